Background: an optimization exercise with open tools, aiming at small area. Do not read the settings as production practice.
Function was checked by simulation only, so behaviour that the tests miss may differ from the original.
Runs are listed by start time; runs that overlapped did not see each other's results, and the first one shown may already differ from the original design.
The series may have gaps, and a smaller design here may also do less where the tests do not look. The clock port is modelled as an ideal driver; clocking choices that lean on that would not hold on a real chip.

File: flow/design.v
package dcache_pkg;
  typedef logic [31:0] word_t;
  typedef enum logic [2:0] {IDLE, WB, FETCH, FLUSH, HITCNT, FLUSHED} dcache_state_t;
endpackage
module lru_rank_set (
  input  logic       CLK,
  input  logic       upd,
  input  logic [1:0] upd_way,
  output logic [5:0] pairs
);
  logic [3:0] t;
  assign t = 4'b0001 << upd_way;
  always_ff @(posedge CLK) begin
    if (upd && (t[0] | t[1])) pairs[0] <= t[0];
    if (upd && (t[0] | t[2])) pairs[1] <= t[0];
    if (upd && (t[0] | t[3])) pairs[2] <= t[0];
    if (upd && (t[1] | t[2])) pairs[3] <= t[1];
    if (upd && (t[1] | t[3])) pairs[4] <= t[1];
    if (upd && (t[2] | t[3])) pairs[5] <= t[2];
  end
endmodule
module dcache_assoc #(
  parameter int    CPUID       = 0,
  parameter int    NSETS       = 8,
  parameter int    NWAYS       = 4,
  parameter int    BLKWORDS    = 2,
  parameter logic [31:0] HITCNT_ADDR = 32'h3100
) (
  input  logic  CLK,
  input  logic  nRST,
  input  logic  halt,
  input  logic  dmemREN,
  input  logic  dmemWEN,
  input  logic [31:0] dmemaddr,
  input  logic [31:0] dmemstore,
  output logic  dhit,
  output logic [31:0] dmemload,
  output logic  flushed,
  output logic  dREN,
  output logic  dWEN,
  output logic [31:0] daddr,
  output logic [31:0] dstore,
  input  logic  dwait,
  input  logic [31:0] dload
);
  if (NSETS != 8 || NWAYS != 4 || BLKWORDS != 2 || CPUID < 0 || HITCNT_ADDR[2:0] != 3'b000)
  begin : g_bad_cfg
    $error("dcache_assoc: unsupported configuration");
  end
  dcache_pkg::dcache_state_t state_q;
  logic       wcnt_q;             
  logic [4:0] cnt_q;              
  dcache_pkg::word_t hitcnt;
  logic [7:0][3:0] valid;         
  logic [3:0]      dirty [8];     
  logic [25:0]     tags  [32];      
  dcache_pkg::word_t data [64];     
  logic [7:0][5:0] lru;
  logic [25:0] rtag;
  logic [2:0]  ridx;
  logic        rblk;
  logic        req, idle, fetch, wb, flush, hcst;
  logic [2:0]  a_set;
  logic [1:0]  a_way, hway, vic;
  logic        a_word;
  logic [3:0]  hv, sv, sd;
  logic [25:0] st [4];
  logic [5:0]  sl;
  logic        hit, miss, vic_dirty, line_dirty;
  logic        fill_we, fill_done, hit_wr, dhit_c, xfer_last;
  logic [25:0] a_tag;
  dcache_pkg::word_t rdata, wdata;
  assign rtag  = dmemaddr[31:6];
  assign ridx  = dmemaddr[5:3];
  assign rblk  = dmemaddr[2];
  assign req   = dmemREN | dmemWEN;
  assign idle  = state_q == dcache_pkg::IDLE;
  assign wb    = state_q == dcache_pkg::WB;
  assign fetch = state_q == dcache_pkg::FETCH;
  assign flush = state_q == dcache_pkg::FLUSH;
  assign hcst  = state_q == dcache_pkg::HITCNT;
  assign a_set  = (flush | hcst) ? cnt_q[4:2] : ridx;
  assign a_way  = idle ? hway : cnt_q[1:0];
  assign a_word = idle ? rblk : wcnt_q;
  assign sv = valid[a_set];
  assign sd = dirty[a_set];
  assign sl = lru[a_set];
  logic [7:0]  set_oh;
  logic [31:0] line_oh;
  logic [63:0] word_oh;
  assign set_oh = 8'd1 << a_set;
  always_comb begin
    for (int l = 0; l < 32; l++) line_oh[l] = set_oh[l / 4] & (a_way == 2'(l % 4));
    for (int i = 0; i < 64; i++) word_oh[i] = line_oh[i / 2] & (a_word == 1'(i % 2));
  end
  always_comb
    for (int w = 0; w < 4; w++) begin
      st[w] = '0;
      for (int s = 0; s < 8; s++) st[w] |= {26{set_oh[s]}} & tags[s * 4 + w];
    end
  always_comb begin
    for (int w = 0; w < 4; w++) hv[w] = sv[w] && st[w] == rtag;
    hit  = |hv;
    hway = {hv[3] | hv[2], hv[3] | hv[1]};
  end
  always_comb begin
    if (!sv[3]) vic = {sv[1], (sv[0] & ~sv[1]) | sv[2]};
    else if (!sl[0] && !sl[1] && !sl[2]) vic = 2'd0;
    else if ( sl[0] && !sl[3] && !sl[4]) vic = 2'd1;
    else if ( sl[1] &&  sl[3] && !sl[5]) vic = 2'd2;
    else                                 vic = 2'd3;
  end
  assign vic_dirty  = sd[vic] & sv[vic];
  assign line_dirty = sd[a_way] & sv[a_way];
  assign dhit_c    = idle & req & hit & ~halt;
  assign miss      = idle & req & ~hit & ~halt;
  assign hit_wr    = dhit_c & dmemWEN;
  assign fill_we   = fetch & ~dwait;
  assign fill_done = fill_we & wcnt_q;
  assign xfer_last = ~dwait & wcnt_q;
  always_comb begin
    rdata = '0;
    for (int i = 0; i < 64; i++) rdata |= {32{word_oh[i]}} & data[i];
  end
  assign a_tag = st[a_way];
  assign wdata = fetch ? dload : dmemstore;
  always_ff @(posedge CLK) begin
    for (int i = 0; i < 64; i++)
      if ((hit_wr | fill_we) && word_oh[i]) data[i] <= wdata;
    for (int l = 0; l < 32; l++)
      if (fill_done && line_oh[l]) tags[l] <= rtag;
    if (hit_wr | fill_done) dirty[a_set][a_way] <= hit_wr;
  end
  for (genvar s = 0; s < 8; s++) begin : g_lru
    lru_rank_set u_lru (
      .CLK    (CLK),
      .upd    (dhit_c && ridx == 3'(s)),
      .upd_way(hway),
      .pairs  (lru[s])
    );
  end
  always_ff @(posedge CLK) begin
    if (idle) cnt_q <= halt ? 5'd0 : {3'd0, vic};
    else if (flush && (!line_dirty || xfer_last)) cnt_q <= cnt_q + 5'd1;
  end
  always_ff @(posedge CLK, negedge nRST) begin
    if (!nRST) begin
      state_q <= dcache_pkg::IDLE;
      wcnt_q  <= 1'b0;
      hitcnt  <= '0;
      valid   <= '0;
    end else begin
      if (dhit_c && hitcnt != '1) hitcnt <= hitcnt + 32'd1;
      if (fill_done) valid[a_set][a_way] <= 1'b1;
      case (state_q)
        dcache_pkg::IDLE: begin
          if (halt)      state_q <= dcache_pkg::FLUSH;
          else if (miss) state_q <= vic_dirty ? dcache_pkg::WB : dcache_pkg::FETCH;
        end
        dcache_pkg::WB: begin
          if (!dwait) wcnt_q <= ~wcnt_q;
          if (xfer_last) state_q <= dcache_pkg::FETCH;
        end
        dcache_pkg::FETCH: begin
          if (!dwait) wcnt_q <= ~wcnt_q;
          if (xfer_last) state_q <= dcache_pkg::IDLE;
        end
        dcache_pkg::FLUSH: begin
          if (line_dirty && !dwait) wcnt_q <= ~wcnt_q;
          if ((!line_dirty || xfer_last) && cnt_q == 5'd31) state_q <= dcache_pkg::HITCNT;
        end
        dcache_pkg::HITCNT: if (!dwait) state_q <= dcache_pkg::FLUSHED;
        dcache_pkg::FLUSHED: ;
        default: state_q <= dcache_pkg::IDLE;
      endcase
    end
  end
  assign dhit     = dhit_c;
  assign dmemload = rdata;
  assign flushed  = state_q == dcache_pkg::FLUSHED;
  assign dREN     = fetch;
  assign dWEN     = wb | hcst | (flush & line_dirty);
  assign daddr    = hcst  ? HITCNT_ADDR
                  : fetch ? {rtag, ridx, wcnt_q, 2'b00}
                  :         {a_tag, a_set, wcnt_q, 2'b00};
  assign dstore   = hcst ? hitcnt : rdata;
endmodule
module dcache_top (
  input  logic        CLK,
  input  logic        nRST,
  input  logic        halt,
  input  logic        dmemREN,
  input  logic        dmemWEN,
  input  logic [31:0] dmemaddr,
  input  logic [31:0] dmemstore,
  output logic        dhit,
  output logic [31:0] dmemload,
  output logic        flushed,
  output logic        dREN,
  output logic        dWEN,
  output logic [31:0] daddr,
  output logic [31:0] dstore,
  input  logic        dwait,
  input  logic [31:0] dload
);
  dcache_assoc #(
    .CPUID      (0),
    .NSETS      (8),
    .NWAYS      (4),
    .BLKWORDS   (2),
    .HITCNT_ADDR(32'h3100)
  ) u_dcache (
    .CLK      (CLK),
    .nRST     (nRST),
    .halt     (halt),
    .dmemREN  (dmemREN),
    .dmemWEN  (dmemWEN),
    .dmemaddr (dmemaddr),
    .dmemstore(dmemstore),
    .dhit     (dhit),
    .dmemload (dmemload),
    .flushed  (flushed),
    .dREN     (dREN),
    .dWEN     (dWEN),
    .daddr    (daddr),
    .dstore   (dstore),
    .dwait    (dwait),
    .dload    (dload)
  );
endmodule
File: flow/run.sh
#!/bin/bash
# synth_recipe.tcl (not shown) runs the flow's synth.tcl, then flattens the netlist and writes it again
# the make line also repeats each setting of config.mk as NAME=value (left out here)
make -C /OpenROAD-flow-scripts/flow DESIGN_CONFIG=/design/flow/config.mk WORK_HOME=/design/flow/orfs CLKGATE_MAP_FILE= SYNTH_SCRIPT=/design/flow/synth_recipe.tcl finish
File: flow/config.mk
export PLATFORM = sky130hd
export DESIGN_NAME = dcache_top
export DESIGN_NICKNAME = dcache_top
export VERILOG_FILES = /design/flow/design.v
export SDC_FILE = /design/flow/constraint.sdc
export NUM_CORES = 4
export LEC_CHECK = 0
export CAP_MARGIN = 20
export CORE_MARGIN = 2
export CORE_UTILIZATION = 25
export PLACE_DENSITY = 0.4
export SETUP_SLACK_MARGIN = 0.2
export SLEW_MARGIN = 20
File: flow/constraint.sdc
create_clock -name core_clock -period 14.0 [get_ports {CLK}]
set_input_delay 2.8000 -clock core_clock [delete_from_list [all_inputs] [get_ports {CLK}]]
set_output_delay 2.8000 -clock core_clock [all_outputs]
set_load 0.01 [all_outputs]
==> impl_metrics.csv, run 1 <==
group,metric,value,unit
floorplan,fp.dieW,689,µm
drt,vias,80461,
grt,grt_pass1_vias,75851,
placement,dpl.hpwl,350,mm
setup_path,slowest_stage,"or4_4",
drt,wirelength,564,mm
min_path,min_path_cells,1,
yosys,synth_edf_count,2965,
clock_tree,cts_buffers,334,
finish,final_nets,8488,
yosys,yosys.area.top_type,"edfxtp_1",
setup_path,slowest_delay,0.61,ns
drt,first_pass_iters,6,
clock_tree,insertion_delay,0.99,ns
clock_tree,clk_path_buf_depth,4,
finish,fillers,45743,
floorplan,start_util,25.1,%
yosys,seq_area_frac_synth,77.3,%
grt,antenna_found_initial,46,
grt,grt_max_degree,69,
finish,design_area,0.147,mm²
setup_path,rrSetupSlack,4.41,ns
min_path,worstHoldStart,"u_dcache.valid[6]",
placement,numPortBuffers,197,
finish,final_cell_mix,"2965 x edfxtp_1, 862 x buf_4, 647 x a22oi_1",
sta,period_needed,13.76,ns
min_path,hold_class,"reg -> reg",
grt,track_usage,22.9,%
clock_tree,root_buffer,"clkbuf_16",
clock_tree,cts.htree.levels,5,
drt,drt_iter0_drc,12620,
yosys,syn_area,0.117,mm²
setup_path,timing.rr.end,"u_dcache.data[48][5]",
setup_path,ff2ff_path_depth,21,
sta,fin_setup_tns,0,ns
sta,drv_slew,0,
clock_tree,holdBufCountCts,0,
yosys,yosys_register_bits,3033,
placement,dpl_cell_area,0.136,mm²
yosys,synthTopCellsByArea,"edfxtp_1 76%, a22oi_1 4.2%, nand2_1 1.9%, dfrtp_1 1.4%, a221oi_1 1.2%",
clock_tree,numClockSinks,3033,
yosys,ys_warn_count,5,
setup_path,crit_arrival,10.96,ns
floorplan,fp.dieH,689,µm
floorplan,core_area,0.468,mm²
min_path,whs_endpoint,"u_dcache.valid[6]",
drt,ant_nets,0,
sta,max_freq,72.7,MHz
yosys,async_reset_ff_share,2.24,%
sta,tightest_slew,1.24,ns
finish,drive_gt1_share,22.0,%
yosys,synth.distinct_cells,103,
floorplan,io_pins,202,
setup_path,path_delay_family,"buffers and inverters",
setup_path,worstSetupEndpointType,"primary output",
yosys,syn_inst,7292,
setup_path,crit_required,11.20,ns
setup_path,cp-start-kind,"primary input",
drt,wl_met2,257,mm
drt,routedWlPerCell,37.9,µm
yosys,syn_area_per_cell,16.1,µm²
drt,routed.top_layer,"met5",
yosys,synth_top_area_share,75.8,%
floorplan,row_count,251,
sta,period_share,98.3,%
sta,rsz0062_at_grt,"no",
sta,setup_viol,0,
drt,viasPerCell,5.41,
placement,gp_congestion,0.862,
yosys,synth_flop_cell,"edfxtp_1",
sta,relSlewSlack,17.1,%
setup_path,worst-path-buf-inv,14,
grt,grt_pass1_wl,733,mm
sta,fin_worst_skew,0.0830,ns
setup_path,worstSetupPathType,"in -> out",
clock_tree,cts_tree,"done",
drt,wl_met3,47.1,mm
drt,drc,0,
setup_path,r2r-start,"u_dcache.state_q[0]",
floorplan,die_area,0.475,mm²
sta,hold_viol,0,
drt,wl_met1,235,mm
finish,final_common_cell,"edfxtp_1",
clock_tree,clk_pin_slew,0.06,ns
finish,area_delta_synth_final,25.3,%
run,max-cap-violations,0,
status,status,"complete, no violations",
grt,gr-total-overflow,0,
setup_path,worst-path-max-fanout,26,
[state kept, by name (all words and copies together), names as in the netlist]
| name | count |
|---|---|
| u_dcache.cnt_q | 5 |
| u_dcache.data | 2048 |
| u_dcache.dirty | 32 |
| u_dcache.g_lru.u_lru.pairs | 48 |
| u_dcache.hitcnt | 32 |
| u_dcache.state_q | 3 |
| u_dcache.tags | 832 |
| u_dcache.valid | 32 |
| u_dcache.wcnt_q | 1 |
[cells in the mapped netlist, types with 108 or more instances]
| master | count |
|---|---|
| edfxtp_1 | 2965 |
| a22oi_1 | 649 |
| nand2_1 | 598 |
| nor2_1 | 267 |
| clkbuf_1 | 264 |
| nand3_1 | 218 |
| a21oi_1 | 190 |
| nand4_1 | 188 |
| a221oi_1 | 159 |
| a211oi_1 | 144 |
| and3_1 | 144 |
| a22o_1 | 114 |
| nor3_1 | 108 |
[worst max-delay path by stage]
stage / start / endpoint / slack (ns) / depth (start not counted)
final: dmemaddr[4] / dstore[18] / 0.24 / 33
after global routing: dmemaddr[4] / dstore[18] / 0.20 / 33
after CTS: dmemaddr[3] / dstore[18] / 0.12 / 33
after detailed placement: dmemaddr[5] / dstore[18] / -0.34 / 35
after global placement: dmemaddr[5] / dstore[18] / -0.44 / 35
after floorplan: dmemaddr[3] / dstore[19] / 2.75 / 27
[layout make-up]
class	instances	area, µm²	share of cell area [%]
clock buffers	417	8840	6.01
multi-input cells	3733	25900	17.6
well taps	6198	7750	5.27
repair buffers	1237	11900	8.11
clock inverters	191	1800	1.22
inverters	34	138	0.0935
diodes	16	40.0	0.0272
flip-flops and latches	3033	90700	61.7
[layer usage]
layer	vias to the layer above	track usage [%]
li1	31898	-
met1	43060	31.4
met2	4585	36.4
met3	912	3.89
met4	6	8.63
met5	-	0
[worst reg2reg max path, delay by kind of cell (launching register included)]
kind	cells	cell delay, ns
flip-flops	1	0.90
AND/OR/NAND/NOR	9	2.94
AO/OA/AOI/OAI	5	2.59
buffers and inverters	7	2.85
[through the flow]
stage | worst slack [ns] | hold slack, ns | std cells | util (%)
4_1_cts | 0.125 | 0.450 | 14830 | 31.4
5_1_grt | 0.195 | 0.458 | 14847 | 31.5
3_5_place_dp | -0.340 | 0.436 | 14214 | 29.1
6_report | 0.242 | 0.448 | 14859 | 31.5
3_3_place_gp | -0.439 | 0.430 | 14210 | 29.0
2_1_floorplan | 2.75 | 0.420 | 7293 | -
[cell families (layout without fill, tap and decap cells)]
logic type	after synthesis	in the layout	synth area share, %
AOI/OAI and AO/OA	1739	1739	11.3
xor gates and xnor gates	113	113	0.843
adders and majority gates	13	13	0.139
buffers and inverters	527	1879	1.99
DFF	3033	3033	77.3
muxes	146	146	1.33
other	1	18	0.00319
and+or+nand+nor	1720	1720	7.13
[timing repair]
| action | in CTS | in global routing |
|---|---|---|
| cloned | 0 | 2 |
| pin swaps | 5 | 7 |
| resized for setup | 17 | 21 |
| setup buffers | 8 | 11 |
| setup endpoints to repair | 38 | 28 |
Power of run 1 is not shown: the default activity estimate is doubtful for this run.
==> inputs of run 2 (changes only) <==
--- a/flow/design.v
+++ b/flow/design.v
@@ -5,19 +5,10 @@
 module lru_rank_set (
   input  logic       CLK,
   input  logic       upd,
-  input  logic [1:0] upd_way,
+  input  logic [5:0] d,
   output logic [5:0] pairs
 );
-  logic [3:0] t;
-  assign t = 4'b0001 << upd_way;
-  always_ff @(posedge CLK) begin
-    if (upd && (t[0] | t[1])) pairs[0] <= t[0];
-    if (upd && (t[0] | t[2])) pairs[1] <= t[0];
-    if (upd && (t[0] | t[3])) pairs[2] <= t[0];
-    if (upd && (t[1] | t[2])) pairs[3] <= t[1];
-    if (upd && (t[1] | t[3])) pairs[4] <= t[1];
-    if (upd && (t[2] | t[3])) pairs[5] <= t[2];
-  end
+  always_ff @(posedge CLK) if (upd) pairs <= d;
 endmodule
 module dcache_assoc #(
   parameter int    CPUID       = 0,
@@ -43,7 +34,7 @@
   input  logic  dwait,
   input  logic [31:0] dload
 );
-  if (NSETS != 8 || NWAYS != 4 || BLKWORDS != 2 || CPUID < 0 || HITCNT_ADDR[2:0] != 3'b000)
+  if (NSETS != 8 || NWAYS != 4 || BLKWORDS != 2 || CPUID < 0 || HITCNT_ADDR[5:0] != 6'd0)
   begin : g_bad_cfg
     $error("dcache_assoc: unsupported configuration");
   end
@@ -86,18 +77,26 @@
   assign sd = dirty[a_set];
   assign sl = lru[a_set];
   logic [7:0]  set_oh;
+  logic [3:0]  way_oh;
+  logic [15:0] sw_oh;
   logic [31:0] line_oh;
   logic [63:0] word_oh;
-  assign set_oh = 8'd1 << a_set;
-  always_comb begin
-    for (int l = 0; l < 32; l++) line_oh[l] = set_oh[l / 4] & (a_way == 2'(l % 4));
+  assign set_oh = hcst ? 8'd0 : 8'd1 << a_set;
+  assign way_oh = idle ? hv : 4'd1 << cnt_q[1:0];
+  always_comb begin
+    for (int i = 0; i < 16; i++) sw_oh[i] = set_oh[i / 2] & (a_word == 1'(i % 2));
+    for (int l = 0; l < 32; l++) line_oh[l] = set_oh[l / 4] & way_oh[l % 4];
     for (int i = 0; i < 64; i++) word_oh[i] = line_oh[i / 2] & (a_word == 1'(i % 2));
   end
-  always_comb
-    for (int w = 0; w < 4; w++) begin
-      st[w] = '0;
-      for (int s = 0; s < 8; s++) st[w] |= {26{set_oh[s]}} & tags[s * 4 + w];
+  for (genvar w = 0; w < 4; w++) begin : g_tsel
+    for (genvar b = 0; b < 26; b++) begin : g_bit
+      logic [7:0] tb;
+      for (genvar k = 0; k < 8; k++) begin : g_t
+        assign tb[k] = tags[4 * k + w][b];
+      end
+      dc_sel8 u_s (.d(tb), .s(set_oh), .y(st[w][b]));
     end
+  end
   always_comb begin
     for (int w = 0; w < 4; w++) hv[w] = sv[w] && st[w] == rtag;
     hit  = |hv;
@@ -118,9 +117,18 @@
   assign fill_we   = fetch & ~dwait;
   assign fill_done = fill_we & wcnt_q;
   assign xfer_last = ~dwait & wcnt_q;
-  always_comb begin
-    rdata = '0;
-    for (int i = 0; i < 64; i++) rdata |= {32{word_oh[i]}} & data[i];
+  for (genvar b = 0; b < 32; b++) begin : g_rd
+    logic [7:0] h;
+    for (genvar w = 0; w < 4; w++) begin : g_w
+      logic [15:0] db;
+      for (genvar i = 0; i < 16; i++) begin : g_d
+        assign db[i] = data[(i / 2) * 8 + w * 2 + i % 2][b];
+      end
+      dc_sel16 u_s (.d(db), .s(sw_oh), .y(h[2 * w +: 2]));
+    end
+    dc_sel9 u_w (.d({hitcnt[b], h}),
+                 .s({hcst, {2{way_oh[3]}}, {2{way_oh[2]}}, {2{way_oh[1]}}, {2{way_oh[0]}}}),
+                 .y(rdata[b]));
   end
   assign a_tag = st[a_way];
   assign wdata = fetch ? dload : dmemstore;
@@ -131,12 +139,21 @@
       if (fill_done && line_oh[l]) tags[l] <= rtag;
     if (hit_wr | fill_done) dirty[a_set][a_way] <= hit_wr;
   end
+  logic [5:0] lru_n;
+  always_comb begin
+    case (hway)
+      2'd0:    lru_n = {sl[5], sl[4], sl[3], 3'b111};
+      2'd1:    lru_n = {sl[5], 2'b11, sl[2], sl[1], 1'b0};
+      2'd2:    lru_n = {1'b1, sl[4], 1'b0, sl[2], 1'b0, sl[0]};
+      default: lru_n = {2'b00, sl[3], 1'b0, sl[1], sl[0]};
+    endcase
+  end
   for (genvar s = 0; s < 8; s++) begin : g_lru
     lru_rank_set u_lru (
-      .CLK    (CLK),
-      .upd    (dhit_c && ridx == 3'(s)),
-      .upd_way(hway),
-      .pairs  (lru[s])
+      .CLK  (CLK),
+      .upd  (dhit_c && set_oh[s]),
+      .d    (lru_n),
+      .pairs(lru[s])
     );
   end
   always_ff @(posedge CLK) begin
@@ -180,10 +197,49 @@
   assign flushed  = state_q == dcache_pkg::FLUSHED;
   assign dREN     = fetch;
   assign dWEN     = wb | hcst | (flush & line_dirty);
-  assign daddr    = hcst  ? HITCNT_ADDR
-                  : fetch ? {rtag, ridx, wcnt_q, 2'b00}
-                  :         {a_tag, a_set, wcnt_q, 2'b00};
-  assign dstore   = hcst ? hitcnt : rdata;
+  assign daddr    = fetch ? {rtag, ridx, wcnt_q, 2'b00}
+                  :         {a_tag | (hcst ? HITCNT_ADDR[31:6] : 26'd0), a_set, wcnt_q, 2'b00};
+  assign dstore   = rdata;
+endmodule
+module dc_sel8 (input logic [7:0] d, input logic [7:0] s, output logic y);
+  logic [3:0] l;
+  dc_aoi222 u_a0 (.a(d[0]), .b(s[0]), .c(d[1]), .d(s[1]), .e(d[2]), .f(s[2]), .y(l[0]));
+  dc_aoi222 u_a1 (.a(d[3]), .b(s[3]), .c(d[4]), .d(s[4]), .e(d[5]), .f(s[5]), .y(l[1]));
+  dc_nand2  u_n0 (.a(d[6]), .b(s[6]), .y(l[2]));
+  dc_nand2  u_n1 (.a(d[7]), .b(s[7]), .y(l[3]));
+  dc_nand4  u_o  (.a(l[0]), .b(l[1]), .c(l[2]), .d(l[3]), .y(y));
+endmodule
+module dc_sel9 (input logic [8:0] d, input logic [8:0] s, output logic y);
+  logic [2:0] l;
+  for (genvar k = 0; k < 3; k++) begin : g_a
+    dc_aoi222 u_a (.a(d[3 * k]),     .b(s[3 * k]),
+                   .c(d[3 * k + 1]), .d(s[3 * k + 1]),
+                   .e(d[3 * k + 2]), .f(s[3 * k + 2]), .y(l[k]));
+  end
+  dc_nand3 u_o (.a(l[0]), .b(l[1]), .c(l[2]), .y(y));
+endmodule
+module dc_sel16 (input logic [15:0] d, input logic [15:0] s, output logic [1:0] y);
+  logic [5:0] l;
+  for (genvar k = 0; k < 5; k++) begin : g_a
+    dc_aoi222 u_a (.a(d[3 * k]),     .b(s[3 * k]),
+                   .c(d[3 * k + 1]), .d(s[3 * k + 1]),
+                   .e(d[3 * k + 2]), .f(s[3 * k + 2]), .y(l[k]));
+  end
+  dc_nand2 u_n (.a(d[15]), .b(s[15]), .y(l[5]));
+  dc_nand3 u_h0 (.a(l[0]), .b(l[1]), .c(l[2]), .y(y[0]));
+  dc_nand3 u_h1 (.a(l[3]), .b(l[4]), .c(l[5]), .y(y[1]));
+endmodule
+module dc_aoi222 (input logic a, b, c, d, e, f, output logic y);
+  assign y = ~((a & b) | (c & d) | (e & f));
+endmodule
+module dc_nand2 (input logic a, b, output logic y);
+  assign y = ~(a & b);
+endmodule
+module dc_nand3 (input logic a, b, c, output logic y);
+  assign y = ~(a & b & c);
+endmodule
+module dc_nand4 (input logic a, b, c, d, output logic y);
+  assign y = ~(a & b & c & d);
 endmodule
 module dcache_top (
   input  logic        CLK,
==> flow/flow/run.sh (new file) <==
#!/bin/bash
# Layout flow: the standard flow (standard.sh, ORFS from synthesis to the
# final layout) with two changes to how buffers are chosen:
#  - clock tree: clusters of up to 30 flip-flops within 100 um per leaf
#    buffer, clkbuf_16 buffers only, and no dummy loads;
#  - port buffers: buf_1 cells (every input and output port still gets one).
# The full output of the flow goes to flow.log in this folder; ORFS keeps each
# step's own log under orfs/logs/.
set -euo pipefail
cd "$(dirname "$0")/.."
export CTS_ARGS="-sink_clustering_enable -repair_clock_nets -sink_clustering_size 30 -sink_clustering_max_diameter 100 -buf_list sky130_fd_sc_hd__clkbuf_16 -dont_use_dummy_load"
export BUFFER_PORTS_ARGS="-buffer_cell sky130_fd_sc_hd__buf_1"
bash standard.sh finish > flow.log 2>&1
==> flow/standard.sh (new file) <==
#!/bin/bash
# synth_recipe.tcl (not shown) runs the flow's synth.tcl, then flattens the netlist and writes it again
# the make line also repeats each setting of config.mk as NAME=value (left out here)
make -C /OpenROAD-flow-scripts/flow DESIGN_CONFIG=/design/flow/config.mk WORK_HOME=/design/flow/orfs CLKGATE_MAP_FILE= SYNTH_SCRIPT=/design/flow/synth_recipe.tcl "${@:-finish}"
--- a/flow/config.mk
+++ b/flow/config.mk
@@ -7,7 +7,8 @@
 export LEC_CHECK = 0
 export CAP_MARGIN = 20
 export CORE_MARGIN = 2
-export CORE_UTILIZATION = 25
-export PLACE_DENSITY = 0.4
+export CORE_UTILIZATION = 55
+export PLACE_DENSITY = 0.65
 export SETUP_SLACK_MARGIN = 0.2
 export SLEW_MARGIN = 20
+export SYNTH_HIERARCHICAL = 1
removed: flow/run.sh
==> run 2 against run 1 <==
  * Synthesized cell count shrank 19%
  * Routed wire length shrank 46%
  * Sequential share of layout area grew 14 points
  * First-iteration DRC count grew 2.3%
  * Critical endpoint is now daddr[19]
  * Critical path depth shrank 10
  * Worst setup slack gained 0.59 ns
  * Largest cell class unchanged
  * Non-clock buffer count shrank 790
  * Design area shrank 19%
  * Hold slack gained 0.0067 ns
  * Sequential cell count is the same
==> impl_metrics.csv, run 2 <==
group,metric,value,unit
floorplan,row_count,164,
clock_tree,cts_buffers,112,
floorplan,io_pins,202,
drt,first_pass_iters,15,
finish,largestRegisters,"u_dcache.data (2048), u_dcache.tags (832), u_dcache.g_lru.u_lru.pairs (48)",
yosys,syn_area_per_cell,18.7,µm²
floorplan,core_area,0.199,mm²
placement,dpl.hpwl,172,mm
sta,relSlewSlack,8.72,%
setup_path,slowest_stage,"a222oi_1",
yosys,synthTopCellsByArea,"edfxtp_1 81%, a222oi_1 8.8%, nand2_1 2.0%, dfrtp_1 1.5%, nand3_1 1.5%",
sta,period_needed,13.17,ns
clock_tree,clk_pin_slew,0.11,ns
floorplan,die_area,0.204,mm²
drt,drc,0,
finish,final_util,60.1,%
setup_path,slowest_delay,1.19,ns
clock_tree,holdBufCountCts,0,
finish,largest-register,"u_dcache.data",
status,status,"complete, no violations",
setup_path,ff2ff_path_depth,23,
sta,fin_setup_tns,0,ns
finish,largest_reg_flops,2048,
sta,max_freq,75.9,MHz
yosys,syn_area,0.110,mm²
drt,vias,63202,
finish,final_common_cell,"edfxtp_1",
finish,drive_gt1_share,9.19,%
setup_path,crit_required,11.20,ns
sta,tightest_slew,1.37,ns
placement,gp_congestion,0.895,
floorplan,start_util,55.3,%
sta,rsz0062_at_grt,"no",
clock_tree,cts_resized,0,
clock_tree,numClockSinks,3033,
yosys,synth_top_area_share,80.7,%
yosys,syn_inst,5886,
clock_tree,clk_path_buf_depth,3,
floorplan,fp.dieW,452,µm
grt,track_usage,29.0,%
sta,setup_viol,0,
grt,grt_pass1_wl,427,mm
grt,gr-total-overflow,0,
clock_tree,cts.htree.levels,3,
setup_path,path_cells,"or3b_1 -> inv_2 -> nor3_4 -> nor2_2 -> clkinv_2 -> buf_4 -> ha_1 -> nand3_2 -> inv_4 -> buf_4 -> a222oi_1 -> nand4_1 -> xor2_1 -> nor4_1 -> nand3_1 -> a211oi_1 -> o31ai_2 -> ha_1 -> a222oi_1 -> nand2_1 -> o21ai_0 -> a21oi_1 -> buf_1",
grt,grt_pass1_vias,58580,
min_path,min_path_cells,2,
clock_tree,insertion_delay,0.83,ns
yosys,yosys_register_bits,3033,
min_path,hold_class,"reg -> reg",
finish,final_cell_mix,"2965 x edfxtp_1, 970 x a222oi_1, 543 x nand2_1",
yosys,ys_warn_count,13,
clock_tree,root_buffer,"clkbuf_16",
sta,fin_worst_skew,0.0994,ns
sta,hold_viol,0,
drt,routedWlPerCell,33.9,µm
clock_tree,cts_tree,"done",
yosys,synth_flop_cell,"edfxtp_1",
yosys,synth.distinct_cells,86,
placement,numPortBuffers,197,
yosys,yosysMostFrequentCell,"edfxtp_1",
finish,area_delta_synth_final,8.61,%
sta,drv_slew,0,
yosys,async_reset_ff_share,2.24,%
sta,setup_slack,0.828,ns
yosys,seq_area_frac_synth,82.3,%
sta,hold-worst-slack,0.454,ns
yosys,ys_top_cells_by_count,"2965 x edfxtp_1, 970 x a222oi_1, 577 x nand2_1, 336 x nand3_1, 219 x nor2_1",
finish,final_nets,6447,
clock_tree,cts_setup_buffers,0,
setup_path,worstSetupEndpointType,"primary output",
grt,grt_max_degree,129,
grt,antenna_found_initial,11,
floorplan,fp.dieH,452,µm
drt,wirelength,305,mm
drt,viasPerCell,7.03,
setup_path,cp-start-kind,"register",
drt,drt_iter0_drc,12910,
setup_path,crit_arrival,10.37,ns
drt,ant_nets,0,
yosys,yosys.area.top_type,"edfxtp_1",
placement,dp_slack,1.25,ns
setup_path,worst-path-max-fanout,50,
run,max-cap-violations,0,
yosys,synth_edf_count,2965,
sta,period_share,94.1,%
setup_path,worstSetupPathType,"reg -> out",
[run 2: stage by stage]
stage,std cells,area [µm²]
final,8984,120000
after global routing,8983,120000
after CTS,8969,120000
after detailed placement,8857,117000
after global placement,8845,117000
after floorplan,5887,110000
[run 2: path summary, 6_finish.rpt]
path                                         to  slack [ns]                 from
max                                   daddr[19]        0.83  u_dcache.state_q[2]
min                           u_dcache.valid[7]        0.45    u_dcache.valid[7]
max reg2reg                u_dcache.data[11][6]        3.34  u_dcache.state_q[2]
min reg2reg                   u_dcache.valid[7]        0.45    u_dcache.valid[7]
max in group asynchronous    u_dcache.valid[10]       11.17                 nRST
min in group asynchronous   u_dcache.hitcnt[17]        2.14                 nRST
[run 2: critical path, delay by kind of cell, from the launching register on]
kind                       cells  cell delay (ns)
and+or+nand+nor                8             2.89
adders and majority gates      2             0.99
DFF                            1             0.58
buffers and inverters          6             2.23
xor gates and xnor gates       1             0.10
AOI/OAI and AO/OA              6             2.63
[run 2: cell type report]
type / instances / area, µm²
Timing Repair Buffer: 447 / 3090
Antenna cell: 4 / 10.0
Clock buffer: 112 / 2800
Tap cell: 2656 / 3320
Inverter: 40 / 173
Sequential cell: 3033 / 90700
Multi-Input combinational cell: 2692 / 19700
Fill cell: 14481 / 79700
[run 2: kinds of logic after synthesis]
group | share of synthesized area, %
and+or+nand+nor | 5.50
buffers and inverters | 0.693
other | 0.00340
DFF | 82.3
adders and majority gates | 0.225
muxes | 0.248
xor gates and xnor gates | 1.12
AOI/OAI and AO/OA | 9.95
[run 2: layer usage]
metal / part of all wire [%] / track usage, % / vias to the layer above / routed length (µm)
met3: 9.9 / 3.37 / 416 / 30100
met1: 37 / 40.9 / 32604 / 114000
met4: 4.1 / 10.3 / 2 / 12600
met5: 0.0023 / 0 / - / 7
met2: 49 / 47.4 / 3813 / 148000
li1: - / - / 26367 / -
[run 2: per-module statistics from Yosys (local to each module, per instance), excerpt]
| module | cells | flip-flops and latches | area [µm²] |
|---|---|---|---|
| dc_nand4 | 1 | 0 | 6.26 |
| dc_nand2 | 1 | 0 | 3.75 |
| lru_rank_set | 6 | 6 | 180 |
| dc_aoi222 | 1 | 0 | 10.0 |
| dc_nand3 | 1 | 0 | 5.00 |
Power of run 2 is not shown: the default activity estimate is doubtful for this run.
==> inputs of run 3 (changes only) <==
--- a/flow/design.v
+++ b/flow/design.v
@@ -1,6 +1,6 @@
 package dcache_pkg;
   typedef logic [31:0] word_t;
-  typedef enum logic [2:0] {IDLE, WB, FETCH, FLUSH, HITCNT, FLUSHED} dcache_state_t;
+  typedef enum logic [2:0] {IDLE, WB, FETCH, FLUSH, HITCNT, FLUSHED, TAGW} dcache_state_t;
 endpackage
 module lru_rank_set (
   input  logic       CLK,
@@ -44,13 +44,15 @@
   dcache_pkg::word_t hitcnt;
   logic [7:0][3:0] valid;         
   logic [3:0]      dirty [8];     
-  logic [25:0]     tags  [32];      
+  logic [25:0]     tring [4][8];   
   dcache_pkg::word_t data [64];     
   logic [7:0][5:0] lru;
   logic [25:0] rtag;
   logic [2:0]  ridx;
   logic        rblk;
-  logic        req, idle, fetch, wb, flush, hcst;
+  logic        req, idle, fetch, wb, flush, hcst, tagw;
+  logic [2:0]  phase, tplace;
+  logic        aligned, tag_we;
   logic [2:0]  a_set;
   logic [1:0]  a_way, hway, vic;
   logic        a_word;
@@ -70,18 +72,21 @@
   assign fetch = state_q == dcache_pkg::FETCH;
   assign flush = state_q == dcache_pkg::FLUSH;
   assign hcst  = state_q == dcache_pkg::HITCNT;
+  assign tagw  = state_q == dcache_pkg::TAGW;
   assign a_set  = (flush | hcst) ? cnt_q[4:2] : ridx;
   assign a_way  = idle ? hway : cnt_q[1:0];
   assign a_word = idle ? rblk : wcnt_q;
+  assign tplace = a_set + phase;
   assign sv = valid[a_set];
   assign sd = dirty[a_set];
   assign sl = lru[a_set];
-  logic [7:0]  set_oh;
+  logic [7:0]  set_oh, tplace_oh;
   logic [3:0]  way_oh;
   logic [15:0] sw_oh;
   logic [31:0] line_oh;
   logic [63:0] word_oh;
-  assign set_oh = hcst ? 8'd0 : 8'd1 << a_set;
+  assign set_oh    = hcst ? 8'd0 : 8'd1 << a_set;
+  assign tplace_oh = hcst ? 8'd0 : 8'd1 << tplace;
   assign way_oh = idle ? hv : 4'd1 << cnt_q[1:0];
   always_comb begin
     for (int i = 0; i < 16; i++) sw_oh[i] = set_oh[i / 2] & (a_word == 1'(i % 2));
@@ -92,9 +97,9 @@
     for (genvar b = 0; b < 26; b++) begin : g_bit
       logic [7:0] tb;
       for (genvar k = 0; k < 8; k++) begin : g_t
-        assign tb[k] = tags[4 * k + w][b];
+        assign tb[k] = tring[w][k][b];
       end
-      dc_sel8 u_s (.d(tb), .s(set_oh), .y(st[w][b]));
+      dc_sel8 u_s (.d(tb), .s(tplace_oh), .y(st[w][b]));
     end
   end
   always_comb begin
@@ -135,10 +140,15 @@
   always_ff @(posedge CLK) begin
     for (int i = 0; i < 64; i++)
       if ((hit_wr | fill_we) && word_oh[i]) data[i] <= wdata;
-    for (int l = 0; l < 32; l++)
-      if (fill_done && line_oh[l]) tags[l] <= rtag;
     if (hit_wr | fill_done) dirty[a_set][a_way] <= hit_wr;
   end
+  assign aligned = tplace == 3'd7;
+  assign tag_we  = aligned & (fill_done | tagw);
+  always_ff @(posedge CLK)
+    for (int w = 0; w < 4; w++) begin
+      for (int p = 1; p < 8; p++) tring[w][p] <= tring[w][p - 1];
+      tring[w][0] <= (tag_we && cnt_q[1:0] == 2'(w)) ? rtag : tring[w][7];
+    end
   logic [5:0] lru_n;
   always_comb begin
     case (hway)
@@ -166,9 +176,11 @@
       wcnt_q  <= 1'b0;
       hitcnt  <= '0;
       valid   <= '0;
+      phase   <= '0;
     end else begin
+      phase <= phase + 3'd1;
       if (dhit_c && hitcnt != '1) hitcnt <= hitcnt + 32'd1;
-      if (fill_done) valid[a_set][a_way] <= 1'b1;
+      if (tag_we) valid[a_set][a_way] <= 1'b1;
       case (state_q)
         dcache_pkg::IDLE: begin
           if (halt)      state_q <= dcache_pkg::FLUSH;
@@ -180,8 +192,9 @@
         end
         dcache_pkg::FETCH: begin
           if (!dwait) wcnt_q <= ~wcnt_q;
-          if (xfer_last) state_q <= dcache_pkg::IDLE;
-        end
+          if (xfer_last) state_q <= aligned ? dcache_pkg::IDLE : dcache_pkg::TAGW;
+        end
+        dcache_pkg::TAGW: if (aligned) state_q <= dcache_pkg::IDLE;
         dcache_pkg::FLUSH: begin
           if (line_dirty && !dwait) wcnt_q <= ~wcnt_q;
           if ((!line_dirty || xfer_last) && cnt_q == 5'd31) state_q <= dcache_pkg::HITCNT;
==> run 3 against run 2 <==
  * Non-clock buffer count rose by 11
  * Clock skew fell by 0.025 ns
  * Count of clock-buffer cells in the layout rose by 2
  * Hold slack got worse by 0.17 ns
  * Design area fell by 5.8%
  * Global-route usage rose by 0.88 points
  * Sequential cell count rose by 3
  * Cell count fell by 0.82%
  * Worst setup slack got worse by 0.43 ns
  * Highest routed layer unchanged
==> impl_metrics.csv, run 3 <==
group,metric,value,unit
sta,hold-worst-slack,0.289,ns
yosys,syn_area_per_cell,17.3,µm²
yosys,yosys_register_bits,3036,
grt,grt_pass1_vias,59573,
floorplan,fp.dieW,438,µm
yosys,synth_flop_cell,"edfxtp_1",
yosys,ys_top_cells_by_count,"2133 x edfxtp_1, 970 x a222oi_1, 832 x dfxtp_1, 544 x nand2_1, 353 x nand3_1",
floorplan,io_pins,202,
min_path,worstHoldStart,"u_dcache.tring[25][16]",
sta,setup_viol,0,
floorplan,row_count,159,
clock_tree,cts_setup_buffers,0,
placement,gp_congestion,0.885,
drt,wl_met2,138,mm
yosys,ys_warn_count,13,
setup_path,worstSetupEndpointType,"primary output",
yosys,yosys.area.top_type,"edfxtp_1",
finish,largest-register,"u_dcache.data",
sta,fin_setup_tns,0,ns
finish,layout.cells.non_filler,8910,
yosys,syn_area,0.104,mm²
sta,drv_slew,0,
drt,wirelength,293,mm
clock_tree,holdBufCountCts,0,
drt,wl_met3,32.4,mm
clock_tree,cts_tree,"done",
drt,routed.top_layer,"met5",
finish,largestRegisters,"u_dcache.data (2048), u_dcache.tring (832), u_dcache.g_lru.u_lru.pairs (48)",
finish,fillers,13767,
drt,first_pass_iters,15,
drt,ant_nets,0,
clock_tree,cts_buffers,114,
clock_tree,cts_resized,0,
setup_path,cp_common_cell,"xnor2_1",
grt,grt_pass1_wl,419,mm
setup_path,rrSetupSlack,3.27,ns
placement,dpl.hpwl,171,mm
yosys,syn_inst,5983,
grt,grt_max_degree,99,
finish,largest_reg_flops,2048,
clock_tree,numClockSinks,3036,
setup_path,slowest_delay,0.65,ns
drt,viasPerCell,6.98,
sta,fin_worst_skew,0.0749,ns
drt,wl_met1,113,mm
setup_path,r2r-start,"u_dcache.state_q[2]",
sta,tightest_slew,1.24,ns
status,status,"complete, no violations",
yosys,async_reset_ff_share,2.34,%
setup_path,cp-startpoint,"dmemaddr[3]",
finish,final_common_cell,"edfxtp_1",
sta,max_freq,73.5,MHz
grt,track_usage,29.9,%
grt,antenna_found_initial,7,
floorplan,core_area,0.188,mm²
clock_tree,clk_pin_slew,0.11,ns
floorplan,die_area,0.192,mm²
floorplan,fp.dieH,438,µm
yosys,yosysMostFrequentCell,"edfxtp_1",
setup_path,crit_arrival,10.80,ns
run,max-cap-violations,0,
clock_tree,insertion_delay,0.81,ns
drt,routedWlPerCell,32.9,µm
setup_path,worst-path-max-fanout,34,
sta,relSlewSlack,17.0,%
min_path,hold_class,"reg -> reg",
finish,final_cell_mix,"2133 x edfxtp_1, 970 x a222oi_1, 832 x dfxtp_1",
setup_path,crit_required,11.20,ns
drt,drt_iter0_drc,12515,
finish,final_util,60.2,%
sta,period_needed,13.60,ns
setup_path,slowest_stage,"xnor2_1",
grt,gr-total-overflow,0,
drt,vias,62227,
yosys,synth_top_area_share,61.8,%
yosys,synthTopCellsByArea,"edfxtp_1 62%, dfxtp_1 16%, a222oi_1 9.4%, nand2_1 2.0%, dfrtp_1 1.7%",
finish,drive_gt1_share,10.2,%
finish,final_nets,6541,
yosys,seq_area_frac_synth,79.5,%
clock_tree,root_buffer,"clkbuf_16",
placement,numPortBuffers,197,
clock_tree,cts.htree.levels,3,
drt,drc,0,
placement,placedCellCount,8789,
sta,period_share,97.2,%
yosys,synth.distinct_cells,81,
setup_path,worstSetupPathType,"in -> out",
yosys,synth_edf_count,2133,
setup_path,cp-start-kind,"primary input",
sta,rsz0062_at_grt,"no",
sta,hold_viol,0,
clock_tree,clk_path_buf_depth,3,
finish,area_delta_synth_final,8.82,%
floorplan,start_util,55.3,%
## run 3: cell count changes after synthesis, sizes merged, moves of 18 or more
cell | before | now
dfxtp | 0 | 832
nand2 | 577 | 549
nand4 | 127 | 147
a21o | 18 | 55
edfxtp | 2965 | 2133
o211a | 1 | 23
nor2 | 222 | 171
buf | 56 | 78
xnor2 | 70 | 88
a21oi | 43 | 10
mux2 | 3 | 117
## run 3: per-layer routing
metal | vias up | GRT usage [%]
met2 | 3844 | 47.6
met3 | 394 | 4.77
met5 | - | 0.0744
met1 | 31982 | 42.4
li1 | 26005 | -
met4 | 2 | 9.99
## run 3: area by class of cell
type / instances / area (µm²) / area share [%]
Antenna cell: 2 / 5.00 / 0.00444
Clock buffer: 114 / 2850 / 2.53
Sequential cell: 3036 / 82500 / 73.1
Multi-Input combinational cell: 2785 / 21200 / 18.7
Inverter: 20 / 75.1 / 0.0665
Tap cell: 2495 / 3120 / 2.77
Timing Repair Buffer: 458 / 3150 / 2.79
## run 3: modules after synthesis (local to each module, per instance), a selection
| module | flops+latches | cell area (µm²) |
|---|---|---|
| dc_nand4 | 0 | 6.26 |
| dc_nand3 | 0 | 5.00 |
| dc_nand2 | 0 | 3.75 |
| dc_aoi222 | 0 | 10.0 |
| lru_rank_set | 6 | 180 |
## run 3: final timing paths
path | endpoint | depth (start not counted)
setup / recovery | daddr[7] | 29
hold / removal | u_dcache.tring[26][16] | 0
setup reg to reg | u_dcache.data[11][6] | 23
hold reg to reg | u_dcache.tring[26][16] | 0
max in group asynchronous | u_dcache.hitcnt[22] | 1
min in group asynchronous | u_dcache.phase[2] | 1
## run 3: cell families after synthesis
logic type / after synthesis / share of synthesized area [%]
adder cells (fa/ha/maj): 25 / 0.306
AO/OA/AOI/OAI: 1155 / 10.7
AND/OR/NAND/NOR: 1323 / 5.88
multiplexers: 136 / 1.45
buffers and inverters: 163 / 0.848
other: 1 / 0.00362
flip-flops: 3036 / 79.5
XOR/XNOR: 144 / 1.23
## run 3: critical path, delay by kind of cell
kind / cells / cell delay (ns)
simple gates: 10 / 3.06
buf+inv: 8 / 1.66
xor+xnor: 3 / 1.17
compound gates: 5 / 1.09
fa+ha+maj: 3 / 0.95
## run 3: through the flow
| step | setup slack, ns | cell area (µm²) |
|---|---|---|
| final | 0.396 | 113000 |
| after global routing | 0.261 | 113000 |
| after CTS | 0.633 | 113000 |
| after detailed placement | 0.633 | 110000 |
| after global placement | 0.804 | 110000 |
| after floorplan | 0.729 | 104000 |
Power of run 3 is not shown: the default activity estimate is doubtful for this run.
==> inputs of run 4 (changes only) <==
--- a/flow/design.v
+++ b/flow/design.v
@@ -42,7 +42,7 @@
   logic       wcnt_q;             
   logic [4:0] cnt_q;              
   dcache_pkg::word_t hitcnt;
-  logic [7:0][3:0] valid;         
+  logic [3:0][7:0] vring;         
   logic [3:0]      dirty [8];     
   logic [25:0]     tring [4][8];   
   dcache_pkg::word_t data [64];     
@@ -77,7 +77,6 @@
   assign a_way  = idle ? hway : cnt_q[1:0];
   assign a_word = idle ? rblk : wcnt_q;
   assign tplace = a_set + phase;
-  assign sv = valid[a_set];
   assign sd = dirty[a_set];
   assign sl = lru[a_set];
   logic [7:0]  set_oh, tplace_oh;
@@ -87,6 +86,7 @@
   logic [63:0] word_oh;
   assign set_oh    = hcst ? 8'd0 : 8'd1 << a_set;
   assign tplace_oh = hcst ? 8'd0 : 8'd1 << tplace;
+  always_comb for (int w = 0; w < 4; w++) sv[w] = |(vring[w] & tplace_oh);
   assign way_oh = idle ? hv : 4'd1 << cnt_q[1:0];
   always_comb begin
     for (int i = 0; i < 16; i++) sw_oh[i] = set_oh[i / 2] & (a_word == 1'(i % 2));
@@ -175,12 +175,13 @@
       state_q <= dcache_pkg::IDLE;
       wcnt_q  <= 1'b0;
       hitcnt  <= '0;
-      valid   <= '0;
+      vring   <= '0;
       phase   <= '0;
     end else begin
       phase <= phase + 3'd1;
       if (dhit_c && hitcnt != '1) hitcnt <= hitcnt + 32'd1;
-      if (tag_we) valid[a_set][a_way] <= 1'b1;
+      for (int w = 0; w < 4; w++)
+        vring[w] <= {vring[w][6:0], vring[w][7] | (tag_we && cnt_q[1:0] == 2'(w))};
       case (state_q)
         dcache_pkg::IDLE: begin
           if (halt)      state_q <= dcache_pkg::FLUSH;
==> run 4 against run 3 <==
  * Still clean
  * Hold slack got worse by 0.0058 ns
  * Utilization increased by 0.16 points
  * Sequential share of layout area rose by 0.51 points
  * Largest cell class unchanged
  * Highest routed layer unchanged
==> impl_metrics.csv, run 4 <==
group,metric,value,unit
clock_tree,cts.htree.levels,3,
setup_path,slowest_stage,"nor2_4",
drt,drt_iter0_drc,11923,
yosys,synth.distinct_cells,78,
drt,routed.top_layer,"met5",
clock_tree,root_buffer,"clkbuf_16",
sta,fin_worst_skew,0.0883,ns
finish,layout.cells.non_filler,8823,
setup_path,r2r-start,"u_dcache.state_q[2]",
yosys,synth_flop_cell,"edfxtp_1",
sta,fin_setup_tns,0,ns
setup_path,worst-path-max-fanout,35,
drt,first_pass_iters,15,
setup_path,ff2ff_path_depth,23,
yosys,yosys_register_bits,3036,
finish,largest-register,"u_dcache.data",
clock_tree,cts_buffers,112,
finish,largestRegisters,"u_dcache.data (2048), u_dcache.tring (832), u_dcache.g_lru.u_lru.pairs (48)",
grt,grt_max_degree,129,
clock_tree,clk_path_buf_depth,3,
finish,area_delta_synth_final,8.64,%
clock_tree,insertion_delay,0.82,ns
sta,drv_slew,0,
grt,track_usage,28.4,%
setup_path,cp_common_cell,"nand4_1",
placement,dpl.hpwl,159,mm
drt,wl_met3,27.0,mm
grt,grt_pass1_vias,58357,
drt,drc,0,
yosys,ys_warn_count,13,
min_path,worstHoldStart,"u_dcache.tring[27][9]",
yosys,synth_edf_count,2133,
setup_path,crit_arrival,10.54,ns
min_path,hold_class,"reg -> reg",
finish,final_cell_mix,"2133 x edfxtp_1, 944 x a222oi_1, 832 x dfxtp_1",
setup_path,endpoint,"dWEN",
clock_tree,cts_tree,"done",
yosys,ys_top_cells_by_count,"2133 x edfxtp_1, 944 x a222oi_1, 832 x dfxtp_1, 528 x nand2_1, 357 x nand3_1",
floorplan,fp.dieH,437,µm
grt,antenna_found_initial,7,
clock_tree,clk_pin_slew,0.10,ns
sta,period_share,95.3,%
floorplan,core_area,0.186,mm²
drt,routedWlPerCell,31.5,µm
yosys,syn_area,0.103,mm²
setup_path,crit_required,11.20,ns
sta,tightest_slew,1.29,ns
drt,wl_met1,109,mm
sta,rsz0062_at_grt,"no",
sta,hold-worst-slack,0.283,ns
sta,max_freq,75.0,MHz
finish,final_util,60.3,%
setup_path,worstSetupEndpointType,"primary output",
setup_path,timing.rr.end,"u_dcache.data[45][5]",
drt,vias,60620,
finish,final_common_cell,"edfxtp_1",
floorplan,fp.dieW,437,µm
yosys,syn_inst,5926,
sta,setup_viol,0,
floorplan,io_pins,202,
status,status,"complete, no violations",
clock_tree,cts_setup_buffers,0,
setup_path,cp-startpoint,"dmemaddr[3]",
yosys,seq_area_frac_synth,80.0,%
drt,wl_met2,134,mm
drt,wirelength,278,mm
finish,drive_gt1_share,9.73,%
finish,final_nets,6453,
grt,grt_pass1_wl,401,mm
floorplan,start_util,55.5,%
grt,gr-total-overflow,0,
floorplan,row_count,158,
yosys,synth_top_area_share,62.1,%
setup_path,worst-path-buf-inv,5,
yosys,synthTopCellsByArea,"edfxtp_1 62%, dfxtp_1 16%, a222oi_1 9.2%, nand2_1 1.9%, nand3_1 1.7%",
placement,numPortBuffers,197,
setup_path,cp_num_cells,27,
clock_tree,cts_resized,0,
finish,largest_reg_flops,2048,
setup_path,slowest_delay,0.60,ns
floorplan,die_area,0.191,mm²
setup_path,worstSetupPathType,"in -> out",
sta,hold_viol,0,
yosys,syn_area_per_cell,17.4,µm²
clock_tree,holdBufCountCts,0,
setup_path,rrSetupSlack,3.82,ns
yosys,yosys.area.top_type,"edfxtp_1",
placement,placedCellCount,8708,
placement,gp_congestion,0.839,
drt,viasPerCell,6.87,
yosys,yosysMostFrequentCell,"edfxtp_1",
run,max-cap-violations,0,
setup_path,cp-start-kind,"primary input",
setup_path,path_delay_family,"simple AND/OR/NAND/NOR gates",
sta,period_needed,13.34,ns
drt,ant_nets,0,
clock_tree,numClockSinks,3036,
sta,relSlewSlack,14.0,%
yosys,async_reset_ff_share,2.34,%
## run 4: cell count changes in the layout (fill, tap and decap cells not counted), moves of 21 or more
cell and change:
a211oi_1 +43, a21o_1 -26, a222oi_1 -26, buf_4 -24
mux2i_1 +23, nor2b_1 +21, o211a_1 -22
## run 4: final cells by class
cell class	count	area (µm²)
timing repair buffer	434	2910
sequential	3036	82500
fill	13791	73800
multi-input combinational	2737	20700
antenna	3	7.51
clock buffer	112	2800
inverter	21	80.1
tap	2480	3100
## run 4: cell families after synthesis
| kind of cell | count (synthesis) | share of synthesized area, % |
|---|---|---|
| buffers and inverters | 154 | 0.791 |
| adders and majority gates | 9 | 0.116 |
| DFF | 3036 | 80.0 |
| and+or+nand+nor | 1300 | 5.77 |
| AOI/OAI and AO/OA | 1129 | 10.5 |
| xor gates and xnor gates | 141 | 1.20 |
| muxes | 156 | 1.67 |
| other | 1 | 0.00364 |
## run 4: per-module statistics from Yosys, one instance, submodules excluded, excerpt
module | flip-flops and latches | area (µm²) | times used | cells
lru_rank_set | 6 | 180 | 8 | 6
dc_aoi222 | 0 | 10.0 | 944 | 1
dc_nand4 | 0 | 6.26 | 104 | 1
dc_nand2 | 0 | 3.75 | 336 | 1
dc_nand3 | 0 | 5.00 | 288 | 1
## run 4: routing by layer
layer | up-vias | GRT usage [%]
li1 | 25717 | -
met1 | 31098 | 40.1
met2 | 3469 | 46.6
met3 | 334 | 3.64
met4 | 2 | 8.21
met5 | - | 0
## run 4: per-stage QoR
stage	setup slack [ns]	cell area, µm²
detailed placement	0.597	109000
finish	0.661	112000
global route	0.445	112000
global placement	0.736	109000
floorplan	0.215	103000
CTS	0.575	112000
## run 4: worst min path at each step
stage / end / slack [ns] / depth (start not counted)
3_3_place_gp: u_dcache.tring[23][20] / 0.33 / 0
3_5_place_dp: u_dcache.tring[9][2] / 0.34 / 0
2_1_floorplan: u_dcache.tring[12][0] / 0.33 / 0
5_1_grt: u_dcache.tring[28][9] / 0.28 / 0
6_report: u_dcache.tring[28][9] / 0.28 / 0
4_1_cts: u_dcache.tring[25][9] / 0.28 / 0
Power of run 4 is not shown: the default activity estimate is doubtful for this run.
==> inputs of run 5 (changes only) <==
--- a/flow/config.mk
+++ b/flow/config.mk
@@ -7,8 +7,8 @@
 export LEC_CHECK = 0
 export CAP_MARGIN = 20
 export CORE_MARGIN = 2
-export CORE_UTILIZATION = 55
-export PLACE_DENSITY = 0.65
+export CORE_UTILIZATION = 65
+export PLACE_DENSITY = 0.75
 export SETUP_SLACK_MARGIN = 0.2
 export SLEW_MARGIN = 20
 export SYNTH_HIERARCHICAL = 1
==> run 5 against run 4 <==
  * Register-to-register slack worse by 1.5 ns
  * Fmax is 1.3% lower
  * Worst setup slack worse by 0.17 ns
  * First-iteration DRC count is 16% higher
  * Routed wire length is 2.0% lower
  * Critical path depth stayed put
  * Non-clock buffer count is 53 lower
  * Clock skew is 0.0010 ns higher
  * Utilization is 10 points higher
  * Largest cell class unchanged
  * Highest routed layer unchanged
==> impl_metrics.csv, run 5 <==
group,metric,value,unit
grt,grt_pass1_wl,393,mm
finish,final_cell_mix,"2133 x edfxtp_1, 944 x a222oi_1, 832 x dfxtp_1",
drt,vias,61699,
setup_path,crit_arrival,10.71,ns
yosys,synth_xor_xnor_area_share,1.20,%
clock_tree,insertion_delay,0.78,ns
setup_path,cp-start-kind,"primary input",
grt,gr-total-overflow,0,
sta,rsz0062_at_grt,"no",
sta,relSlewSlack,12.7,%
sta,tightest_slew,1.31,ns
yosys,synth_flop_cell,"edfxtp_1",
yosys,yosysMostFrequentCell,"edfxtp_1",
finish,final_nets,6400,
yosys,synthTopCellsByArea,"edfxtp_1 62%, dfxtp_1 16%, a222oi_1 9.2%, nand2_1 1.9%, nand3_1 1.7%",
yosys,yosys.area.top_type,"edfxtp_1",
floorplan,fp.dieH,402,µm
setup_path,slowest_delay,0.88,ns
yosys,syn_area_per_cell,17.4,µm²
yosys,ys_top_cells_by_count,"2133 x edfxtp_1, 944 x a222oi_1, 832 x dfxtp_1, 528 x nand2_1, 357 x nand3_1",
yosys,muxShareOfSynthArea,1.67,%
floorplan,fp.dieW,402,µm
floorplan,row_count,146,
clock_tree,cts.htree.levels,3,
yosys,seq_area_frac_synth,80.0,%
yosys,synth_comb_area_leader,"compound AO/OA/AOI/OAI gates",
finish,area_delta_synth_final,7.87,%
yosys,synth.distinct_cells,78,
drt,viasPerCell,7.38,
setup_path,slowest_stage,"nor4_1",
sta,hold_viol,0,
grt,grt_max_degree,129,
yosys,ys_warn_count,13,
yosys,synth_top_area_share,62.1,%
finish,largestRegisters,"u_dcache.data (2048), u_dcache.tring (832), u_dcache.g_lru.u_lru.pairs (48)",
drt,routedWlPerCell,32.6,µm
sta,fin_setup_tns,0,ns
sta,setup_viol,0,
drt,ant_nets,0,
min_path,hold_class,"reg -> reg",
drt,drt_iter0_drc,13832,
setup_path,worstSetupEndpointType,"primary output",
yosys,syn_area,0.103,mm²
grt,track_usage,32.9,%
yosys,yosys_register_bits,3036,
sta,max_freq,74.0,MHz
grt,grt_pass1_vias,58568,
floorplan,io_pins,202,
yosys,synth_compound_area_share,10.5,%
sta,drv_slew,0,
clock_tree,clk_path_buf_depth,3,
run,max-cap-violations,0,
yosys,syn_inst,5926,
finish,largest-register,"u_dcache.data",
sta,fin_worst_skew,0.0893,ns
status,status,"complete, no violations",
placement,gp_congestion,0.874,
clock_tree,cts_buffers,112,
finish,final_common_cell,"edfxtp_1",
clock_tree,clk_pin_slew,0.10,ns
yosys,synth_fa_ha_area_share,0.116,%
placement,numPortBuffers,197,
sta,period_needed,13.51,ns
clock_tree,cts_tree,"done",
finish,drive_gt1_share,8.95,%
drt,drc,0,
clock_tree,numClockSinks,3036,
finish,largest_reg_flops,2048,
floorplan,start_util,65.3,%
clock_tree,holdBufCountCts,0,
floorplan,core_area,0.158,mm²
setup_path,crit_required,11.20,ns
placement,dpl.hpwl,155,mm
yosys,yosys.area_share.simple,5.77,%
drt,first_pass_iters,14,
clock_tree,root_buffer,"clkbuf_16",
sta,period_share,96.5,%
setup_path,worst-path-max-fanout,66,
yosys,synth_edf_count,2133,
yosys,async_reset_ff_share,2.34,%
drt,wirelength,272,mm
grt,antenna_found_initial,6,
floorplan,die_area,0.162,mm²
setup_path,worstSetupPathType,"in -> out",
-- run 5: cells by family after synthesis --
family	count (synthesis)
mux	156
buf+inv	154
compound gates	1129
fa+ha+maj	9
xor+xnor	141
simple gates	1300
other cells	1
flops	3036
-- run 5: critical path: cells and delay by family --
kind | cells | cell delay, ns
and+or+nand+nor | 11 | 4.38
buffers and inverters | 8 | 1.72
AOI/OAI and AO/OA | 4 | 0.79
adders and majority gates | 2 | 0.59
xor gates and xnor gates | 2 | 0.29
-- run 5: through the flow --
| step | hold slack (ns) | utilization [%] | worst slack, ns | std cells | cell area (µm²) |
|---|---|---|---|---|---|
| floorplan | 0.330 | - | 0.215 | 5927 | 103000 |
| global placement | 0.333 | 68.5 | 0.828 | 8241 | 108000 |
| detailed placement | 0.335 | 68.5 | 0.806 | 8243 | 108000 |
| CTS | 0.293 | 70.3 | 0.685 | 8355 | 111000 |
| global route | 0.290 | 70.4 | 0.330 | 8360 | 111000 |
| finish | 0.296 | 70.4 | 0.487 | 8362 | 111000 |
-- run 5: area by class of cell --
cell class                      instances  area, µm²
Antenna cell                            3       7.51
Clock buffer                          112       2800
Fill cell                            9781      46700
Inverter                               21       83.8
Multi-Input combinational cell       2737      20800
Sequential cell                      3036      82500
Tap cell                             2072       2590
Timing Repair Buffer                  381       2490
-- run 5: routing by layer --
| layer | up-vias | global-route usage (%) | routed length, µm |
|---|---|---|---|
| met5 | - | 0 | 46 |
| met4 | 6 | 10.6 | 8730 |
| met3 | 416 | 6.63 | 40000 |
| met2 | 4818 | 48.3 | 120000 |
| met1 | 30891 | 50.3 | 103000 |
| li1 | 25568 | - | - |
-- run 5: modules after synthesis, one instance, submodules excluded, a selection --
module / cell area (µm²) / flip-flops and latches / cells / times used
dc_nand2: 3.75 / 0 / 1 / 336
dc_nand4: 6.26 / 0 / 1 / 104
dc_aoi222: 10.0 / 0 / 1 / 944
lru_rank_set: 180 / 6 / 6 / 8
dc_nand3: 5.00 / 0 / 1 / 288
-- run 5: final timing paths --
check / startpoint / to / slack (ns) / cells after the start
max: dmemaddr[3] / dstore[27] / 0.49 / 27
min: u_dcache.tring[20][14] / u_dcache.tring[21][14] / 0.30 / 0
max reg2reg: u_dcache.state_q[2] / u_dcache.data[35][8] / 2.34 / 26
min reg2reg: u_dcache.tring[20][14] / u_dcache.tring[21][14] / 0.30 / 0
max in group asynchronous: nRST / u_dcache.hitcnt[18] / 11.21 / 1
min in group asynchronous: nRST / u_dcache.phase[0] / 2.15 / 1
-- run 5: timing repair --
item | CTS | global route
resized for setup | 0 | 3
endpoints found under the setup margin | 0 | 39
setup buffers | 0 | 0
hold endpoints to repair | 0 | 0
Power of run 5 is not shown: the default activity estimate is doubtful for this run.
==> inputs of run 6 (changes only) <==
--- a/flow/config.mk
+++ b/flow/config.mk
@@ -5,10 +5,10 @@
 export SDC_FILE = /design/flow/constraint.sdc
 export NUM_CORES = 4
 export LEC_CHECK = 0
-export CAP_MARGIN = 20
+export CAP_MARGIN = 10
 export CORE_MARGIN = 2
 export CORE_UTILIZATION = 65
 export PLACE_DENSITY = 0.75
 export SETUP_SLACK_MARGIN = 0.2
-export SLEW_MARGIN = 20
+export SLEW_MARGIN = 10
 export SYNTH_HIERARCHICAL = 1
==> run 6 against run 5 <==
  * Via count is essentially flat
  * Global-route usage shrank 0.081 points
  * Fmax grew 0.23%
  * Utilization shrank 0.069 points
  * Non-clock buffer count grew 1
  * Register-to-register slack lost 0.07 ns
  * Synthesized cell count is the same
  * Largest cell class unchanged
==> impl_metrics.csv, run 6 <==
group,metric,value,unit
setup_path,crit_required,11.20,ns
floorplan,start_util,65.3,%
setup_path,worst-path-max-fanout,66,
sta,period_share,96.3,%
yosys,async_reset_ff_share,2.34,%
sta,fin_worst_skew,0.0658,ns
grt,antenna_found_initial,6,
sta,drv_slew,0,
finish,final_common_cell,"edfxtp_1",
placement,gp_congestion,0.874,
grt,grt_pass1_wl,392,mm
yosys,synth_edf_count,2133,
grt,track_usage,32.9,%
sta,tightest_slew,1.38,ns
grt,grt_use_met1,50.2,%
sta,relSlewSlack,7.87,%
setup_path,worstSetupEndpointType,"primary output",
setup_path,crit_arrival,10.68,ns
drt,drt_iter0_drc,13844,
yosys,synthTopCellsByArea,"edfxtp_1 62%, dfxtp_1 16%, a222oi_1 9.2%, nand2_1 1.9%, nand3_1 1.7%",
status,status,"complete, no violations",
floorplan,die_area,0.162,mm²
yosys,yosys.area.top_type,"edfxtp_1",
placement,numPortBuffers,197,
clock_tree,clk_path_buf_depth,3,
drt,vias,61743,
clock_tree,clk_pin_slew,0.11,ns
drt,drc,0,
finish,largestRegisters,"u_dcache.data (2048), u_dcache.tring (832), u_dcache.g_lru.u_lru.pairs (48)",
finish,area_delta_synth_final,7.76,%
grt,use_met2,48.1,%
sta,period_needed,13.48,ns
clock_tree,cts_buffers,111,
drt,first_pass_iters,14,
sta,setup_viol,0,
floorplan,io_pins,202,
min_path,hold_class,"reg -> reg",
drt,routedWlPerCell,32.6,µm
run,max-cap-violations,0,
drt,ant_nets,0,
setup_path,worstSetupPathType,"in -> out",
clock_tree,root_buffer,"clkbuf_16",
clock_tree,numClockSinks,3036,
clock_tree,cts_tree,"done",
finish,largest_reg_flops,2048,
sta,fin_setup_tns,0,ns
yosys,syn_inst,5926,
floorplan,row_count,146,
sta,max_freq,74.2,MHz
finish,final_cell_mix,"2133 x edfxtp_1, 944 x a222oi_1, 832 x dfxtp_1",
floorplan,core_area,0.158,mm²
drt,wirelength,272,mm
sta,hold_viol,0,
yosys,synth_flop_cell,"edfxtp_1",
yosys,yosys_register_bits,3036,
clock_tree,cts.htree.levels,3,
yosys,syn_area_per_cell,17.4,µm²
grt,grt_max_degree,129,
grt,met3_usage,6.40,%
sta,rsz0062_at_grt,"no",
drt,viasPerCell,7.38,
placement,dpl.hpwl,155,mm
grt,gr-total-overflow,0,
setup_path,cp-start-kind,"primary input",
yosys,seq_area_frac_synth,80.0,%
clock_tree,insertion_delay,0.76,ns
clock_tree,cts_setup_buffers,0,
floorplan,fp.dieH,402,µm
grt,top_usage_layer,"met1",
finish,drive_gt1_share,8.95,%
yosys,synth_top_area_share,62.1,%
finish,largest-register,"u_dcache.data",
finish,final_nets,6400,
floorplan,fp.dieW,402,µm
yosys,ys_warn_count,13,
yosys,ys_top_cells_by_count,"2133 x edfxtp_1, 944 x a222oi_1, 832 x dfxtp_1, 528 x nand2_1, 357 x nand3_1",
grt,grt_pass1_vias,58662,
yosys,syn_area,0.103,mm²
yosys,synth.distinct_cells,78,
yosys,yosysMostFrequentCell,"edfxtp_1",
[run 6: through the flow]
| stage | setup WS [ns] | instance area, µm² | utilization [%] | hold WS (ns) | std cells |
|---|---|---|---|---|---|
| finish | 0.518 | 111000 | 70.3 | 0.334 | 8361 |
| global route | 0.347 | 111000 | 70.3 | 0.335 | 8360 |
| CTS | 0.676 | 111000 | 70.2 | 0.329 | 8352 |
| detailed placement | 0.780 | 108000 | 68.5 | 0.335 | 8241 |
| global placement | 0.828 | 108000 | 68.5 | 0.333 | 8241 |
| floorplan | 0.215 | 103000 | - | 0.330 | 5927 |
[run 6: path summary, 6_finish.rpt]
| check | cells after the start | slack [ns] | endpoint | startpoint |
|---|---|---|---|---|
| max in group asynchronous | 1 | 11.12 | u_dcache.hitcnt[4] | nRST |
| min in group asynchronous | 1 | 2.20 | u_dcache.phase[0] | nRST |
| max reg2reg | 26 | 2.27 | u_dcache.data[34][10] | u_dcache.state_q[2] |
| min reg2reg | 0 | 0.33 | u_dcache.tring[30][2] | u_dcache.tring[29][2] |
| min | 0 | 0.33 | u_dcache.tring[30][2] | u_dcache.tring[29][2] |
| max | 27 | 0.52 | dstore[27] | dmemaddr[3] |
[run 6: kinds of logic after synthesis]
| logic type | synth area share, % |
|---|---|
| compound gates | 10.5 |
| xor+xnor | 1.20 |
| fa+ha+maj | 0.116 |
| buf+inv | 0.791 |
| flops | 80.0 |
| mux | 1.67 |
| other cells | 0.00364 |
| simple gates | 5.77 |
[run 6: Yosys stat by module, one instance, submodules excluded, excerpt]
module        flip-flops and latches  copies in the design
lru_rank_set                       6                     8
dc_aoi222                          0                   944
dc_nand4                           0                   104
dc_nand3                           0                   288
dc_nand2                           0                   336
[run 6: layout make-up]
type                            count  area [µm²]
Sequential cell                  3036       82500
Fill cell                        9789       46900
Multi-Input combinational cell   2737       20700
Clock buffer                      111        2780
Tap cell                         2072        2590
Timing Repair Buffer              382        2510
Inverter                           21        83.8
Antenna cell                        2        5.00
[run 6: critical path, stage by stage]
cell and delay [ns]:
buf_1 0.16, nand3b_1 0.14, and3_1 0.37, nand2_2 0.13, inv_2 0.10, ha_1 0.14, inv_1 0.04, fa_1 0.44
xor2_1 0.18, nand3_1 0.40, nand2_1 0.37, nor2_4 0.88, buf_4 0.34, buf_4 0.19, a222oi_1 0.08, nand4_1 0.15
xor2_1 0.10, nor4_1 0.91, nand3_1 0.15, nor4_1 0.50, buf_4 0.25, o41ai_4 0.20, o21ai_4 0.23, buf_12 0.46
a222oi_1 0.29, nand3_1 0.40, buf_1 0.21
[run 6: layer usage]
metal | vias up | share of wire (%)
li1 | 25574 | -
met2 | 4883 | 44
met4 | 6 | 3.4
met3 | 478 | 15
met5 | - | 0.016
met1 | 30802 | 38
[run 6: timing repair]
action                     CTS  global route
gates resized for setup      0             3
hold buffers                 0             0
setup endpoints to repair    0            32
Power of run 6 is not shown: the default activity estimate is doubtful for this run.
==> inputs of run 7 (changes only) <==
--- a/flow/config.mk
+++ b/flow/config.mk
@@ -7,8 +7,8 @@
 export LEC_CHECK = 0
 export CAP_MARGIN = 10
 export CORE_MARGIN = 2
-export CORE_UTILIZATION = 65
-export PLACE_DENSITY = 0.75
+export CORE_UTILIZATION = 72
+export PLACE_DENSITY = 0.8
 export SETUP_SLACK_MARGIN = 0.2
 export SLEW_MARGIN = 10
 export SYNTH_HIERARCHICAL = 1
==> run 7 against run 6 <==
  * Sequential share of layout area rose by 0.18 points
  * Via count rose by 2.3%
  * Count of clock-buffer cells in the layout did not move
  * Non-clock buffer count fell by 4
  * Critical endpoint is now dstore[22]
  * Highest routed layer unchanged
  * Design area fell by 0.24%
==> impl_metrics.csv, run 7 <==
group,metric,value,unit
status,status,"complete, no violations",
finish,final_cell_mix,"2133 x edfxtp_1, 944 x a222oi_1, 832 x dfxtp_1",
finish,area_delta_synth_final,7.50,%
min_path,hold_class,"reg -> reg",
yosys,async_reset_ff_share,2.34,%
placement,gp_congestion,0.868,
sta,relSlewSlack,13.4,%
clock_tree,clk_pin_slew,0.11,ns
floorplan,die_area,0.146,mm²
grt,track_usage,37.7,%
grt,antenna_found_initial,6,
finish,final_common_cell,"edfxtp_1",
min_path,whs_endpoint,"u_dcache.tring[14][12]",
setup_path,cp-start-kind,"primary input",
clock_tree,numClockSinks,3036,
yosys,yosys_register_bits,3036,
yosys,synth.distinct_cells,78,
sta,hold_viol,0,
drt,viasPerCell,7.72,
setup_path,r2r-start,"u_dcache.state_q[1]",
yosys,synth_flop_cell,"edfxtp_1",
yosys,synth_xor_xnor_area_share,1.20,%
grt,grt_pass1_vias,60136,
finish,final_nets,6396,
sta,fin_worst_skew,0.0825,ns
yosys,yosys.area.top_type,"edfxtp_1",
finish,largest-register,"u_dcache.data",
setup_path,worstSetupPathType,"in -> out",
yosys,synth_compound_area_share,10.5,%
finish,largest_reg_flops,2048,
clock_tree,clk_path_buf_depth,3,
grt,gr-total-overflow,0,
setup_path,crit_arrival,10.73,ns
clock_tree,cts_resized,0,
setup_path,crit_required,11.20,ns
drt,drc,0,
floorplan,core_area,0.142,mm²
sta,period_needed,13.53,ns
yosys,ys_warn_count,13,
drt,vias,63137,
yosys,syn_area,0.103,mm²
clock_tree,cts_setup_buffers,0,
drt,ant_nets,0,
clock_tree,holdBufCountCts,0,
sta,fin_setup_tns,0,ns
yosys,synth_comb_area_leader,"compound AO/OA/AOI/OAI gates",
drt,wirelength,281,mm
yosys,syn_inst,5926,
clock_tree,root_buffer,"clkbuf_16",
floorplan,fp.dieH,383,µm
drt,routedWlPerCell,34.3,µm
yosys,syn_area_per_cell,17.4,µm²
min_path,worstHoldStart,"u_dcache.tring[13][12]",
clock_tree,insertion_delay,0.79,ns
floorplan,io_pins,202,
drt,drt_iter0_drc,16101,
yosys,synth_fa_ha_area_share,0.116,%
sta,rsz0062_at_grt,"no",
finish,largestRegisters,"u_dcache.data (2048), u_dcache.tring (832), u_dcache.g_lru.u_lru.pairs (48)",
yosys,yosysMostFrequentCell,"edfxtp_1",
drt,first_pass_iters,15,
clock_tree,cts_buffers,111,
sta,max_freq,73.9,MHz
setup_path,worstSetupEndpointType,"primary output",
min_path,min_path_cells,0,
floorplan,fp.dieW,383,µm
grt,grt_pass1_wl,400,mm
yosys,synthTopCellsByArea,"edfxtp_1 62%, dfxtp_1 16%, a222oi_1 9.2%, nand2_1 1.9%, nand3_1 1.7%",
sta,setup_viol,0,
floorplan,start_util,72.7,%
yosys,ys_top_cells_by_count,"2133 x edfxtp_1, 944 x a222oi_1, 832 x dfxtp_1, 528 x nand2_1, 357 x nand3_1",
yosys,seq_area_frac_synth,80.0,%
placement,dpl.hpwl,156,mm
yosys,yosys.area_share.simple,5.77,%
placement,numPortBuffers,197,
setup_path,timing.rr.end,"u_dcache.data[61][23]",
yosys,synth_top_area_share,62.1,%
setup_path,rrSetupSlack,2.77,ns
clock_tree,cts_tree,"done",
sta,drv_slew,0,
grt,grt_max_degree,129,
sta,period_share,96.7,%
clock_tree,cts.htree.levels,3,
yosys,muxShareOfSynthArea,1.67,%
setup_path,worst-path-max-fanout,47,
floorplan,row_count,138,
run,max-cap-violations,0,
setup_path,ff2ff_path_depth,25,
yosys,synth_edf_count,2133,
finish,drive_gt1_share,8.90,%
sta,tightest_slew,1.30,ns
[run 7: cell counts after synthesis]
No cell type changed its count.
[run 7: final cells by class]
| class | instances | area [µm²] |
|---|---|---|
| well taps | 1890 | 2360 |
| diodes | 5 | 12.5 |
| clock buffers | 111 | 2780 |
| flip-flops and latches | 3036 | 82500 |
| inverters | 21 | 80.1 |
| repair buffers | 378 | 2490 |
| multi-input cells | 2737 | 20700 |
| fillers | 7702 | 31000 |
[run 7: Yosys stat by module, one instance, submodules excluded, a selection]
module	cell area [µm²]	flip-flops and latches	cells	times used
dc_aoi222	10.0	0	1	944
dc_nand2	3.75	0	1	336
dc_nand3	5.00	0	1	288
dc_nand4	6.26	0	1	104
lru_rank_set	180	6	6	8
[run 7: kinds of logic (layout without fill, tap and decap cells)]
logic type      Yosys count  after routing
fa+ha+maj                 9              9
mux                     156            156
other cells               1              7
simple gates           1300           1300
buf+inv                 154            510
compound gates         1129           1129
xor+xnor                141            141
flops                  3036           3036
[run 7: worst max-delay path by stage]
| stage | end | cells after the start | from |
|---|---|---|---|
| final | dstore[22] | 27 | dmemaddr[3] |
| after global routing | dstore[8] | 25 | dmemaddr[3] |
| after CTS | dmemload[8] | 25 | dmemaddr[3] |
| after detailed placement | dmemload[8] | 25 | dmemaddr[3] |
| after global placement | dmemload[8] | 25 | dmemaddr[3] |
| after floorplan | dstore[0] | 22 | dmemaddr[3] |
[run 7: per-stage QoR]
step                      hold WS [ns]  instances  util (%)  worst slack (ns)  cell area, µm²
after floorplan                  0.330       5927         -             0.215          103000
after global placement           0.332       8060      76.1              1.01          108000
after detailed placement         0.335       8060      76.1             0.854          108000
after CTS                        0.289       8171      78.1             0.805          111000
after global routing             0.281       8173      78.1             0.244          111000
final                            0.287       8178      78.1             0.465          111000
[run 7: critical path: stages]
cell	delay, ns
buf_1	0.18
nand3b_1	0.16
and3_1	0.35
nand2_2	0.10
inv_2	0.07
ha_1	0.13
inv_1	0.05
fa_1	0.42
xor2_1	0.18
a21oi_1	0.78
nor2_1	0.47
nor2_4	0.62
buf_12	0.35
a222oi_1	0.14
nand4_1	0.18
xnor2_1	0.30
nand4_1	0.18
nor3_1	0.71
nand4_1	0.46
a31o_2	0.38
nor2_1	0.09
a21oi_1	0.08
inv_2	0.14
buf_4	0.45
a222oi_1	0.34
nand3_1	0.33
buf_1	0.19
[run 7: routing by layer]
metal  up-vias  routed length (µm)  global-route usage, %
met2      5785              126000                   56.5
met5         -                   9                      0
met3       682               45900                   9.69
li1      25585                   -                      -
met4         2               12100                   14.4
met1     31083               96800                   54.3
Power of run 7 is not shown: the default activity estimate is doubtful for this run.
==> inputs of run 8 (changes only) <==
--- a/flow/design.v
+++ b/flow/design.v
@@ -136,10 +136,17 @@
                  .y(rdata[b]));
   end
   assign a_tag = st[a_way];
+  logic [63:0][1:0] word_we;
+  for (genvar i = 0; i < 64; i++) begin : g_we
+    for (genvar h = 0; h < 2; h++) begin : g_h
+      dc_and2 u_we (.a(hit_wr | fill_we), .b(word_oh[i]), .y(word_we[i][h]));
+    end
+  end
   assign wdata = fetch ? dload : dmemstore;
   always_ff @(posedge CLK) begin
     for (int i = 0; i < 64; i++)
-      if ((hit_wr | fill_we) && word_oh[i]) data[i] <= wdata;
+      for (int h = 0; h < 2; h++)
+        if (word_we[i][h]) data[i][16 * h +: 16] <= wdata[16 * h +: 16];
     if (hit_wr | fill_done) dirty[a_set][a_way] <= hit_wr;
   end
   assign aligned = tplace == 3'd7;
@@ -255,6 +262,9 @@
 module dc_nand4 (input logic a, b, c, d, output logic y);
   assign y = ~(a & b & c & d);
 endmodule
+module dc_and2 (input logic a, b, output logic y);
+  assign y = a & b;
+endmodule
 module dcache_top (
   input  logic        CLK,
   input  logic        nRST,
--- a/flow/config.mk
+++ b/flow/config.mk
@@ -7,8 +7,8 @@
 export LEC_CHECK = 0
 export CAP_MARGIN = 10
 export CORE_MARGIN = 2
-export CORE_UTILIZATION = 72
-export PLACE_DENSITY = 0.8
+export CORE_UTILIZATION = 65
+export PLACE_DENSITY = 0.75
 export SETUP_SLACK_MARGIN = 0.2
 export SLEW_MARGIN = 10
 export SYNTH_HIERARCHICAL = 1
==> run 8 against run 7 <==
  * Routed wire length is 4.9% lower
  * Count of clock-buffer cells in the layout did not move
  * Synthesized area rose by 0.62%
  * Critical path depth stayed put
  * Synthesized cell count increased by 1.9%
  * Cell count grew 3.1%
  * Sequential cell count unchanged
  * Global-route usage decreased by 5.6 points
  * Worst setup slack gained 0.010 ns
  * Sequential share of layout area up 0.062 points
  * Die area rose by 11%
==> impl_metrics.csv, run 8 <==
group,metric,value,unit
finish,register_area,0.0825,mm²
finish,fillers,10173,
sta,max_freq,73.9,MHz
sta,setup_viol,0,
yosys,yosysMostFrequentCell,"edfxtp_1",
min_path,min_path_cells,0,
grt,grt_pass1_wl,385,mm
clock_tree,cts_setup_buffers,0,
setup_path,rrSetupSlack,4.00,ns
finish,drive_gt1_share,7.68,%
sta,hold_viol,0,
floorplan,row_count,146,
drt,viasPerCell,7.28,
finish,largest-register,"u_dcache.data",
placement,numPortBuffers,197,
yosys,synth.distinct_cells,85,
drt,ant_nets,0,
clock_tree,insertion_delay,0.78,ns
status,status,"complete, no violations",
finish,final_cell_mix,"2133 x edfxtp_1, 944 x a222oi_1, 832 x dfxtp_1",
yosys,seq_area_frac_synth,79.5,%
yosys,yosys_register_bits,3036,
clock_tree,root_buffer,"clkbuf_16",
setup_path,crit_arrival,10.72,ns
drt,routedWlPerCell,31.6,µm
setup_path,cp-start-kind,"primary input",
drt,wirelength,267,mm
yosys,syn_area_per_cell,17.2,µm²
sta,relSlewSlack,12.3,%
yosys,syn_area,0.104,mm²
finish,final_common_cell,"edfxtp_1",
sta,drv_slew,0,
clock_tree,numClockSinks,3036,
grt,gr-total-overflow,0,
grt,track_usage,32.1,%
floorplan,core_area,0.159,mm²
placement,gp_congestion,0.876,
drt,first_pass_iters,14,
grt,grt_pass1_vias,58573,
clock_tree,cts.htree.levels,3,
drt,drt_iter0_drc,11984,
floorplan,fp.dieH,404,µm
min_path,worstHoldStart,"u_dcache.tring[1][2]",
sta,period_needed,13.52,ns
sta,period_share,96.6,%
clock_tree,clk_pin_slew,0.11,ns
yosys,yosys.area.top_type,"edfxtp_1",
sta,hold-worst-slack,0.319,ns
clock_tree,cts_tree,"done",
yosys,synthTopCellsByArea,"edfxtp_1 62%, dfxtp_1 16%, a222oi_1 9.1%, nand2_1 2.0%, dfrtp_1 1.7%",
grt,grt_max_degree,129,
finish,largestRegisters,"u_dcache.data (2048), u_dcache.tring (832), u_dcache.g_lru.u_lru.pairs (48)",
setup_path,worstSetupEndpointType,"primary output",
setup_path,crit_required,11.20,ns
finish,largest_reg_flops,2048,
setup_path,timing.rr.end,"u_dcache.data[2][15]",
yosys,syn_inst,6039,
yosys,synth_top_area_share,61.7,%
drt,vias,61332,
run,max-cap-violations,0,
min_path,whs_endpoint,"u_dcache.tring[2][2]",
drt,drc,0,
clock_tree,cts_buffers,111,
finish,area_delta_synth_final,6.74,%
placement,dpl.hpwl,158,mm
yosys,synth_edf_count,2133,
finish,multi_input_area,0.0207,mm²
floorplan,fp.dieW,404,µm
setup_path,r2r-start,"u_dcache.state_q[2]",
setup_path,ff2ff_path_depth,23,
finish,diodes,0,
yosys,ys_top_cells_by_count,"2133 x edfxtp_1, 944 x a222oi_1, 832 x dfxtp_1, 564 x nand2_1, 343 x nand3_1",
grt,antenna_found_initial,4,
sta,fin_setup_tns,0,ns
yosys,ys_warn_count,13,
sta,fin_worst_skew,0.0635,ns
finish,final_nets,6471,
floorplan,io_pins,202,
floorplan,start_util,65.5,%
sta,rsz0062_at_grt,"no",
floorplan,die_area,0.163,mm²
yosys,synth_flop_cell,"edfxtp_1",
min_path,hold_class,"reg -> reg",
setup_path,worstSetupPathType,"in -> out",
yosys,async_reset_ff_share,2.34,%
setup_path,worst-path-max-fanout,48,
sta,tightest_slew,1.31,ns
clock_tree,clk_path_buf_depth,3,
run 8: how the worst max path moves through the flow:
stage | startpoint | end | slack (ns) | cells past startpoint
4_1_cts | dmemaddr[3] | daddr[8] | 0.70 | 26
3_3_place_gp | dmemaddr[3] | daddr[8] | 0.90 | 26
3_5_place_dp | dmemaddr[3] | daddr[8] | 0.72 | 26
2_1_floorplan | dmemaddr[3] | dstore[0] | 0.47 | 27
5_1_grt | dmemaddr[3] | dstore[11] | 0.30 | 27
6_report | dmemaddr[3] | dmemload[11] | 0.48 | 27
run 8: cell families (layout without fill, tap and decap cells):
kind of cell,count (synthesis),in the layout,share of synthesized area [%]
flip-flops,3036,3036,79.5
AND/OR/NAND/NOR,1411,1411,6.42
AO/OA/AOI/OAI,1095,1095,10.1
multiplexers,182,182,1.94
buffers and inverters,165,483,0.762
XOR/XNOR,139,139,1.17
adder cells (fa/ha/maj),10,10,0.125
other,1,2,0.00361
run 8: metal layers:
layer  up-vias  wire length, µm  GRT usage (%)
met5         -               44              0
met4         6             9340           11.0
met3       444            34700           6.69
met2      4340           126000           50.9
met1     30764            97100           44.9
li1      25778                -              -
run 8: repair_timing:
item	4_1_cts	5_1_grt
hold buffers	0	0
resized for setup	0	1
endpoints found under the setup margin	0	6
run 8: final cells by class:
cell class / instances / area share [%]
well taps: 2072 / 2.34
inverters: 42 / 0.187
clock buffers: 111 / 2.51
flip-flops and latches: 3036 / 74.4
multi-input cells: 2839 / 18.7
repair buffers: 330 / 1.80
run 8: critical path: stages:
cell      delay (ns)
buf_1           0.12
a21boi_1        0.22
o22a_2          0.24
nor2_4          0.05
inv_4           0.33
ha_1            0.23
inv_1           0.05
fa_1            0.42
xor2_1          0.26
a21oi_2         0.09
nor2_2          0.46
nor2_4          0.25
buf_12          0.25
a222oi_1        0.31
nand4_1         0.23
xor2_1          0.51
nor4_1          0.19
nand3_1         0.12
nor4_1          0.06
buf_4           0.16
and3_1          0.16
a21oi_1         0.78
inv_2           0.14
buf_12          0.25
a222oi_1        1.11
nand3_1         0.61
buf_1           0.26
run 8: per-module statistics from Yosys, one instance, submodules excluded, excerpt:
module / copies in the design / area [µm²]
dc_aoi222: 944 / 10.0
lru_rank_set: 8 / 180
dc_nand3: 288 / 5.00
dc_and2: 128 / 6.26
dc_nand4: 104 / 6.26
dc_nand2: 336 / 3.75
run 8: per-stage QoR:
step,instance area [µm²],utilization (%),instances,setup slack (ns)
3_3_place_gp,108000,68.1,8316,0.898
4_1_cts,111000,69.8,8427,0.703
3_5_place_dp,108000,68.1,8316,0.719
2_1_floorplan,104000,-,6040,0.469
5_1_grt,111000,69.9,8430,0.298
6_report,111000,69.9,8430,0.475
Power of run 8 is not shown: the default activity estimate is doubtful for this run.

[separate check: timing with driven ports]
In the flow no input, the clock included, has a driving cell. The finished layouts below were timed again as built, in two steps. Step 1 assumes that a clkbuf_16 drives the clock port and a buf_2 every other input. Step 2, shift: input delay + t, output delay - t, t = (earliest + latest rising clock arrival at the registers) / 2. This alone moves slack from input paths to output paths. Slacks: ideal ports / drivers / drivers and shift; pairs: ideal ports / drivers.
run	t (ns)	setup WS [ns]	hold slack, ns	worst register clock-pin slew, ns
run 1	1.056	0.242 / 0.216 / 0.216	0.448 / 0.448 / 0.448	0.07 / 0.07
run 2	0.873	0.828 / 0.736 / 0.870	0.454 / 0.454 / 0.454	0.12 / 0.12
run 3	0.873	0.396 / 0.361 / 0.361	0.289 / 0.289 / 0.289	0.12 / 0.12
run 4	0.863	0.661 / 0.624 / 0.624	0.283 / 0.283 / 0.283	0.12 / 0.12
run 5	0.843	0.487 / 0.453 / 0.453	0.296 / 0.296 / 0.296	0.12 / 0.12
run 6	0.837	0.518 / 0.483 / 0.483	0.334 / 0.334 / 0.334	0.12 / 0.12
run 7	0.837	0.465 / 0.444 / 0.444	0.287 / 0.287 / 0.287	0.12 / 0.12
run 8	0.840	0.475 / 0.446 / 0.446	0.319 / 0.319 / 0.319	0.12 / 0.12
After both steps setup and hold are still met in every run listed. For run 4, which loses most, drivers alone change the setup slack by -0.037 ns; drivers and shift together by -0.037 ns.
